What follows belongs to an exercise in optimizing a design on an open flow for small area; a production flow would make more cautious choices.
Only simulation tests tie the RTL to the original design; equivalence was not proved.
Runs are listed by start time; runs that overlapped did not see each other's results, and the first one shown may already differ from the original design.
Not every run is shown, and edits may drop behaviour that the tests do not exercise.
No activity file was given, so power comes from the tool's default toggle rates.

--- config.mk ---
export PLATFORM = sky130hd
export DESIGN_NAME = sha256_stream_ctrl
export DESIGN_NICKNAME = sha256_stream_ctrl
export VERILOG_FILES = /design/flow/design.v
export SDC_FILE = /design/flow/constraint.sdc
export NUM_CORES = 4
export LEC_CHECK = 0
export CAP_MARGIN = 20
export CORE_AREA = 10 10 640 640
export DIE_AREA = 0 0 650 650
export SLEW_MARGIN = 20
--- constraint.sdc ---
create_clock -name core_clock -period 5.0 [get_ports {clk}]
set_input_delay 1.0000 -clock core_clock [delete_from_list [all_inputs] [get_ports {clk}]]
set_output_delay 1.0000 -clock core_clock [all_outputs]
set_load 0.01 [all_outputs]
--- design.v ---
package sha256_pkg;
  localparam int BLOCK_W = 512;
  localparam int HASH_W  = 256;
  localparam logic [HASH_W-1:0] SHA256_IV =
    256'h6a09e667_bb67ae85_3c6ef372_a54ff53a_510e527f_9b05688c_1f83d9ab_5be0cd19;
  typedef enum logic [1:0] {
    IDLE   = 2'd0,
    RUN    = 2'd1,
    DRAIN  = 2'd2,
    DIGEST = 2'd3
  } ctrl_state_e;
endpackage
module sha256_stream_ctrl #(
  parameter int TIMEOUT_CYCLES = 64,
  parameter int CNT_W          = 16
) (
  input  logic               clk,
  input  logic               rst_n,
  input  logic               blk_valid,
  output logic               blk_ready,
  input  logic [sha256_pkg::BLOCK_W-1:0] blk_data,
  input  logic               blk_first,
  input  logic               blk_last,
  output logic               comp_start,
  output logic [sha256_pkg::BLOCK_W-1:0] comp_message,
  output logic [sha256_pkg::HASH_W-1:0]  comp_init_hash,
  input  logic [sha256_pkg::HASH_W-1:0]  comp_hash,
  input  logic               comp_done,
  output logic               digest_valid,
  input  logic               digest_ready,
  output logic [sha256_pkg::HASH_W-1:0]  digest,
  output logic               busy,
  output logic               error,
  output logic [CNT_W-1:0]   block_count
);
  localparam int               WD_W    = $clog2(TIMEOUT_CYCLES);
  localparam logic [WD_W-1:0]  WD_LAST = WD_W'(TIMEOUT_CYCLES - 1);
  sha256_pkg::ctrl_state_e        state, state_next;
  logic [sha256_pkg::HASH_W-1:0]  chain;
  logic               chain_valid;
  logic               last_flag;
  logic [WD_W-1:0]    watchdog;
  logic accept, run_done, run_timeout, drain_exit;
  assign blk_ready    = (state == sha256_pkg::IDLE);
  assign digest_valid = (state == sha256_pkg::DIGEST);
  assign busy         = (state != sha256_pkg::IDLE);
  assign accept      = blk_valid & blk_ready;
  assign run_done    = (state == sha256_pkg::RUN) & comp_done;
  assign run_timeout = (state == sha256_pkg::RUN) & ~comp_done & (watchdog == WD_LAST);
  assign drain_exit  = (state == sha256_pkg::DRAIN) & ~comp_done;
  always_ff @(posedge clk or negedge rst_n) begin
    if (!rst_n) state <= sha256_pkg::IDLE;
    else        state <= state_next;
  end
  always_comb begin
    state_next = state;
    unique case (state)
      sha256_pkg::IDLE:    if (accept)                    state_next = sha256_pkg::RUN;
      sha256_pkg::RUN:     if (run_done)                  state_next = sha256_pkg::DRAIN;
               else if (run_timeout)          state_next = sha256_pkg::IDLE;
      sha256_pkg::DRAIN:   if (drain_exit)                state_next = last_flag ? sha256_pkg::DIGEST : sha256_pkg::IDLE;
      sha256_pkg::DIGEST:  if (digest_ready)              state_next = sha256_pkg::IDLE;
      default:                                state_next = sha256_pkg::IDLE;
    endcase
  end
  always_ff @(posedge clk or negedge rst_n) begin
    if (!rst_n) begin
      comp_start     <= 1'b0;
      comp_message   <= '0;
      comp_init_hash <= '0;
      digest         <= '0;
      chain          <= '0;
      chain_valid    <= 1'b0;
      last_flag      <= 1'b0;
      error          <= 1'b0;
      block_count    <= '0;
      watchdog       <= '0;
    end else begin
      if (accept) begin
        comp_message   <= blk_data;
        comp_init_hash <= (blk_first || !chain_valid) ? sha256_pkg::SHA256_IV : chain;
        last_flag      <= blk_last;
        comp_start     <= 1'b1;
        watchdog       <= '0;
        if (blk_first) begin
          block_count <= '0;
          error       <= 1'b0;
        end else if (!chain_valid) begin
          error <= 1'b1;
        end
      end
      if (run_done) begin
        chain       <= comp_hash;
        chain_valid <= 1'b1;
        comp_start  <= 1'b0;
        watchdog    <= '0;
        if (block_count != '1) block_count <= block_count + 1'b1;
      end else if (run_timeout) begin
        comp_start  <= 1'b0;
        error       <= 1'b1;
        chain_valid <= 1'b0;
        watchdog    <= '0;
      end else if (state == sha256_pkg::RUN) begin
        watchdog <= watchdog + 1'b1;
      end
      if (drain_exit && last_flag) begin
        digest      <= chain;
        chain_valid <= 1'b0;
      end
    end
  end
endmodule
--- run.sh ---
#!/bin/bash
# synth_recipe.tcl (not shown) runs the flow's synth.tcl, then flattens the netlist and writes it again
# the make line also repeats each setting of config.mk as NAME=value (left out here)
make -C /OpenROAD-flow-scripts/flow DESIGN_CONFIG=/design/flow/config.mk WORK_HOME=/design/flow/orfs CLKGATE_MAP_FILE= SYNTH_SCRIPT=/design/flow/synth_recipe.tcl finish
==> reports/metrics.cfg, run 1 <==
[power]
p_leak_nw = 37.0
clkPwrFrac = 0.226
proportion_of_power_drawn_by_combinational_gates = 0.435
seqPwrFrac = 0.339
p_int_w = 0.0322
p_switching_w = 0.0239
vdd.ir_drop.worst_v = 0.000296
switching_share = 0.426
power-per-cell-area_nw_per_um2 = 702

[drt]
detail-route-antenna-nets = 0
first_iter_violations = 3481
finalWirelength_mm = 375
drt_drc_violations_left = 0
viasPerCell = 3.58
first_pass_iters = 5
total_via_count_after_detailed_routing = 43855
wl_per_cell_um = 30.6

[setup_path]
timing.critical_path.to = digest_valid
critPathKind = flop to output pin
r2r-end = block_count[2]
ff2ff_setup_slack_ps = 2620
critical_path_at_ps = 2640
path_max_fanout = 12
worst_r2r_path_depth = 5
worst_setup_path_end_kind = output pin
crit-reg2reg-launch = block_count[1]
startpoint = state[1]
crit_path_start_kind = flop
cp_data_required_time_ps = 4000

[timing]
setup_tns_ps = 0
hold_slack_ps = 140
clock_skew_ps = 76.1
fin_crit_sh = 0.728
timing.final.setup_violations = 0
report.final.slew_viol_count = 0
max-slew-margin-rel = 0.327
final_min_period_ps = 3640
setup_repair_after_global_routing_missed_its_margin = false
final_hold_violation_count = 0
maxClockFrequency_mhz = 275
worst_pin_slew_ps = 1010

[global_route]
antenna_found_initial = 160
groute.usage.overall = 0.170
grt_first_pass_wirelength_mm = 481
grt_pass1_vias = 44041
pin_count_of_the_biggest_net_entering_global_routing = 139
overall_overflow_remaining_after_global_route = 0

[min_path]
min_path_type = input port to asynchronous set/reset pin

[yosys]
synth-main-ff-cell = sky130_fd_sc_hd__dfrtp_1
synth-edff-count = 0
synth_nets = 5847
yosys_warn_count = 1
syn-instance-count = 5070
ys_seq_elements = 1308
avgSynthCellArea_um2 = 9.78
synth_cell_types = 51
synth-async-reset-ratio = 1.00
synth_sequential_area_ratio = 0.660
netlist_area_um2 = 49600

[finish]
finish.instance_area_um2 = 80000
drive_gt1_frac = 0.0544
layout-area-overhead-vs-synth_pct = 61.4
layout_commonest_cell = sky130_fd_sc_hd__nand2_1
layout_common_cells = sky130_fd_sc_hd__nand2_1, sky130_fd_sc_hd__clkdlybuf4s50_1, sky130_fd_sc_hd__dfrtp_1
final_net_count = 7628

[floorplan]
core_um2 = 396000
io_pins = 1820
fp-row-count = 231
floorplan.initialDensity = 0.125
die_area_um2 = 423000
die_width_um = 650
die_height_um = 650

[job]
max-cap-violations = 0

[status]
status = finished clean

[cts]
ctsHtreeMaxLevel = 4
clk_latency_ps = 890
clock_tree.root_cell = sky130_fd_sc_hd__clkbuf_16
cts_buffers = 168
tritoncts_clock_tree = built
cts_max_path_buffers = 4
clock_sink_count = 1308
postCtsSetupBuffers = 0
cts_repair_resizes = 0
clk_pin_slew_worst_paths_ps = 60
post_cts_hold_buffer_count = 0

[place]
dp_hpwl_mm = 312
place.port_buffers = 1819
place_area_um2 = 74300
gp_congestion = 0.928

==> state kept, by name, indices dropped and copies added (netlist names) <==
register        cells
block_count        16
chain             256
error               1
watchdog            6
digest            256
comp_init_hash    256
state               2
comp_message      512
comp_start          1
last_flag           1
chain_valid         1
==> Yosys cell counts (4+ instances only) <==
library cell	count	area, µm²
sky130_fd_sc_hd__nor4_1	9	56.3
sky130_fd_sc_hd__buf_2	96	480
sky130_fd_sc_hd__nor2b_1	4	25.0
sky130_fd_sc_hd__a221o_1	7	70.1
sky130_fd_sc_hd__a21o_1	4	30.0
sky130_fd_sc_hd__o21ai_0	140	701
sky130_fd_sc_hd__nand3_1	125	626
sky130_fd_sc_hd__buf_1	20	75.1
sky130_fd_sc_hd__inv_1	10	37.5
sky130_fd_sc_hd__clkbuf_1	176	661
sky130_fd_sc_hd__nor2_1	10	37.5
sky130_fd_sc_hd__o21ai_1	6	30.0
sky130_fd_sc_hd__mux2_1	256	2880
sky130_fd_sc_hd__nor3_1	13	65.1
sky130_fd_sc_hd__dfrtp_1	1308	32700
sky130_fd_sc_hd__a21oi_1	4	20.0
sky130_fd_sc_hd__nand2_1	2833	10600
==> how the worst min path moves through the flow <==
| stage | cells past startpoint | slack (ps) | endpoint | from |
|---|---|---|---|---|
| 4_1_cts | 1 | 40 | comp_message[461] | rst_n |
| 2_1_floorplan | 2 | 450 | last_flag | last_flag |
| 6_report | 1 | 140 | comp_message[461] | rst_n |
| 3_3_place_gp | 2 | 450 | comp_init_hash[100] | comp_init_hash[100] |
| 5_1_grt | 1 | 60 | comp_message[461] | rst_n |
| 3_5_place_dp | 2 | 450 | comp_init_hash[89] | comp_init_hash[89] |
==> cells by family after synthesis <==
logic type | after synthesis | synth area share
compound gates | 177 | 0.0199
xor+xnor | 2 | 0.000353
fa+ha+maj | 2 | 0.000505
buf+inv | 305 | 0.0257
flops | 1308 | 0.660
mux | 259 | 0.0590
simple gates | 3017 | 0.234
==> power groups by stage <==
stage,combinational [W],clock (W),sequential [W]
floorplan,0.00594,0,0.0197
global placement,0.0251,0,0.0190
detailed placement,0.0252,0,0.0191
CTS,0.0253,0.0131,0.0190
global route,0.0262,0.0135,0.0196
finish,0.0244,0.0127,0.0190
==> per-stage QoR <==
| step | cells | total power, W | setup WS [ps] | utilization |
|---|---|---|---|---|
| 2_1_floorplan | 5070 | 0.0257 | 2770 | - |
| 3_3_place_gp | 11923 | 0.0442 | 1600 | 0.188 |
| 3_5_place_dp | 11923 | 0.0443 | 1540 | 0.188 |
| 4_1_cts | 12224 | 0.0575 | 1070 | 0.202 |
| 5_1_grt | 12245 | 0.0593 | 1130 | 0.202 |
| 6_report | 12263 | 0.0561 | 1360 | 0.202 |
==> cell type report <==
type / count / area, µm²
inverter: 10 / 37.5
antenna: 39 / 97.6
clock inverter: 75 / 841
sequential: 1308 / 32700
fill: 43306 / 316000
tap: 5242 / 6560
multi-input combinational: 3457 / 15600
timing repair buffer: 1906 / 19400
clock buffer: 226 / 4780
==> layer usage <==
layer | GRT usage | vias up | routed length [µm]
li1 | - | 19547 | -
met1 | 0.200 | 21996 | 149000
met2 | 0.285 | 1839 | 177000
met3 | 0.0715 | 443 | 37500
met4 | 0.0429 | 30 | 11500
met5 | 0 | - | 193
==> worst max-delay path, cell delays in order, from the launching register on <==
cell	delay, ps
sky130_fd_sc_hd__dfrtp_1	570
sky130_fd_sc_hd__and2_1	220
sky130_fd_sc_hd__clkdlybuf4s50_1	1000
==> run 2, diff against run 1 <==
==> design.v (replaced) <==
package sha256_pkg;
  localparam int BLOCK_W = 512;
  localparam int HASH_W  = 256;
  localparam logic [HASH_W-1:0] SHA256_IV =
    256'h6a09e667_bb67ae85_3c6ef372_a54ff53a_510e527f_9b05688c_1f83d9ab_5be0cd19;
  typedef enum logic [1:0] {
    IDLE   = 2'd0,
    RUN    = 2'd1,
    DRAIN  = 2'd2,
    DIGEST = 2'd3
  } ctrl_state_e;
endpackage
module sha256_stream_ctrl #(
  parameter int TIMEOUT_CYCLES = 64,
  parameter int CNT_W          = 16
) (
  input  logic               clk,
  input  logic               rst_n,
  input  logic               blk_valid,
  output logic               blk_ready,
  input  logic [sha256_pkg::BLOCK_W-1:0] blk_data,
  input  logic               blk_first,
  input  logic               blk_last,
  output logic               comp_start,
  output logic [sha256_pkg::BLOCK_W-1:0] comp_message,
  output logic [sha256_pkg::HASH_W-1:0]  comp_init_hash,
  input  logic [sha256_pkg::HASH_W-1:0]  comp_hash,
  input  logic               comp_done,
  output logic               digest_valid,
  input  logic               digest_ready,
  output logic [sha256_pkg::HASH_W-1:0]  digest,
  output logic               busy,
  output logic               error,
  output logic [CNT_W-1:0]   block_count
);
  localparam int               WD_W    = $clog2(TIMEOUT_CYCLES);
  localparam logic [WD_W-1:0]  WD_LAST = WD_W'(TIMEOUT_CYCLES - 1);
  logic st_idle, st_busy, st_run, st_drain, st_digest;
  logic [sha256_pkg::HASH_W-1:0] chain;
  logic chain_valid;
  logic last_flag;
  logic [WD_W-1:0] watchdog;
  logic accept, run_done, run_wait, run_timeout, drain_exit, digest_exit;
  logic load_iv, chain_hold;
  logic nx_idle, nx_run, nx_drain, nx_digest;
  assign blk_ready    = st_idle;
  assign busy         = st_busy;
  assign comp_start   = st_run;
  assign digest_valid = st_digest;
  assign accept      = st_idle & blk_valid;
  assign run_done    = st_run & comp_done;
  assign run_wait    = st_run & ~comp_done;
  assign run_timeout = run_wait & (watchdog == WD_LAST);
  assign drain_exit  = st_drain & ~comp_done;
  assign digest_exit = st_digest & digest_ready;
  assign nx_run    = accept | (run_wait & ~(watchdog == WD_LAST));
  assign nx_drain  = run_done | (st_drain & comp_done);
  assign nx_digest = (drain_exit & last_flag) | (st_digest & ~digest_ready);
  assign nx_idle   = (st_idle & ~blk_valid) | run_timeout | (drain_exit & ~last_flag) | digest_exit;
  always_ff @(posedge clk or negedge rst_n) begin
    if (!rst_n) begin
      st_idle   <= 1'b1;
      st_busy   <= 1'b0;
      st_run    <= 1'b0;
      st_drain  <= 1'b0;
      st_digest <= 1'b0;
    end else begin
      st_idle   <= nx_idle;
      st_busy   <= ~nx_idle;
      st_run    <= nx_run;
      st_drain  <= nx_drain;
      st_digest <= nx_digest;
    end
  end
  always_ff @(posedge clk) begin
    watchdog <= run_wait ? watchdog + 1'b1 : '0;
  end
  always_ff @(posedge clk) begin
    comp_message <= ({sha256_pkg::BLOCK_W{st_idle}} & blk_data)
                  | ({sha256_pkg::BLOCK_W{st_busy}} & comp_message);
  end
  assign load_iv    = accept & (blk_first | ~chain_valid);
  assign chain_hold = (st_busy & ~run_done)
                    | (st_idle & ~(blk_valid & (blk_first | ~chain_valid)));
  always_ff @(posedge clk) begin
    chain <= ({sha256_pkg::HASH_W{run_done}}   & comp_hash)
           | ({sha256_pkg::HASH_W{load_iv}}    & sha256_pkg::SHA256_IV)
           | ({sha256_pkg::HASH_W{chain_hold}} & chain);
  end
  assign comp_init_hash = chain;
  assign digest         = chain;
  always_ff @(posedge clk or negedge rst_n) begin
    if (!rst_n) begin
      chain_valid <= 1'b0;
      last_flag   <= 1'b0;
      error       <= 1'b0;
      block_count <= '0;
    end else begin
      if (accept) begin
        last_flag <= blk_last;
        if (blk_first)         error <= 1'b0;
        else if (!chain_valid) error <= 1'b1;
        if (blk_first) block_count <= '0;
      end
      if (run_done) begin
        chain_valid <= 1'b1;
        if (block_count != '1) block_count <= block_count + 1'b1;
      end else if (run_timeout) begin
        error       <= 1'b1;
        chain_valid <= 1'b0;
      end
      if (drain_exit && last_flag) chain_valid <= 1'b0;
    end
  end
endmodule
--- a/config.mk
+++ b/config.mk
@@ -6,6 +6,6 @@
 export NUM_CORES = 4
 export LEC_CHECK = 0
 export CAP_MARGIN = 20
-export CORE_AREA = 10 10 640 640
-export DIE_AREA = 0 0 650 650
+export CORE_AREA = 5 5 525 525
+export DIE_AREA = 0 0 530 530
 export SLEW_MARGIN = 20
==> reports/metrics.cfg, run 2 <==
[status]
status = finished clean  ; unchanged

[setup_path]
timing.critical_path.to = blk_ready  ; was digest_valid
worst_r2r_path_depth = 3  ; was 5
path_max_fanout = 60  ; was 12
r2r-end = comp_message[344]  ; was block_count[2]
cp_data_required_time_ps = 4000  ; about the same
ff2ff_setup_slack_ps = 2140  ; was 2620 ps
crit-reg2reg-launch = st_idle  ; was block_count[1]
crit_path_cell_trace = clkdlybuf4s50_1  ; was and2_1 -> clkdlybuf4s50_1
kind_of_cell_adding_the_most_delay_to_the_critical_path = flip-flops  ; was buffers and inverters
startpoint = st_idle  ; was state[1]
critPathKind = flop to output pin  ; unchanged
critical_path_at_ps = 2560  ; was 2640 ps
cpMaxStageDelayCell = sky130_fd_sc_hd__dfstp_4  ; was sky130_fd_sc_hd__clkdlybuf4s50_1
worst_setup_path_end_kind = output pin  ; unchanged
worst-path-stages = 1  ; was 2
cp_slowest_stage_delay_ps = 1070  ; was 1000 ps
crit_path_start_kind = flop  ; unchanged
worstPathBufferInverterCount = 1  ; unchanged

[yosys]
synth_cell_types = 51  ; unchanged
basic_gate_share_of_the_synthesized_area_counting_and_or_nand_and_nor_cells = 0.0148  ; was 0.234
synth_fa_ha_area_frac = 0.000945  ; was 0.000505
netlist_area_um2 = 26500  ; was 49600 µm²
ys_seq_elements = 798  ; was 1308
yosys_warn_count = 1  ; unchanged
synth-async-reset-ratio = 0.0301  ; was 1.00
synth.cells.most_frequent = sky130_fd_sc_hd__dfxtp_1, sky130_fd_sc_hd__a22o_1, sky130_fd_sc_hd__buf_4, sky130_fd_sc_hd__clkbuf_1, sky130_fd_sc_hd__a221o_1  ; was sky130_fd_sc_hd__nand2_1, sky130_fd_sc_hd__dfrtp_1, sky130_fd_sc_hd__mux2_1, sky130_fd_sc_hd__clkbuf_1, sky130_fd_sc_hd__o21ai_0
avgSynthCellArea_um2 = 12.4  ; was 9.78 µm²
yosys.area.top_type = sky130_fd_sc_hd__dfxtp_1  ; was sky130_fd_sc_hd__dfrtp_1
synth-main-ff-cell = sky130_fd_sc_hd__dfxtp_1  ; was sky130_fd_sc_hd__dfrtp_1
synth-edff-count = 0  ; unchanged
synth.top_cells.by_area = sky130_fd_sc_hd__dfxtp_1, sky130_fd_sc_hd__a22o_1, sky130_fd_sc_hd__buf_4  ; was sky130_fd_sc_hd__dfrtp_1, sky130_fd_sc_hd__nand2_1, sky130_fd_sc_hd__mux2_1
muxShareOfSynthArea = 0.000851  ; was 0.0590
synth_sequential_area_ratio = 0.608  ; was 0.660
synth_compound_gate_area_share = 0.272  ; was 0.0199
synth.most_common_cell = sky130_fd_sc_hd__dfxtp_1  ; was sky130_fd_sc_hd__nand2_1
netlist.area_leader.share = 0.585  ; was 0.660
synth_nets = 2915  ; was 5847
syn-instance-count = 2138  ; was 5070
synth-xor-area-share = 0.00132  ; was 0.000353
main_combinational_cell_family_by_area_after_synthesis = compound AO/OA/AOI/OAI gates  ; was simple AND/OR/NAND/NOR gates

[drt]
finalWirelength_mm = 285  ; was 375 mm
first_pass_iters = 5  ; unchanged
total_via_count_after_detailed_routing = 26469  ; was 43.9k
met1_length_mm = 111  ; was 149 mm
met3_wirelength_mm = 33.7  ; was 37.5 mm
first_iter_violations = 1984  ; was 3481
viasPerCell = 3.62  ; was 3.58
dr_wl_met2_mm = 128  ; was 177 mm
detail-route-antenna-nets = 0  ; unchanged
drt_drc_violations_left = 0  ; unchanged
maxUsedRoutingLayer = met5  ; unchanged
wl_per_cell_um = 39.0  ; was 30.6 µm

[place]
gp_congestion = 1.08  ; was 0.928
dp_hpwl_mm = 248  ; was 312 mm
place.port_buffers = 1819  ; unchanged

[job]
max-cap-violations = 0  ; unchanged

[cts]
cts_repair_resizes = 0  ; unchanged
clk_pin_slew_worst_paths_ps = 60  ; about the same
cts_buffers = 105  ; was 168
clock_tree.root_cell = sky130_fd_sc_hd__clkbuf_16  ; unchanged
post_cts_hold_buffer_count = 0  ; unchanged
ctsHtreeMaxLevel = 3  ; was 4
cts_max_path_buffers = 4  ; unchanged
tritoncts_clock_tree = built  ; unchanged
clk_latency_ps = 830  ; was 890 ps
postCtsSetupBuffers = 0  ; unchanged
clock_sink_count = 798  ; was 1308

[finish]
final_net_count = 4415  ; was 7628
registers.top_by_ff_count = comp_message  ; unchanged
layout-area-overhead-vs-synth_pct = 90.4  ; was 61.4%
layout_commonest_cell = sky130_fd_sc_hd__clkdlybuf4s50_1  ; was sky130_fd_sc_hd__nand2_1
drive_gt1_frac = 0.0565  ; was 0.0544
layout_common_cells = sky130_fd_sc_hd__clkdlybuf4s50_1, sky130_fd_sc_hd__dfxtp_1, sky130_fd_sc_hd__a22o_1  ; was sky130_fd_sc_hd__nand2_1, sky130_fd_sc_hd__clkdlybuf4s50_1, sky130_fd_sc_hd__dfrtp_1
layout_top_registers = comp_message (512), chain (256), block_count (16)
largest_reg_flops = 512  ; unchanged
fillCellCount = 29380  ; was 43.3k

[global_route]
groute.usage.overall = 0.191  ; was 0.170
grt_pass1_vias = 25545  ; was 44.0k
antenna_found_initial = 148  ; was 160
pin_count_of_the_biggest_net_entering_global_routing = 175  ; was 139
overall_overflow_remaining_after_global_route = 0  ; unchanged
grt_first_pass_wirelength_mm = 341  ; was 481 mm

[timing]
setup_repair_after_global_routing_missed_its_margin = false  ; unchanged
final_hold_violation_count = 0  ; unchanged
report.final.slew_viol_count = 0  ; unchanged
final_min_period_ps = 3560  ; was 3640 ps
worst_pin_slew_ps = 1090  ; was 1010 ps
hold_slack_ps = 445  ; was 140 ps
clock_skew_ps = 74.7  ; was 76.1 ps
setup_tns_ps = 0  ; unchanged
timing.final.setup_violations = 0  ; unchanged
max-slew-margin-rel = 0.274  ; was 0.327
maxClockFrequency_mhz = 281  ; was 275 MHz
fin_crit_sh = 0.712  ; was 0.728

[floorplan]
die_area_um2 = 281000  ; was 423000 µm²
io_pins = 1820  ; unchanged
floorplan.initialDensity = 0.0980  ; was 0.125
die_height_um = 530  ; was 650 µm
core_um2 = 270000  ; was 396000 µm²
die_width_um = 530  ; was 650 µm
fp-row-count = 191  ; was 231

[min_path]
min_delay_path_depth = 1
min_path_type = flop to flop  ; was input port to asynchronous set/reset pin

[power]
vdd.ir_drop.worst_v = 0.000422  ; was 0.000296 V
power-per-cell-area_nw_per_um2 = 788  ; was 702 nW/µm²
p_leak_nw = 19.3  ; was 37.0 nW

## run 2: changes by cell type in the layout (fill, tap and decap cells not counted), moves of 30 or more
| cell | delta |
|---|---|
| sky130_fd_sc_hd__a22o_1 | +632 |
| sky130_fd_sc_hd__buf_4 | -40 |
| sky130_fd_sc_hd__mux2_1 | -256 |
| sky130_fd_sc_hd__nand3_1 | -117 |
| sky130_fd_sc_hd__o21ai_0 | -133 |
| sky130_fd_sc_hd__a221o_1 | +132 |
| sky130_fd_sc_hd__dfrtp_1 | -1286 |
| sky130_fd_sc_hd__nand2_1 | -2823 |
| sky130_fd_sc_hd__clkbuf_16 | -66 |
| sky130_fd_sc_hd__dfxtp_1 | +774 |
| sky130_fd_sc_hd__buf_12 | -30 |
## run 2: cell families after synthesis
| family | after synthesis |
|---|---|
| XOR/XNOR | 4 |
| adder cells (fa/ha/maj) | 2 |
| multiplexers | 2 |
| AO/OA/AOI/OAI | 811 |
| buffers and inverters | 458 |
| flip-flops | 798 |
| AND/OR/NAND/NOR | 63 |
## run 2: per-layer routing
layer,vias to the layer above,track usage
met3,483,0.0926
met1,13077,0.222
li1,11072,-
met2,1775,0.305
met4,62,0.0679
met5,-,0.00427
## run 2: cell type report
cell class / instances / area [µm²] / share of cell area
repair buffers: 1839 / 18500 / 0.367
inverters: 12 / 45.0 / 0.000894
well taps: 3570 / 4470 / 0.0886
diodes: 26 / 65.1 / 0.00129
flip-flops and latches: 798 / 16100 / 0.320
multi-input cells: 882 / 7710 / 0.153
clock inverters: 52 / 617 / 0.0122
clock buffers: 136 / 2920 / 0.0579
## run 2: worst min path at each step
stage | end | slack, ps | startpoint
global route | watchdog[0] | 470 | watchdog[0]
CTS | watchdog[0] | 450 | watchdog[0]
global placement | watchdog[0] | 430 | watchdog[0]
detailed placement | watchdog[0] | 440 | watchdog[0]
floorplan | watchdog[0] | 420 | watchdog[0]
finish | watchdog[0] | 440 | watchdog[0]
## run 2: stage by stage
stage	setup slack [ps]	cells	total power, W	cell area (µm²)	util
2_1_floorplan	2740	2138	0.0179	26500	-
3_3_place_gp	1580	7101	0.0320	46800	0.173
3_5_place_dp	1480	7101	0.0321	46800	0.173
4_1_cts	1270	7289	0.0404	50300	0.186
5_1_grt	1310	7301	0.0413	50400	0.186
6_report	1440	7315	0.0397	50400	0.187
## run 2: power by group
group | total, W | switching [W] | internal (W)
clock | 0.00798 | 0.00330 | 0.00468
sequential | 0.0122 | 0.00280 | 0.00940
combinational | 0.0196 | 0.0105 | 0.00902
==> run 3, diff against run 2 <==
--- a/design.v
+++ b/design.v
@@ -82,22 +82,26 @@
   assign load_iv    = accept & (blk_first | ~chain_valid);
   assign chain_hold = (st_busy & ~run_done)
                     | (st_idle & ~(blk_valid & (blk_first | ~chain_valid)));
-  always_ff @(posedge clk) begin
-    chain <= ({sha256_pkg::HASH_W{run_done}}   & comp_hash)
-           | ({sha256_pkg::HASH_W{load_iv}}    & sha256_pkg::SHA256_IV)
-           | ({sha256_pkg::HASH_W{chain_hold}} & chain);
+  for (genvar i = 0; i < sha256_pkg::HASH_W; i++) begin : g_chain
+    logic chain_d;
+    if (sha256_pkg::SHA256_IV[i])
+      assign chain_d = (~run_done | comp_hash[i]) & (~chain_hold | chain[i]);
+    else
+      assign chain_d = (run_done & comp_hash[i]) | (chain_hold & chain[i]);
+    always_ff @(posedge clk) chain[i] <= chain_d;
   end
   assign comp_init_hash = chain;
   assign digest         = chain;
+  always_ff @(posedge clk) begin
+    if (accept) last_flag <= blk_last;
+  end
   always_ff @(posedge clk or negedge rst_n) begin
     if (!rst_n) begin
       chain_valid <= 1'b0;
-      last_flag   <= 1'b0;
       error       <= 1'b0;
       block_count <= '0;
     end else begin
       if (accept) begin
-        last_flag <= blk_last;
         if (blk_first)         error <= 1'b0;
         else if (!chain_valid) error <= 1'b1;
         if (blk_first) block_count <= '0;
==> flow/run.sh (new file) <==
#!/bin/bash
# Standard ORFS flow (standard.sh, unchanged synthesis) with:
#  - port buffers of the smallest buffer cell instead of the resizer's pick
#  - I/O pins allowed on every routing track so a small die holds all ports,
#    the clock pin placed alone in the middle of the left edge
#  - a clock tree of small clock buffers without dummy loads
set -uo pipefail
F=$(pwd)/flow
bash standard.sh \
  "IO_PLACER_V=met2 met4" \
  "BUFFER_PORTS_ARGS=-buffer_cell sky130_fd_sc_hd__buf_1" \
  "PRE_IO_PLACEMENT_TCL=$F/pins_pre.tcl" \
  "PLACE_PINS_ARGS=-min_distance 1 -min_distance_in_tracks -corner_avoidance 8 -exclude left:121-129" \
  "CTS_ARGS=-sink_clustering_enable -repair_clock_nets -dont_use_dummy_load -buf_list {sky130_fd_sc_hd__clkbuf_4 sky130_fd_sc_hd__clkbuf_8} -sink_clustering_size 20 -sink_clustering_max_diameter 60" \
  finish > standard.log 2>&1
==> flow/pins_pre.tcl (new file) <==
# Put the clock pin in the middle of the left edge, with no other pin in a
# band around it (place_pins is told to exclude that band).
place_pin -pin_name clk -layer met3 -location {0.4 125.0} -force_to_die_boundary
==> standard.sh (new file) <==
#!/bin/bash
# synth_recipe.tcl (not shown) runs the flow's synth.tcl, then flattens the netlist and writes it again
# the make line also repeats each setting of config.mk as NAME=value (left out here)
make -C /OpenROAD-flow-scripts/flow DESIGN_CONFIG=/design/flow/config.mk WORK_HOME=/design/flow/orfs CLKGATE_MAP_FILE= SYNTH_SCRIPT=/design/flow/synth_recipe.tcl "${@:-finish}"
--- a/config.mk
+++ b/config.mk
@@ -6,6 +6,6 @@
 export NUM_CORES = 4
 export LEC_CHECK = 0
 export CAP_MARGIN = 20
-export CORE_AREA = 5 5 525 525
-export DIE_AREA = 0 0 530 530
+export CORE_AREA = 5 5 245 245
+export DIE_AREA = 0 0 250 250
 export SLEW_MARGIN = 20
removed: run.sh
==> reports/metrics.cfg, run 3 <==
[status]
status = stopped before the end  ; was finished clean
stop_stage = 5_1_grt
first-error = [ERROR GRT-0116] Global routing finished with congestion. Check the congestion regions in the DRC Viewer.

[place]
dp_hpwl_mm = 107  ; was 248 mm
gp_congestion = 1.19  ; was 1.08
pre_cts_ws_ps = 1540  ; was 1480 ps
place.port_buffers = 1819  ; unchanged
post-place-cells = 4291  ; was 7101

[floorplan]
fp-row-count = 88  ; was 191
io_pins = 1820  ; unchanged
floorplan.initialDensity = 0.456  ; was 0.0980
die_height_um = 250  ; was 530 µm
die_width_um = 250  ; was 530 µm

[yosys]
avgSynthCellArea_um2 = 12.3  ; was 12.4 µm²
synth.most_common_cell = sky130_fd_sc_hd__dfxtp_1  ; unchanged
synth_nets = 2902  ; was 2915
netlist.area_leader.share = 0.592  ; was 0.585
yosys.area.top_type = sky130_fd_sc_hd__dfxtp_1  ; unchanged
synth.top_cells.by_area = sky130_fd_sc_hd__dfxtp_1, sky130_fd_sc_hd__a22o_1, sky130_fd_sc_hd__buf_4  ; unchanged
synth-async-reset-ratio = 0.0288  ; was 0.0301
synth_sequential_area_ratio = 0.616  ; was 0.608
ys_seq_elements = 798  ; unchanged
synth.cells.most_frequent = sky130_fd_sc_hd__dfxtp_1, sky130_fd_sc_hd__a22o_1, sky130_fd_sc_hd__buf_4, sky130_fd_sc_hd__clkbuf_1, sky130_fd_sc_hd__o22a_1  ; was sky130_fd_sc_hd__dfxtp_1, sky130_fd_sc_hd__a22o_1, sky130_fd_sc_hd__buf_4, sky130_fd_sc_hd__clkbuf_1, sky130_fd_sc_hd__a221o_1
netlist_area_um2 = 26200  ; was 26500 µm²
synth-edff-count = 1  ; was 0
synth_cell_types = 45  ; was 51
syn-instance-count = 2125  ; was 2138
yosys_warn_count = 1  ; unchanged
synth-main-ff-cell = sky130_fd_sc_hd__dfxtp_1  ; unchanged

[cts]
clock_tree.root_cell = sky130_fd_sc_hd__clkbuf_8  ; was sky130_fd_sc_hd__clkbuf_16
cts_repair_resizes = 0  ; unchanged
cts_buffers = 50  ; was 105
ctsHtreeMaxLevel = 2  ; was 3
cts_max_path_buffers = 3  ; was 4
clock_sink_count = 798  ; unchanged
postCtsSetupBuffers = 0  ; unchanged
post_cts_hold_buffer_count = 0  ; unchanged

[global_route]
overall_overflow_remaining_after_global_route = 158
groute.usage.overall = 0.464
pin_count_of_the_biggest_net_entering_global_routing = 226
grt_first_pass_wirelength_mm = 210
grt_pass1_vias = 27098

==> run 3: worst min path at each step <==
stage	slack, ps	from	to
2_1_floorplan	420	watchdog[0]	watchdog[0]
3_3_place_gp	430	watchdog[0]	watchdog[0]
3_5_place_dp	440	watchdog[0]	watchdog[0]
4_1_cts	250	rst_n	block_count[13]
==> run 3: logic make-up after synthesis <==
family | count (synthesis) | synth area share
simple gates | 64 | 0.0129
flops | 798 | 0.616
xor+xnor | 6 | 0.00201
buf+inv | 441 | 0.100
compound gates | 813 | 0.268
fa+ha+maj | 2 | 0.000957
mux | 1 | 0.000383
==> run 3: layer usage <==
metal	overflow	track usage
met1	5	0.479
met2	100	0.645
met3	6	0.275
met4	47	0.429
met5	0	0.0826
==> run 3: power by group through the flow <==
stage / Sequential [W] / Combinational [W] / Clock [W]
2_1_floorplan: 0.0119 / 0.00383 / 0
3_3_place_gp: 0.0110 / 0.00854 / 0
3_5_place_dp: 0.0111 / 0.00866 / 0
4_1_cts: 0.0110 / 0.00866 / 0.00291
==> run 3: metrics by stage <==
| stage | power, W | utilization | cell area (µm²) |
|---|---|---|---|
| floorplan | 0.0157 | - | 26200 |
| CTS | 0.0226 | 0.561 | 32200 |
| detailed placement | 0.0197 | 0.549 | 31500 |
| global placement | 0.0196 | 0.549 | 31500 |
==> run 4, diff against run 3 <==
--- a/flow/run.sh
+++ b/flow/run.sh
@@ -11,5 +11,5 @@
   "BUFFER_PORTS_ARGS=-buffer_cell sky130_fd_sc_hd__buf_1" \
   "PRE_IO_PLACEMENT_TCL=$F/pins_pre.tcl" \
   "PLACE_PINS_ARGS=-min_distance 1 -min_distance_in_tracks -corner_avoidance 8 -exclude left:121-129" \
-  "CTS_ARGS=-sink_clustering_enable -repair_clock_nets -dont_use_dummy_load -buf_list {sky130_fd_sc_hd__clkbuf_4 sky130_fd_sc_hd__clkbuf_8} -sink_clustering_size 20 -sink_clustering_max_diameter 60" \
+  "CTS_ARGS=-sink_clustering_enable -repair_clock_nets -dont_use_dummy_load -buf_list {sky130_fd_sc_hd__clkbuf_4 sky130_fd_sc_hd__clkbuf_8} -sink_clustering_size 16 -sink_clustering_max_diameter 50" \
   finish > standard.log 2>&1
==> reports/metrics.cfg, run 4 <==
[yosys]
yosys.area.top_type = sky130_fd_sc_hd__dfxtp_1  ; unchanged
synth-main-ff-cell = sky130_fd_sc_hd__dfxtp_1  ; unchanged
synth_cell_types = 45  ; unchanged
synth.top_cells.by_area = sky130_fd_sc_hd__dfxtp_1, sky130_fd_sc_hd__a22o_1, sky130_fd_sc_hd__buf_4  ; unchanged
synth.most_common_cell = sky130_fd_sc_hd__dfxtp_1  ; unchanged
synth.cells.most_frequent = sky130_fd_sc_hd__dfxtp_1, sky130_fd_sc_hd__a22o_1, sky130_fd_sc_hd__buf_4, sky130_fd_sc_hd__clkbuf_1, sky130_fd_sc_hd__o22a_1  ; unchanged
ys_seq_elements = 798  ; unchanged
synth_sequential_area_ratio = 0.616  ; unchanged
synth-edff-count = 1  ; unchanged
synth_nets = 2902  ; unchanged
syn-instance-count = 2125  ; unchanged
avgSynthCellArea_um2 = 12.3  ; unchanged
netlist.area_leader.share = 0.592  ; unchanged
yosys_warn_count = 1  ; unchanged
synth-async-reset-ratio = 0.0288  ; unchanged
netlist_area_um2 = 26200  ; unchanged

[status]
first-error = [ERROR GRT-0116] Global routing finished with congestion. Check the congestion regions in the DRC Viewer.  ; unchanged
status = stopped before the end  ; unchanged
stop_stage = 5_1_grt  ; unchanged

[global_route]
overall_overflow_remaining_after_global_route = 158
pin_count_of_the_biggest_net_entering_global_routing = 226
groute.usage.overall = 0.467
grt_pass1_vias = 27194
grt_first_pass_wirelength_mm = 211

[place]
place.port_buffers = 1819  ; unchanged
post-place-cells = 4291  ; unchanged
place_area_um2 = 31500  ; unchanged
gp_congestion = 1.19  ; unchanged
dp_hpwl_mm = 107  ; unchanged

[cts]
clock_sink_count = 798  ; unchanged
ctsHtreeMaxLevel = 3  ; was 2
postCtsSetupBuffers = 0  ; unchanged
cts_buffers = 74  ; was 50
cts_max_path_buffers = 3  ; unchanged
post_cts_hold_buffer_count = 0  ; unchanged
clock_tree.root_cell = sky130_fd_sc_hd__clkbuf_8  ; unchanged
cts_repair_resizes = 0  ; unchanged

[floorplan]
fp-row-count = 88  ; unchanged
floorplan.initialDensity = 0.456  ; unchanged
io_pins = 1820  ; unchanged
die_height_um = 250  ; unchanged
die_width_um = 250  ; unchanged

-- run 4: cell counts after synthesis --
No cell type changed its count.
-- run 4: kinds of logic after synthesis --
group | after synthesis | synth area share
AO/OA/AOI/OAI | 813 | 0.268
XOR/XNOR | 6 | 0.00201
adder cells (fa/ha/maj) | 2 | 0.000957
buffers and inverters | 441 | 0.100
flip-flops | 798 | 0.616
multiplexers | 1 | 0.000383
AND/OR/NAND/NOR | 64 | 0.0129
-- run 4: worst max path at each step --
stage | start | slack [ps] | depth (start not counted) | endpoint
CTS | st_idle | 2010 | 3 | comp_message[148]
detailed placement | comp_done | 1540 | 5 | chain[215]
global placement | comp_done | 1600 | 5 | chain[245]
floorplan | comp_done | 2830 | 6 | chain[0]
-- run 4: through the flow --
| stage | utilization | power [W] | hold WS, ps | setup slack [ps] |
|---|---|---|---|---|
| floorplan | - | 0.0157 | 418 | 2830 |
| detailed placement | 0.549 | 0.0197 | 445 | 1540 |
| global placement | 0.549 | 0.0196 | 428 | 1600 |
| CTS | 0.567 | 0.0231 | 250 | 2010 |
-- run 4: metal layers --
| layer | GRT overflow | GRT usage |
|---|---|---|
| met5 | 0 | 0.0950 |
| met4 | 66 | 0.445 |
| met3 | 4 | 0.277 |
| met2 | 82 | 0.642 |
| met1 | 6 | 0.481 |
-- run 4: power by group through the flow --
stage / Sequential [W] / Clock [W] / Combinational [W]
4_1_cts: 0.0110 / 0.00345 / 0.00866
3_5_place_dp: 0.0111 / 0 / 0.00866
3_3_place_gp: 0.0110 / 0 / 0.00854
2_1_floorplan: 0.0119 / 0 / 0.00383
==> run 5, diff against run 4 <==
--- a/flow/run.sh
+++ b/flow/run.sh
@@ -7,9 +7,8 @@
 set -uo pipefail
 F=$(pwd)/flow
 bash standard.sh \
-  "IO_PLACER_V=met2 met4" \
   "BUFFER_PORTS_ARGS=-buffer_cell sky130_fd_sc_hd__buf_1" \
   "PRE_IO_PLACEMENT_TCL=$F/pins_pre.tcl" \
-  "PLACE_PINS_ARGS=-min_distance 1 -min_distance_in_tracks -corner_avoidance 8 -exclude left:121-129" \
+  "PLACE_PINS_ARGS=-min_distance 1 -min_distance_in_tracks -corner_avoidance 8 -exclude left:146-154" \
   "CTS_ARGS=-sink_clustering_enable -repair_clock_nets -dont_use_dummy_load -buf_list {sky130_fd_sc_hd__clkbuf_4 sky130_fd_sc_hd__clkbuf_8} -sink_clustering_size 16 -sink_clustering_max_diameter 50" \
   finish > standard.log 2>&1
==> flow/pins_pre.tcl (replaced) <==
# Put the clock pin in the middle of the left edge, with no other pin in a
# band around it (place_pins is told to exclude that band).
place_pin -pin_name clk -layer met3 -location {0.4 150.0} -force_to_die_boundary
--- a/config.mk
+++ b/config.mk
@@ -6,6 +6,6 @@
 export NUM_CORES = 4
 export LEC_CHECK = 0
 export CAP_MARGIN = 20
-export CORE_AREA = 5 5 245 245
-export DIE_AREA = 0 0 250 250
+export CORE_AREA = 5 5 295 295
+export DIE_AREA = 0 0 300 300
 export SLEW_MARGIN = 20
==> reports/metrics.cfg, run 5 <==
[setup_path]
worst_r2r_path_depth = 3
cpMaxStageDelayCell = sky130_fd_sc_hd__dfstp_4
path_max_fanout = 71
worst_setup_path_end_kind = output pin
crit_path_cell_trace = buf_1
critPathKind = flop to output pin
kind_of_cell_adding_the_most_delay_to_the_critical_path = flip-flops
crit_path_start_kind = flop
critical_path_at_ps = 2030
r2r-end = comp_message[395]
worst-path-stages = 1
cp_data_required_time_ps = 4000
crit-reg2reg-launch = st_busy
cp_slowest_stage_delay_ps = 1140
worstPathBufferInverterCount = 1
ff2ff_setup_slack_ps = 2370

[power]
seqPwrFrac = 0.457
p_switching_w = 0.0106
power-per-cell-area_nw_per_um2 = 736
proportion_of_power_drawn_by_combinational_gates = 0.383
switching_share = 0.431
vdd.ir_drop.worst_v = 0.000349
clkPwrFrac = 0.159
p_leak_nw = 13.1
p_int_w = 0.0140

[finish]
layout_common_cells = sky130_fd_sc_hd__buf_1, sky130_fd_sc_hd__dfxtp_1, sky130_fd_sc_hd__a22o_1
layout_top_registers = comp_message (512), chain (256), block_count (16)
registers.top_by_ff_count = comp_message
finish.instance_area_um2 = 33500
final_net_count = 4404
layout-area-overhead-vs-synth_pct = 27.9
drive_gt1_frac = 0.0345
largest_reg_flops = 512
layout_commonest_cell = sky130_fd_sc_hd__buf_1

[drt]
wl_per_cell_um = 32.7
drt_drc_violations_left = 0
viasPerCell = 5.29
finalWirelength_mm = 157
detail-route-antenna-nets = 0
first_pass_iters = 8
first_iter_violations = 2800
total_via_count_after_detailed_routing = 25322

[timing]
final_hold_violation_count = 0
setup_repair_after_global_routing_missed_its_margin = false
max-slew-margin-rel = 0.246
setup_tns_ps = 0
clock_skew_ps = 79.8
timing.final.setup_violations = 0
maxClockFrequency_mhz = 330
worst_pin_slew_ps = 1130
final_min_period_ps = 3030
report.final.slew_viol_count = 0
fin_crit_sh = 0.606

[cts]
ctsHtreeMaxLevel = 3  ; unchanged
clock_sink_count = 798  ; unchanged
clock_tree.root_cell = sky130_fd_sc_hd__clkbuf_8  ; unchanged
cts_max_path_buffers = 3  ; unchanged
cts_repair_resizes = 0  ; unchanged
tritoncts_clock_tree = built
post_cts_hold_buffer_count = 0  ; unchanged
postCtsSetupBuffers = 0  ; unchanged
clk_pin_slew_worst_paths_ps = 90
cts_buffers = 94  ; was 74
clk_latency_ps = 720

[yosys]
synth.top_cells.by_area = sky130_fd_sc_hd__dfxtp_1, sky130_fd_sc_hd__a22o_1, sky130_fd_sc_hd__buf_4  ; unchanged
synth_sequential_area_ratio = 0.616  ; unchanged
netlist.area_leader.share = 0.592  ; unchanged
synth-async-reset-ratio = 0.0288  ; unchanged
synth-edff-count = 1  ; unchanged
avgSynthCellArea_um2 = 12.3  ; unchanged
synth.cells.most_frequent = sky130_fd_sc_hd__dfxtp_1, sky130_fd_sc_hd__a22o_1, sky130_fd_sc_hd__buf_4, sky130_fd_sc_hd__clkbuf_1, sky130_fd_sc_hd__o22a_1  ; unchanged
syn-instance-count = 2125  ; unchanged
yosys.area.top_type = sky130_fd_sc_hd__dfxtp_1  ; unchanged
synth.most_common_cell = sky130_fd_sc_hd__dfxtp_1  ; unchanged
ys_seq_elements = 798  ; unchanged
synth_nets = 2902  ; unchanged
synth-main-ff-cell = sky130_fd_sc_hd__dfxtp_1  ; unchanged
netlist_area_um2 = 26200  ; unchanged
yosys_warn_count = 1  ; unchanged
synth_cell_types = 45  ; unchanged

[global_route]
grt_pass1_vias = 24112
groute.usage.overall = 0.319
antenna_found_initial = 98
overall_overflow_remaining_after_global_route = 0
grt_first_pass_wirelength_mm = 203
pin_count_of_the_biggest_net_entering_global_routing = 199

[floorplan]
io_pins = 1820  ; unchanged
die_width_um = 300  ; was 250 µm
fp-row-count = 106  ; was 88
die_area_um2 = 90000
core_um2 = 83600
die_height_um = 300  ; was 250 µm
floorplan.initialDensity = 0.313  ; was 0.456

[min_path]
min_path_type = input port to asynchronous set/reset pin

[status]
status = finished clean  ; was stopped before the end

[place]
gp_congestion = 1.15  ; was 1.19
dp_hpwl_mm = 127  ; was 107 mm
place.port_buffers = 1819  ; unchanged
place_area_um2 = 32000  ; was 31500 µm²

[job]
max-cap-violations = 0

==> run 5: cell counts after synthesis <==
Identical to the previous run, type by type.
==> run 5: cell type report <==
| cell class | instances | area [µm²] |
|---|---|---|
| Fill cell | 8650 | 50100 |
| Sequential cell | 798 | 16100 |
| Multi-Input combinational cell | 886 | 7450 |
| Timing Repair Buffer | 1836 | 7010 |
| Tap cell | 1080 | 1350 |
| Clock buffer | 94 | 1290 |
| Antenna cell | 82 | 205 |
| Inverter | 11 | 41.3 |
==> run 5: power by group through the flow <==
stage | combinational, W | sequential [W] | clock, W
floorplan | 0.00383 | 0.0119 | 0
global placement | 0.00917 | 0.0113 | 0
detailed placement | 0.00920 | 0.0112 | 0
CTS | 0.00923 | 0.0111 | 0.00403
global route | 0.00967 | 0.0115 | 0.00425
finish | 0.00944 | 0.0113 | 0.00392
==> run 5: worst max path at each step <==
| stage | from | end |
|---|---|---|
| final | st_idle | blk_ready |
| after global routing | st_idle | blk_ready |
| after CTS | st_idle | blk_ready |
| after detailed placement | comp_done | chain[203] |
| after global placement | comp_done | chain[194] |
| after floorplan | comp_done | chain[0] |
==> run 5: metrics by stage <==
stage          power, W  setup slack (ps)  utilization  cells  hold WS (ps)
5_1_grt          0.0254              1880        0.400   4768           251
3_5_place_dp     0.0204              1910        0.382   4611           450
6_report         0.0246              1970        0.400   4787           271
3_3_place_gp     0.0204              1940        0.382   4611           430
2_1_floorplan    0.0157              2830            -   2125           418
4_1_cts          0.0244              1880        0.398   4705           185
==> run 5: cells by family after synthesis <==
logic type,after synthesis,synth area share
muxes,1,0.000383
AOI/OAI and AO/OA,813,0.268
DFF,798,0.616
xor gates and xnor gates,6,0.00201
buffers and inverters,441,0.100
and+or+nand+nor,64,0.0129
adders and majority gates,2,0.000957
==> run 5: metal layers <==
metal / GRT usage / wire length, µm / vias up
met2: 0.424 / 61200 / 2101
met1: 0.335 / 53500 / 11642
li1: - / - / 10777
met4: 0.354 / 20600 / 40
met3: 0.173 / 21200 / 762
met5: 0.00812 / 265 / -
==> run 6, diff against run 5 <==
--- a/flow/run.sh
+++ b/flow/run.sh
@@ -7,8 +7,9 @@
 set -uo pipefail
 F=$(pwd)/flow
 bash standard.sh \
+  "IO_PLACER_V=met2 met4" \
   "BUFFER_PORTS_ARGS=-buffer_cell sky130_fd_sc_hd__buf_1" \
   "PRE_IO_PLACEMENT_TCL=$F/pins_pre.tcl" \
-  "PLACE_PINS_ARGS=-min_distance 1 -min_distance_in_tracks -corner_avoidance 8 -exclude left:146-154" \
+  "PLACE_PINS_ARGS=-min_distance 1 -min_distance_in_tracks -corner_avoidance 8 -exclude left:131-139" \
   "CTS_ARGS=-sink_clustering_enable -repair_clock_nets -dont_use_dummy_load -buf_list {sky130_fd_sc_hd__clkbuf_4 sky130_fd_sc_hd__clkbuf_8} -sink_clustering_size 16 -sink_clustering_max_diameter 50" \
   finish > standard.log 2>&1
==> flow/pins_pre.tcl (replaced) <==
# Put the clock pin in the middle of the left edge, with no other pin in a
# band around it (place_pins is told to exclude that band).
place_pin -pin_name clk -layer met3 -location {0.4 135.0} -force_to_die_boundary
--- a/config.mk
+++ b/config.mk
@@ -6,6 +6,6 @@
 export NUM_CORES = 4
 export LEC_CHECK = 0
 export CAP_MARGIN = 20
-export CORE_AREA = 5 5 295 295
-export DIE_AREA = 0 0 300 300
+export CORE_AREA = 5 5 265 265
+export DIE_AREA = 0 0 270 270
 export SLEW_MARGIN = 20
==> reports/metrics.cfg, run 6 <==
[status]
status = stopped before the end  ; was finished clean
stop_stage = 5_1_grt
first-error = [ERROR GRT-0116] Global routing finished with congestion. Check the congestion regions in the DRC Viewer.

[yosys]
yosys.area.top_type = sky130_fd_sc_hd__dfxtp_1  ; unchanged
synth.top_cells.by_area = sky130_fd_sc_hd__dfxtp_1, sky130_fd_sc_hd__a22o_1, sky130_fd_sc_hd__buf_4  ; unchanged
synth_sequential_area_ratio = 0.616  ; unchanged
yosys_warn_count = 1  ; unchanged
synth-main-ff-cell = sky130_fd_sc_hd__dfxtp_1  ; unchanged
netlist.area_leader.share = 0.592  ; unchanged
synth.most_common_cell = sky130_fd_sc_hd__dfxtp_1  ; unchanged
synth-edff-count = 1  ; unchanged
synth.cells.most_frequent = sky130_fd_sc_hd__dfxtp_1, sky130_fd_sc_hd__a22o_1, sky130_fd_sc_hd__buf_4, sky130_fd_sc_hd__clkbuf_1, sky130_fd_sc_hd__o22a_1  ; unchanged
synth-async-reset-ratio = 0.0288  ; unchanged
netlist_area_um2 = 26200  ; unchanged
syn-instance-count = 2125  ; unchanged
synth_cell_types = 45  ; unchanged
avgSynthCellArea_um2 = 12.3  ; unchanged
synth_nets = 2902  ; unchanged
ys_seq_elements = 798  ; unchanged

[place]
place_area_um2 = 31700  ; was 32000 µm²
place.port_buffers = 1819  ; unchanged
pre_cts_ws_ps = 2000  ; was 1910 ps
gp_congestion = 1.15  ; about the same
dp_hpwl_mm = 99.6  ; was 127 mm

[global_route]
groute.usage.overall = 0.377
pin_count_of_the_biggest_net_entering_global_routing = 207
overall_overflow_remaining_after_global_route = 112
grt_first_pass_wirelength_mm = 200
grt_pass1_vias = 26029

[floorplan]
io_pins = 1820  ; unchanged
floorplan.initialDensity = 0.389  ; was 0.313
fp-row-count = 95  ; was 106
die_width_um = 270  ; was 300 µm
die_height_um = 270  ; was 300 µm

[cts]
clock_sink_count = 798  ; unchanged
clock_tree.root_cell = sky130_fd_sc_hd__clkbuf_8  ; unchanged
ctsHtreeMaxLevel = 3  ; unchanged
cts_max_path_buffers = 3  ; unchanged
cts_buffers = 82  ; was 94
cts_repair_resizes = 0  ; unchanged
post_cts_hold_buffer_count = 0  ; unchanged
postCtsSetupBuffers = 0  ; unchanged

## run 6: cell counts after synthesis
Identical to the previous run, type by type.
## run 6: kinds of logic after synthesis
family / count (synthesis) / share of synthesized area
AOI/OAI and AO/OA: 813 / 0.268
xor gates and xnor gates: 6 / 0.00201
buffers and inverters: 441 / 0.100
and+or+nand+nor: 64 / 0.0129
muxes: 1 / 0.000383
adders and majority gates: 2 / 0.000957
DFF: 798 / 0.616
## run 6: worst max-delay path by stage
stage	startpoint	to	slack, ps
detailed placement	comp_done	chain[27]	2000
floorplan	comp_done	chain[0]	2830
global placement	comp_done	chain[177]	2060
CTS	st_idle	blk_ready	1750
## run 6: layer usage
layer / track usage / GRT overflow
met5: 0.0539 / 0
met4: 0.283 / 37
met3: 0.225 / 2
met2: 0.527 / 68
met1: 0.413 / 5
## run 6: metrics by stage
stage	std cells	hold slack [ps]
CTS	4484	255
detailed placement	4402	438
global placement	4402	431
floorplan	2125	418
## run 6: power by group through the flow
stage / Combinational, W / Sequential (W) / Clock, W
after floorplan: 0.00383 / 0.0119 / 0
after detailed placement: 0.00855 / 0.0110 / 0
after CTS: 0.00856 / 0.0109 / 0.00364
after global placement: 0.00848 / 0.0110 / 0
==> run 7, diff against run 6 <==
==> flow/run.sh (replaced) <==
#!/bin/bash
# Standard ORFS flow (standard.sh, unchanged synthesis) with:
#  - port buffers of the smallest buffer cell instead of the resizer's pick
#  - I/O pins allowed on every routing track so a small die holds all ports,
#    the clock pin placed alone in the middle of the left edge
#  - a clock tree of small clock buffers without dummy loads
set -uo pipefail
F=$(pwd)/flow
bash standard.sh \
  "BUFFER_PORTS_ARGS=-buffer_cell sky130_fd_sc_hd__buf_1" \
  "PRE_IO_PLACEMENT_TCL=$F/pins_pre.tcl" \
  "PLACE_PINS_ARGS=-min_distance 1 -min_distance_in_tracks -corner_avoidance 8 -exclude left:146-154" \
  "CTS_ARGS=-sink_clustering_enable -repair_clock_nets -dont_use_dummy_load -buf_list {sky130_fd_sc_hd__clkbuf_4} -sink_clustering_size 10 -sink_clustering_max_diameter 35" \
  finish > standard.log 2>&1
==> flow/pins_pre.tcl (replaced) <==
# Put the clock pin in the middle of the left edge, with no other pin in a
# band around it (place_pins is told to exclude that band).
place_pin -pin_name clk -layer met3 -location {0.4 150.0} -force_to_die_boundary
--- a/config.mk
+++ b/config.mk
@@ -6,6 +6,6 @@
 export NUM_CORES = 4
 export LEC_CHECK = 0
 export CAP_MARGIN = 20
-export CORE_AREA = 5 5 265 265
-export DIE_AREA = 0 0 270 270
+export CORE_AREA = 5 5 295 295
+export DIE_AREA = 0 0 300 300
 export SLEW_MARGIN = 20
==> reports/metrics.cfg, run 7 <==
[global_route]
pin_count_of_the_biggest_net_entering_global_routing = 199
grt_first_pass_wirelength_mm = 203
groute.usage.overall = 0.320
antenna_found_initial = 95
overall_overflow_remaining_after_global_route = 0
grt_pass1_vias = 24491

[power]
p_leak_nw = 13.1
clkPwrFrac = 0.147
p_int_w = 0.0137
switching_share = 0.437
seqPwrFrac = 0.463
proportion_of_power_drawn_by_combinational_gates = 0.389
power-per-cell-area_nw_per_um2 = 730
power_w = 0.0243
vdd.ir_drop.worst_v = 0.000314
p_switching_w = 0.0106

[setup_path]
worst_setup_path_end_kind = output pin
worst_r2r_path_depth = 3
cp_data_required_time_ps = 4000
worstPathBufferInverterCount = 1
critPathKind = flop to output pin
critical_path_at_ps = 2210
crit_path_start_kind = flop
cp_slowest_stage_delay_ps = 1130
cpMaxStageDelayCell = sky130_fd_sc_hd__dfstp_4
crit_path_cell_trace = buf_1
path_max_fanout = 71
worst-path-stages = 1
kind_of_cell_adding_the_most_delay_to_the_critical_path = flip-flops

[timing]
final_min_period_ps = 3210
timing.final.setup_violations = 0
clock_skew_ps = 175
final_hold_violation_count = 0
worst_pin_slew_ps = 1090
setup_tns_ps = 0
report.final.slew_viol_count = 0
max-slew-margin-rel = 0.277
setup_repair_after_global_routing_missed_its_margin = false
fin_crit_sh = 0.642
maxClockFrequency_mhz = 311

[floorplan]
io_pins = 1820  ; unchanged
fp-row-count = 106  ; was 95
die_area_um2 = 90000
core_um2 = 83600
die_width_um = 300  ; was 270 µm
die_height_um = 300  ; was 270 µm
floorplan.initialDensity = 0.313  ; was 0.389

[cts]
clock_tree.root_cell = sky130_fd_sc_hd__clkbuf_4  ; was sky130_fd_sc_hd__clkbuf_8
cts_max_path_buffers = 3  ; unchanged
ctsHtreeMaxLevel = 4  ; was 3
postCtsSetupBuffers = 0  ; unchanged
cts_buffers = 144  ; was 82
clk_latency_ps = 1020
clk_pin_slew_worst_paths_ps = 110
tritoncts_clock_tree = built
clock_sink_count = 798  ; unchanged

[drt]
total_via_count_after_detailed_routing = 25626
finalWirelength_mm = 157
wl_per_cell_um = 32.4
drt_drc_violations_left = 0
first_iter_violations = 2663
detail-route-antenna-nets = 0
first_pass_iters = 8
viasPerCell = 5.30

[yosys]
synth-edff-count = 1  ; unchanged
avgSynthCellArea_um2 = 12.3  ; unchanged
synth_nets = 2902  ; unchanged
netlist_area_um2 = 26200  ; unchanged
synth_sequential_area_ratio = 0.616  ; unchanged
netlist.area_leader.share = 0.592  ; unchanged
synth-async-reset-ratio = 0.0288  ; unchanged
yosys_warn_count = 1  ; unchanged
synth.most_common_cell = sky130_fd_sc_hd__dfxtp_1  ; unchanged
synth_cell_types = 45  ; unchanged
yosys.area.top_type = sky130_fd_sc_hd__dfxtp_1  ; unchanged
ys_seq_elements = 798  ; unchanged
syn-instance-count = 2125  ; unchanged
synth-main-ff-cell = sky130_fd_sc_hd__dfxtp_1  ; unchanged
synth.top_cells.by_area = sky130_fd_sc_hd__dfxtp_1, sky130_fd_sc_hd__a22o_1, sky130_fd_sc_hd__buf_4  ; unchanged
synth.cells.most_frequent = sky130_fd_sc_hd__dfxtp_1, sky130_fd_sc_hd__a22o_1, sky130_fd_sc_hd__buf_4, sky130_fd_sc_hd__clkbuf_1, sky130_fd_sc_hd__o22a_1  ; unchanged

[job]
max-cap-violations = 0

[finish]
sequential_cell_area_um2 = 16100
fillCellCount = 8708
layout_commonest_cell = sky130_fd_sc_hd__buf_1
multiInputGateArea_um2 = 7450
layout-area-overhead-vs-synth_pct = 27.1
layout_top_registers = comp_message (512), chain (256), block_count (16)
largest_reg_flops = 512
drive_gt1_frac = 0.0476
layout_common_cells = sky130_fd_sc_hd__buf_1, sky130_fd_sc_hd__dfxtp_1, sky130_fd_sc_hd__a22o_1
registers.top_by_ff_count = comp_message
final_net_count = 4455

[place]
place.port_buffers = 1819  ; unchanged
gp_congestion = 1.15  ; about the same
dp_hpwl_mm = 127  ; was 99.6 mm

[min_path]
min_path_type = input port to flop
min_delay_path_depth = 2

[status]
status = finished clean  ; was stopped before the end

[run 7: cell counts after synthesis]
No cell type changed its count.
[run 7: metrics by stage]
stage / cells / setup WS (ps) / hold slack, ps / utilization / cell area (µm²)
floorplan: 2125 / 2830 / 418 / - / 26200
global placement: 4611 / 1940 / 430 / 0.382 / 32000
detailed placement: 4611 / 1910 / 450 / 0.382 / 32000
CTS: 4756 / 1610 / 29.8 / 0.396 / 33000
global route: 4819 / 1600 / 54.9 / 0.397 / 33200
finish: 4838 / 1790 / 189 / 0.398 / 33300
[run 7: what timing repair did]
item	CTS	global route
resized for setup	0	0
hold buffers	1	0
hold endpoints to repair	14	0
setup endpoints to repair	0	0
[run 7: layout make-up]
type | count | share of cell area
Sequential cell | 798 | 0.484
Multi-Input combinational cell | 886 | 0.224
Timing Repair Buffer | 1837 | 0.211
Tap cell | 1080 | 0.0406
Clock buffer | 144 | 0.0325
Antenna cell | 82 | 0.00617
Inverter | 11 | 0.00124
[run 7: kinds of logic after synthesis]
| family | count (synthesis) | share of synthesized area |
|---|---|---|
| XOR/XNOR | 6 | 0.00201 |
| adder cells (fa/ha/maj) | 2 | 0.000957 |
| AO/OA/AOI/OAI | 813 | 0.268 |
| AND/OR/NAND/NOR | 64 | 0.0129 |
| multiplexers | 1 | 0.000383 |
| buffers and inverters | 441 | 0.100 |
| flip-flops | 798 | 0.616 |
[run 7: layer usage]
layer | GRT usage | share of wire | vias to the layer above
met5 | 0.00866 | 0.0026 | -
met3 | 0.184 | 0.14 | 800
li1 | - | - | 10928
met1 | 0.333 | 0.34 | 11665
met4 | 0.361 | 0.13 | 46
met2 | 0.421 | 0.39 | 2187
[run 7: worst register-to-register path, cell delays in order, from the launching register on]
cell and delay [ps]:
sky130_fd_sc_hd__dfrtp_4 940, sky130_fd_sc_hd__buf_4 700, sky130_fd_sc_hd__buf_4 680, sky130_fd_sc_hd__a22o_1 270
[run 7: final timing paths]
check / slack (ps) / endpoint / startpoint
hold / removal: 190 / comp_message[500] / blk_data[500]
min in group asynchronous: 660 / block_count[12] / rst_n
setup reg to reg: 2440 / comp_message[412] / st_busy
max in group asynchronous: 3940 / st_idle / rst_n
hold reg to reg: 450 / watchdog[0] / watchdog[0]
setup / recovery: 1790 / blk_ready / st_idle
[run 7: power by group through the flow]
stage | clock [W] | sequential, W | combinational (W)
6_report | 0.00358 | 0.0112 | 0.00945
3_5_place_dp | 0 | 0.0112 | 0.00920
4_1_cts | 0.00370 | 0.0111 | 0.00923
3_3_place_gp | 0 | 0.0113 | 0.00917
5_1_grt | 0.00395 | 0.0115 | 0.00967
2_1_floorplan | 0 | 0.0119 | 0.00383
==> run 8, diff against run 7 <==
--- a/config.mk
+++ b/config.mk
@@ -6,6 +6,6 @@
 export NUM_CORES = 4
 export LEC_CHECK = 0
 export CAP_MARGIN = 20
-export CORE_AREA = 5 5 295 295
+export CORE_AREA = 40 40 260 260
 export DIE_AREA = 0 0 300 300
 export SLEW_MARGIN = 20
==> reports/metrics.cfg, run 8 <==
[power]
power_w = 0.0257  ; was 0.0243 W
vdd.ir_drop.worst_v = 0.000506  ; was 0.000314 V
power-per-cell-area_nw_per_um2 = 785  ; was 730 nW/µm²
p_leak_nw = 13.0  ; was 13.1 nW

[setup_path]
cp_data_required_time_ps = 4000  ; about the same
worst-path-stages = 1  ; unchanged
worstPathBufferInverterCount = 1  ; unchanged
kind_of_cell_adding_the_most_delay_to_the_critical_path = flip-flops  ; unchanged
crit_path_cell_trace = buf_1  ; unchanged
critPathKind = flop to output pin  ; unchanged
crit_path_start_kind = flop  ; unchanged
path_max_fanout = 96  ; was 71
worst_setup_path_end_kind = output pin  ; unchanged
ff2ff_setup_slack_ps = 1990  ; was 2440 ps
cpMaxStageDelayCell = sky130_fd_sc_hd__dfstp_4  ; unchanged
worst_r2r_path_depth = 3  ; unchanged
cp_slowest_stage_delay_ps = 1250  ; was 1130 ps
critical_path_at_ps = 2380  ; was 2210 ps

[floorplan]
io_pins = 1820  ; unchanged
die_height_um = 300  ; unchanged
die_width_um = 300  ; unchanged
core_um2 = 47800  ; was 83600 µm²
die_area_um2 = 90000  ; unchanged
fp-row-count = 80  ; was 106
floorplan.initialDensity = 0.547  ; was 0.313

[yosys]
synth-edff-count = 1  ; unchanged
synth_sequential_area_ratio = 0.616  ; unchanged
avgSynthCellArea_um2 = 12.3  ; unchanged
synth-main-ff-cell = sky130_fd_sc_hd__dfxtp_1  ; unchanged
synth_cell_types = 45  ; unchanged
syn-instance-count = 2125  ; unchanged
netlist.area_leader.share = 0.592  ; unchanged
synth_nets = 2902  ; unchanged
yosys.area.top_type = sky130_fd_sc_hd__dfxtp_1  ; unchanged
synth.cells.most_frequent = sky130_fd_sc_hd__dfxtp_1, sky130_fd_sc_hd__a22o_1, sky130_fd_sc_hd__buf_4, sky130_fd_sc_hd__clkbuf_1, sky130_fd_sc_hd__o22a_1  ; unchanged
yosys_warn_count = 1  ; unchanged
synth.most_common_cell = sky130_fd_sc_hd__dfxtp_1  ; unchanged
synth.top_cells.by_area = sky130_fd_sc_hd__dfxtp_1, sky130_fd_sc_hd__a22o_1, sky130_fd_sc_hd__buf_4  ; unchanged
synth-async-reset-ratio = 0.0288  ; unchanged
ys_seq_elements = 798  ; unchanged
netlist_area_um2 = 26200  ; unchanged

[timing]
worst_slack_ps = 1620  ; was 1790 ps
setup_repair_after_global_routing_missed_its_margin = false  ; unchanged
final_min_period_ps = 3380  ; was 3210 ps
worst_pin_slew_ps = 1140  ; was 1090 ps
setup_tns_ps = 0  ; unchanged
timing.final.setup_violations = 0  ; unchanged
fin_crit_sh = 0.676  ; was 0.642
max-slew-margin-rel = 0.243  ; was 0.277
maxClockFrequency_mhz = 296  ; was 311 MHz
final_hold_violation_count = 0  ; unchanged
clock_skew_ps = 84.8  ; was 175 ps
report.final.slew_viol_count = 0  ; unchanged

[place]
place.port_buffers = 1819  ; unchanged
pre_cts_ws_ps = 1760  ; was 1910 ps
dp_hpwl_mm = 190  ; was 127 mm
gp_congestion = 1.24  ; was 1.15

[finish]
largest_reg_flops = 512  ; unchanged
layout-area-overhead-vs-synth_pct = 25.4  ; was 27.1%
layout_common_cells = sky130_fd_sc_hd__buf_1, sky130_fd_sc_hd__dfxtp_1, sky130_fd_sc_hd__a22o_1  ; unchanged
fillCellCount = 3919  ; was 8708
drive_gt1_frac = 0.0398  ; was 0.0476
registers.top_by_ff_count = comp_message  ; unchanged
layout_top_registers = comp_message (512), chain (256), block_count (16)  ; unchanged
layout_commonest_cell = sky130_fd_sc_hd__buf_1  ; unchanged
final_net_count = 4424  ; was 4455

[global_route]
groute.usage.overall = 0.452  ; was 0.320
antenna_found_initial = 256  ; was 95
overall_overflow_remaining_after_global_route = 0  ; unchanged
pin_count_of_the_biggest_net_entering_global_routing = 246  ; was 199
grt_first_pass_wirelength_mm = 285  ; was 203 mm
grt_pass1_vias = 25909  ; was 24.5k

[drt]
wl_per_cell_um = 51.2  ; was 32.4 µm
viasPerCell = 6.48  ; was 5.30
drt_drc_violations_left = 0  ; unchanged
first_iter_violations = 5121  ; was 2663
total_via_count_after_detailed_routing = 29140  ; was 25.6k
first_pass_iters = 9  ; was 8
detail-route-antenna-nets = 0  ; unchanged
finalWirelength_mm = 230  ; was 157 mm

[cts]
cts_max_path_buffers = 3  ; unchanged
cts_repair_resizes = 0  ; unchanged
postCtsSetupBuffers = 0  ; unchanged
clk_latency_ps = 940  ; was 1020 ps
cts_buffers = 117  ; was 144
clock_tree.root_cell = sky130_fd_sc_hd__clkbuf_4  ; unchanged
tritoncts_clock_tree = built  ; unchanged
post_cts_hold_buffer_count = 0  ; was 1
ctsHtreeMaxLevel = 3  ; was 4
clk_pin_slew_worst_paths_ps = 100  ; was 110 ps
clock_sink_count = 798  ; unchanged

[min_path]
min_path_type = input port to asynchronous set/reset pin  ; was input port to flop

[job]
max-cap-violations = 0  ; unchanged

[status]
status = finished clean  ; unchanged

## run 8: metal layers
layer / GRT usage / share of wire / vias to the layer above / wire length (µm)
li1: - / - / 11026 / -
met1: 0.376 / 0.27 / 13372 / 62100
met2: 0.624 / 0.40 / 3381 / 92800
met3: 0.398 / 0.20 / 1223 / 46100
met4: 0.431 / 0.12 / 138 / 27500
met5: 0.142 / 0.0077 / - / 1770
## run 8: worst paths after layout
kind | startpoint | to
worst max register to register | st_busy | comp_message[50]
worst max-delay path | st_idle | blk_ready
max in group asynchronous | rst_n | st_idle
worst min-delay path | rst_n | block_count[8]
worst min register to register | comp_message[50] | comp_message[50]
min in group core_clock | blk_data[430] | comp_message[430]
## run 8: logic make-up (layout without fill, tap and decap cells)
group	after synthesis	in the layout	share of synthesized area
compound gates	813	813	0.268
flops	798	798	0.616
buf+inv	441	1961	0.100
simple gates	64	64	0.0129
xor+xnor	6	6	0.00201
fa+ha+maj	2	2	0.000957
mux	1	1	0.000383
other cells	0	235	0
## run 8: layout make-up
type,instances,area [µm²],share of cell area
Multi-Input combinational cell,886,7450,0.227
Tap cell,615,769,0.0235
Sequential cell,798,16100,0.491
Timing Repair Buffer,1833,6960,0.212
Inverter,11,41.3,0.00126
Clock buffer,117,878,0.0268
Antenna cell,235,588,0.0179
## run 8: report_power, final
| part | switching [W] | internal, W |
|---|---|---|
| registers | 0.00210 | 0.00910 |
| clock network | 0.00207 | 0.00106 |
| logic | 0.00817 | 0.00324 |
## run 8: per-stage QoR
step           utilization  cells  hold slack, ps  cell area, µm²
2_1_floorplan            -   2125             418           26200
3_3_place_gp         0.655   4143             428           31300
3_5_place_dp         0.655   4143             450           31300
4_1_cts              0.673   4260            18.8           32200
5_1_grt              0.681   4408            37.2           32600
6_report             0.685   4495            74.1           32800
==> run 9, diff against run 8 <==
--- a/flow/run.sh
+++ b/flow/run.sh
@@ -10,5 +10,5 @@
   "BUFFER_PORTS_ARGS=-buffer_cell sky130_fd_sc_hd__buf_1" \
   "PRE_IO_PLACEMENT_TCL=$F/pins_pre.tcl" \
   "PLACE_PINS_ARGS=-min_distance 1 -min_distance_in_tracks -corner_avoidance 8 -exclude left:146-154" \
-  "CTS_ARGS=-sink_clustering_enable -repair_clock_nets -dont_use_dummy_load -buf_list {sky130_fd_sc_hd__clkbuf_4} -sink_clustering_size 10 -sink_clustering_max_diameter 35" \
+  "CTS_ARGS=-sink_clustering_enable -repair_clock_nets -dont_use_dummy_load -buf_list {sky130_fd_sc_hd__clkbuf_4} -sink_clustering_size 10 -sink_clustering_max_diameter 70" \
   finish > standard.log 2>&1
==> reports/metrics.cfg, run 9 <==
[status]
status = finished clean  ; unchanged

[timing]
worst_pin_slew_ps = 1160  ; was 1140 ps
setup_tns_ps = 0  ; unchanged
setup_repair_after_global_routing_missed_its_margin = false  ; unchanged
clock_skew_ps = 70.3  ; was 84.8 ps
timing.final.setup_violations = 0  ; unchanged
worst_slack_ps = 1640  ; was 1620 ps
max-slew-margin-rel = 0.226  ; was 0.243
fin_crit_sh = 0.672  ; was 0.676
maxClockFrequency_mhz = 297  ; was 296 MHz
report.final.slew_viol_count = 0  ; unchanged
final_hold_violation_count = 0  ; unchanged
final_min_period_ps = 3360  ; was 3380 ps

[floorplan]
io_pins = 1820  ; unchanged
die_area_um2 = 90000  ; unchanged
fp-row-count = 80  ; unchanged
floorplan.initialDensity = 0.547  ; unchanged
core_um2 = 47800  ; unchanged
die_height_um = 300  ; unchanged
die_width_um = 300  ; unchanged

[finish]
registers.top_by_ff_count = comp_message  ; unchanged
layout_commonest_cell = sky130_fd_sc_hd__buf_1  ; unchanged
layout_common_cells = sky130_fd_sc_hd__buf_1, sky130_fd_sc_hd__dfxtp_1, sky130_fd_sc_hd__a22o_1  ; unchanged
final_net_count = 4396  ; was 4424
finish.instance_area_um2 = 32600  ; was 32800 µm²
layout_top_registers = comp_message (512), chain (256), block_count (16)  ; unchanged
layout-area-overhead-vs-synth_pct = 24.6  ; was 25.4%
final_core_utilization = 0.681  ; was 0.685
drive_gt1_frac = 0.0323  ; was 0.0398
largest_reg_flops = 512  ; unchanged

[drt]
drt_drc_violations_left = 0  ; unchanged
first_pass_iters = 7  ; was 9
detail-route-antenna-nets = 0  ; unchanged
wl_per_cell_um = 51.4  ; was 51.2 µm
finalWirelength_mm = 230  ; about the same
total_via_count_after_detailed_routing = 29222  ; was 29.1k
viasPerCell = 6.55  ; was 6.48
first_iter_violations = 5226  ; was 5121

[cts]
ctsHtreeMaxLevel = 3  ; unchanged
postCtsSetupBuffers = 0  ; unchanged
clock_tree.root_cell = sky130_fd_sc_hd__clkbuf_4  ; unchanged
cts_repair_resizes = 0  ; unchanged
clk_pin_slew_worst_paths_ps = 110  ; was 100 ps
tritoncts_clock_tree = built  ; unchanged
clock_sink_count = 798  ; unchanged
cts_max_path_buffers = 3  ; unchanged
clk_latency_ps = 880  ; was 940 ps
post_cts_hold_buffer_count = 0  ; unchanged
cts_buffers = 89  ; was 117

[global_route]
overall_overflow_remaining_after_global_route = 0  ; unchanged
use_met3 = 0.398  ; about the same
antenna_found_initial = 251  ; was 256
groute.layer.met2.usage = 0.626  ; was 0.624
groute.usage.overall = 0.454  ; was 0.452
grt_most_used_layer = met2  ; unchanged
grtUsageMet1 = 0.381  ; was 0.376
grt_first_pass_wirelength_mm = 286  ; was 285 mm
pin_count_of_the_biggest_net_entering_global_routing = 246  ; unchanged
grt_pass1_vias = 25854  ; about the same

[setup_path]
cp_slowest_stage_delay_ps = 1240  ; was 1250 ps
critical_path_at_ps = 2360  ; was 2380 ps
worst-path-stages = 1  ; unchanged
ff2ff_setup_slack_ps = 1950  ; was 1990 ps
crit_path_cell_trace = buf_1  ; unchanged
critPathKind = flop to output pin  ; unchanged
kind_of_cell_adding_the_most_delay_to_the_critical_path = flip-flops  ; unchanged
worstPathBufferInverterCount = 1  ; unchanged
timing.critical_path.to = blk_ready  ; unchanged
cpMaxStageDelayCell = sky130_fd_sc_hd__dfstp_4  ; unchanged
crit_path_start_kind = flop  ; unchanged
cp_data_required_time_ps = 4000  ; about the same
worst_setup_path_end_kind = output pin  ; unchanged
path_max_fanout = 96  ; unchanged
crit-reg2reg-launch = st_busy  ; unchanged
r2r-end = comp_message[109]  ; was comp_message[50]
startpoint = st_idle  ; unchanged
worst_r2r_path_depth = 3  ; unchanged

[power]
vdd.ir_drop.worst_v = 0.000526  ; was 0.000506 V
power-per-cell-area_nw_per_um2 = 779  ; was 785 nW/µm²
p_leak_nw = 12.8  ; was 13.0 nW

[yosys]
synth.most_common_cell = sky130_fd_sc_hd__dfxtp_1  ; unchanged
synth-edff-count = 1  ; unchanged
netlist.area_leader.share = 0.592  ; unchanged
yosys_warn_count = 1  ; unchanged
yosys.area.top_type = sky130_fd_sc_hd__dfxtp_1  ; unchanged
avgSynthCellArea_um2 = 12.3  ; unchanged
synth-main-ff-cell = sky130_fd_sc_hd__dfxtp_1  ; unchanged
synth_nets = 2902  ; unchanged
synth_sequential_area_ratio = 0.616  ; unchanged
synth.top_cells.by_area = sky130_fd_sc_hd__dfxtp_1, sky130_fd_sc_hd__a22o_1, sky130_fd_sc_hd__buf_4  ; unchanged
synth-async-reset-ratio = 0.0288  ; unchanged
synth_cell_types = 45  ; unchanged
ys_seq_elements = 798  ; unchanged
syn-instance-count = 2125  ; unchanged
synth.cells.most_frequent = sky130_fd_sc_hd__dfxtp_1, sky130_fd_sc_hd__a22o_1, sky130_fd_sc_hd__buf_4, sky130_fd_sc_hd__clkbuf_1, sky130_fd_sc_hd__o22a_1  ; unchanged
netlist_area_um2 = 26200  ; unchanged

[place]
pre_cts_ws_ps = 1760  ; unchanged
place.port_buffers = 1819  ; unchanged
place_area_um2 = 31300  ; unchanged
gp_congestion = 1.24  ; unchanged
dp_hpwl_mm = 190  ; unchanged

[min_path]
min_path_type = input port to asynchronous set/reset pin  ; unchanged

[job]
max-cap-violations = 0  ; unchanged

## run 9: how the worst min path moves through the flow
stage	from	endpoint	slack [ps]	cells after the start
finish	rst_n	block_count[15]	90	2
global route	rst_n	block_count[15]	60	2
CTS	rst_n	block_count[15]	30	2
detailed placement	comp_message[150]	comp_message[150]	450	1
global placement	watchdog[0]	watchdog[0]	430	1
floorplan	watchdog[0]	watchdog[0]	420	1
## run 9: metal layers
metal / vias up / routed length (µm) / share of wire
li1: 10954 / - / -
met4: 136 / 26800 / 0.12
met2: 3397 / 93400 / 0.41
met1: 13488 / 62800 / 0.27
met5: - / 1660 / 0.0072
met3: 1247 / 45000 / 0.20
## run 9: power by group
| part | internal (W) | leakage [nW] | switching, W |
|---|---|---|---|
| combinational | 0.00324 | 5.66 | 0.00810 |
| sequential | 0.00910 | 6.78 | 0.00209 |
| clock | 0.000818 | 0.411 | 0.00202 |
| total | 0.0132 | 12.8 | 0.0122 |
## run 9: area by class of cell
| cell class | instances | area [µm²] |
|---|---|---|
| well taps | 615 | 769 |
| repair buffers | 1833 | 6960 |
| multi-input cells | 886 | 7450 |
| fillers | 3942 | 15300 |
| flip-flops and latches | 798 | 16100 |
| clock buffers | 89 | 668 |
| diodes | 232 | 581 |
| inverters | 11 | 41.3 |
## run 9: logic make-up after synthesis
family	after synthesis	synth area share
buf+inv	441	0.100
fa+ha+maj	2	0.000957
simple gates	64	0.0129
mux	1	0.000383
flops	798	0.616
xor+xnor	6	0.00201
compound gates	813	0.268
## run 9: stage by stage
| step | std cells | total power, W | hold slack, ps |
|---|---|---|---|
| 2_1_floorplan | 2125 | 0.0157 | 418 |
| 3_3_place_gp | 4143 | 0.0216 | 428 |
| 3_5_place_dp | 4143 | 0.0218 | 450 |
| 4_1_cts | 4232 | 0.0246 | 34.4 |
| 5_1_grt | 4375 | 0.0257 | 57.5 |
| 6_report | 4464 | 0.0254 | 88.2 |

## static timing again, ports no longer ideal
The results above use ideal ports. As a check the final layouts listed here were re-extracted and re-timed, cells and wires unchanged.
Step 1: set_driving_cell puts a clkbuf_16 on clk and a buf_2 on each other input, an assumption about the parent block.
Step 2 moves the port delays by t, midway between the first and last clock arrival at a register: inputs arrive t later, outputs are due t later. That takes back most of the time a late clock gives input paths.
Three values: ideal, step 1, step 2; two values: the first two.
| run | shift t [ns] | setup WS [ns] | slew at the worst register clock pin (ns) | worst slew at a driven data input, ns | pins driven straight from the clock port |
|---|---|---|---|---|---|
| run 1 | 0.931 | 1.359 / 1.272 / 1.520 | 0.07 / 0.07 | 0.41 | 1 |
| run 2 | 0.869 | 1.442 / 1.361 / 1.328 | 0.07 / 0.07 | 0.49 | 1 |
| run 5 | 0.707 | 1.970 / 1.929 / 1.749 | 0.10 / 0.10 | 0.19 | 1 |
| run 7 | 0.975 | 1.789 / 1.748 / 1.721 | 0.11 / 0.11 | 0.21 | 1 |
| run 8 | 0.933 | 1.620 / 1.574 / 1.570 | 0.11 / 0.11 | 0.40 | 1 |
| run 9 | 0.904 | 1.639 / 1.593 / 1.573 | 0.12 / 0.12 | 0.42 | 1 |
After both steps setup and hold are still met in every run listed. The setup slack of run 5, which loses most, moves by -0.041 ns with the drivers and by -0.221 ns with both steps.
